This is an optimization exercise on Yosys and OpenROAD, whose aim is small area, not a production implementation.
RTL that was checked went through simulation tests only; none was proved equivalent to the original.
Order is by start time. A run may have started before the one above it ended, and the first run may already hold edits.
The series may have gaps, and a smaller design here may also do less where the tests do not look.
Function not checked in run 1: the RTL went through the layout flow alone.
Power is estimated from default activity; no workload was simulated.

### flow/config.mk
export PLATFORM = sky130hd
export DESIGN_NAME = vespa_decode
export DESIGN_NICKNAME = vespa_decode
export VERILOG_FILES = /design/flow/design.v
export SDC_FILE = /design/flow/constraint.sdc
export NUM_CORES = 4
export LEC_CHECK = 0
export CAP_MARGIN = 20
export CORE_MARGIN = 2
export CORE_UTILIZATION = 30
export SLEW_MARGIN = 20
### flow/constraint.sdc
create_clock -name core_clock -period 6.0 [get_ports {i_clk_d}]
set_input_delay 1.2000 -clock core_clock [delete_from_list [all_inputs] [get_ports {i_clk_d}]]
set_output_delay 1.2000 -clock core_clock [all_outputs]
set_load 0.01 [all_outputs]
### flow/design.v
package vespa_pkg;
    localparam int NREGS   = 32;
    localparam int REG_MSB = 4;
    localparam int OP_HI   = 31;
    localparam int OP_LO   = 27;
    localparam int RD_HI   = 26;
    localparam int RD_LO   = 22;
    localparam int CD_HI   = 26;
    localparam int CD_LO   = 23;
    localparam int RS1_HI  = 21;
    localparam int RS1_LO  = 17;
    localparam int IMM_BIT = 16;
    localparam int RS2_HI  = 15;
    localparam int RS2_LO  = 11;
    typedef enum logic [4:0] {
        OP_NOP = 5'd0,
        OP_ADD = 5'd1,
        OP_SUB = 5'd2,
        OP_OR  = 5'd3,
        OP_AND = 5'd4,
        OP_NOT = 5'd5,
        OP_XOR = 5'd6,
        OP_CMP = 5'd7,
        OP_BXX = 5'd8,
        OP_JMP = 5'd9,
        OP_LD  = 5'd10,
        OP_LDI = 5'd11,
        OP_LDX = 5'd12,
        OP_ST  = 5'd13,
        OP_STX = 5'd14,
        OP_HLT = 5'd31
    } opcode_e;
    typedef enum logic {
        ST_RUN    = 1'b0,
        ST_HALTED = 1'b1
    } dec_state_e;
endpackage
module vespa_regfile #(
    parameter int DATA_W = 32,
    parameter int NREGS  = 32,
    parameter int AW     = $clog2(NREGS)
) (
    input  logic              clk,
    input  logic              rst_n,
    input  logic [AW-1:0]     rd1_addr,
    output logic [DATA_W-1:0] rd1_data,
    input  logic [AW-1:0]     rd2_addr,
    output logic [DATA_W-1:0] rd2_data,
    input  logic              wb_en,
    input  logic [AW-1:0]     wb_addr,
    input  logic [DATA_W-1:0] wb_data
);
    logic [DATA_W-1:0] regs [NREGS];
    always_ff @(posedge clk or negedge rst_n) begin
        if (!rst_n) begin
            for (int i = 0; i < NREGS; i++) begin
                regs[i] <= '0;
            end
        end else if (wb_en) begin
            regs[wb_addr] <= wb_data;
        end
    end
    assign rd1_data = (wb_en && (wb_addr == rd1_addr)) ? wb_data : regs[rd1_addr];
    assign rd2_data = (wb_en && (wb_addr == rd2_addr)) ? wb_data : regs[rd2_addr];
endmodule
module vespa_decode #(
    parameter int DATA_W = 32,
    parameter int NREGS  = 32
) (
    input  logic              i_clk_d,
    input  logic              i_rst_d,
    input  logic              i_valid_d,
    output logic              o_ready_d,
    input  logic [31:0]       i_PC_d,
    input  logic [31:0]       i_IR_d,
    input  logic              i_flush_d,
    input  logic              i_wb_en,
    input  logic [vespa_pkg::REG_MSB:0]  i_wb_addr,
    input  logic [DATA_W-1:0] i_wb_data,
    output logic              o_valid_x,
    input  logic              i_ready_x,
    output logic [31:0]       o_PC_x,
    output logic [4:0]        o_op_x,
    output logic [vespa_pkg::REG_MSB:0]  o_rdst_x,
    output logic [3:0]        o_cond_x,
    output logic [DATA_W-1:0] o_rs1_val_x,
    output logic [DATA_W-1:0] o_rs2_val_x,
    output logic [DATA_W-1:0] o_imm_x,
    output logic              o_use_imm_x,
    output logic              o_wen_x,
    output logic              o_mem_rd_x,
    output logic              o_mem_wr_x,
    output logic              o_halted
);
    function automatic logic signed [DATA_W-1:0] sext(input logic [31:0] raw, input int w);
        logic signed [31:0] t;
        t = $signed(raw << (32 - w));
        sext = t >>> (32 - w);
    endfunction
    logic                    state;
    logic [4:0]              op_p0;
    logic [vespa_pkg::REG_MSB:0]        rdst_p0;
    logic [vespa_pkg::REG_MSB:0]        rs1_addr_p0;
    logic [vespa_pkg::REG_MSB:0]        rs2_field_p0;
    logic [vespa_pkg::REG_MSB:0]        rs2_addr_p0;
    logic [DATA_W-1:0]       rs1_val_p0;
    logic [DATA_W-1:0]       rs2_val_p0;
    logic signed [DATA_W-1:0] imm_p0;
    logic                    use_imm_p0;
    logic                    wen_p0;
    logic                    mem_rd_p0;
    logic                    mem_wr_p0;
    logic                    store_p0;
    logic                    load_use_p0;
    logic                    load_en;
    logic                    accept;
    assign rdst_p0      = i_IR_d[vespa_pkg::RD_HI:vespa_pkg::RD_LO];
    assign rs1_addr_p0  = i_IR_d[vespa_pkg::RS1_HI:vespa_pkg::RS1_LO];
    assign rs2_field_p0 = i_IR_d[vespa_pkg::RS2_HI:vespa_pkg::RS2_LO];
    assign rs2_addr_p0  = store_p0 ? rdst_p0 : rs2_field_p0;
    always_comb begin
        op_p0      = i_IR_d[vespa_pkg::OP_HI:vespa_pkg::OP_LO];
        imm_p0     = '0;
        use_imm_p0 = 1'b0;
        wen_p0     = 1'b0;
        mem_rd_p0  = 1'b0;
        mem_wr_p0  = 1'b0;
        store_p0   = 1'b0;
        case (i_IR_d[vespa_pkg::OP_HI:vespa_pkg::OP_LO])
            vespa_pkg::OP_ADD, vespa_pkg::OP_SUB, vespa_pkg::OP_OR, vespa_pkg::OP_AND, vespa_pkg::OP_NOT, vespa_pkg::OP_XOR, vespa_pkg::OP_CMP: begin
                wen_p0 = (i_IR_d[vespa_pkg::OP_HI:vespa_pkg::OP_LO] != vespa_pkg::OP_CMP);
                if (i_IR_d[vespa_pkg::IMM_BIT]) begin
                    use_imm_p0 = 1'b1;
                    imm_p0     = sext(i_IR_d, 16);
                end
            end
            vespa_pkg::OP_BXX: begin
                use_imm_p0 = 1'b1;
                imm_p0     = sext(i_IR_d, 23);
            end
            vespa_pkg::OP_JMP: begin
                use_imm_p0 = 1'b1;
                imm_p0     = sext(i_IR_d, 16);
                wen_p0     = i_IR_d[vespa_pkg::IMM_BIT];
            end
            vespa_pkg::OP_LD, vespa_pkg::OP_LDI: begin
                use_imm_p0 = 1'b1;
                imm_p0     = sext(i_IR_d, 22);
                wen_p0     = 1'b1;
                mem_rd_p0  = (i_IR_d[vespa_pkg::OP_HI:vespa_pkg::OP_LO] == vespa_pkg::OP_LD);
            end
            vespa_pkg::OP_LDX: begin
                use_imm_p0 = 1'b1;
                imm_p0     = sext(i_IR_d, 17);
                wen_p0     = 1'b1;
                mem_rd_p0  = 1'b1;
            end
            vespa_pkg::OP_ST: begin
                use_imm_p0 = 1'b1;
                imm_p0     = sext(i_IR_d, 22);
                mem_wr_p0  = 1'b1;
                store_p0   = 1'b1;
            end
            vespa_pkg::OP_STX: begin
                use_imm_p0 = 1'b1;
                imm_p0     = sext(i_IR_d, 17);
                mem_wr_p0  = 1'b1;
                store_p0   = 1'b1;
            end
            vespa_pkg::OP_NOP, vespa_pkg::OP_HLT: ;
            default: op_p0 = vespa_pkg::OP_NOP;
        endcase
    end
    vespa_regfile #(
        .DATA_W (DATA_W),
        .NREGS  (NREGS)
    ) u_regfile (
        .clk      (i_clk_d),
        .rst_n    (i_rst_d),
        .rd1_addr (rs1_addr_p0),
        .rd1_data (rs1_val_p0),
        .rd2_addr (rs2_addr_p0),
        .rd2_data (rs2_val_p0),
        .wb_en    (i_wb_en),
        .wb_addr  (i_wb_addr),
        .wb_data  (i_wb_data)
    );
    assign load_use_p0 = o_valid_x && o_mem_rd_x &&
                         ((rs1_addr_p0 == o_rdst_x) ||
                          (store_p0 ? (rdst_p0 == o_rdst_x)
                                    : (!i_IR_d[vespa_pkg::IMM_BIT] && (rs2_field_p0 == o_rdst_x))));
    assign load_en   = !o_valid_x || i_ready_x;
    assign o_ready_d = i_flush_d || (load_en && !load_use_p0 && (state == vespa_pkg::ST_RUN));
    assign accept    = i_valid_d && o_ready_d && !i_flush_d;
    always_ff @(posedge i_clk_d or negedge i_rst_d) begin
        if (!i_rst_d) begin
            o_valid_x   <= 1'b0;
            o_PC_x      <= '0;
            o_op_x      <= '0;
            o_rdst_x    <= '0;
            o_cond_x    <= '0;
            o_rs1_val_x <= '0;
            o_rs2_val_x <= '0;
            o_imm_x     <= '0;
            o_use_imm_x <= 1'b0;
            o_wen_x     <= 1'b0;
            o_mem_rd_x  <= 1'b0;
            o_mem_wr_x  <= 1'b0;
        end else if (i_flush_d) begin
            o_valid_x <= 1'b0;
        end else if (load_en) begin
            o_valid_x <= accept;
            if (accept) begin
                o_PC_x      <= i_PC_d;
                o_op_x      <= op_p0;
                o_rdst_x    <= rdst_p0;
                o_cond_x    <= i_IR_d[vespa_pkg::CD_HI:vespa_pkg::CD_LO];
                o_rs1_val_x <= rs1_val_p0;
                o_rs2_val_x <= rs2_val_p0;
                o_imm_x     <= imm_p0;
                o_use_imm_x <= use_imm_p0;
                o_wen_x     <= wen_p0;
                o_mem_rd_x  <= mem_rd_p0;
                o_mem_wr_x  <= mem_wr_p0;
            end
        end
    end
    always_ff @(posedge i_clk_d or negedge i_rst_d) begin
        if (!i_rst_d) begin
            state    <= vespa_pkg::ST_RUN;
            o_halted <= 1'b0;
        end else begin
            case (state)
                vespa_pkg::ST_RUN: begin
                    if (accept && (op_p0 == vespa_pkg::OP_HLT)) begin
                        state    <= vespa_pkg::ST_HALTED;
                        o_halted <= 1'b1;
                    end
                end
                vespa_pkg::ST_HALTED: begin
                    if (i_flush_d) begin
                        state    <= vespa_pkg::ST_RUN;
                        o_halted <= 1'b0;
                    end
                end
                default: begin
                    state    <= vespa_pkg::ST_RUN;
                    o_halted <= 1'b0;
                end
            endcase
        end
    end
endmodule
### flow/run.sh
#!/bin/bash
# synth_recipe.tcl (not shown) runs the flow's synth.tcl, then flattens the netlist and writes it again
# the make line also repeats each setting of config.mk as NAME=value (left out here)
make -C /OpenROAD-flow-scripts/flow DESIGN_CONFIG=/design/flow/config.mk WORK_HOME=/design/flow/orfs CLKGATE_MAP_FILE= SYNTH_SCRIPT=/design/flow/synth_recipe.tcl finish
==> summary.txt, run 1 <==
Status
  • Status: no timing/DRC/antenna violations

Detailed routing
  • Routed Antenna Nets: 0
  • Routed WL: between 300000 and 400000 µm
  • Initial drt markers: 10690
  • DR DRC count: 0
  • Via count: between 50000 and 60000
  • DR WL/cell: 39.08 µm
  • Via density: 6.837
  • Drt first pass iters: 12

Global route
  • Antenna violations before repair: 32
  • GR Layer Usage met1: a little under two fifths
  • Largest net degree at the start of global routing: around 150
  • Total gr overflow: 0
  • Gr usage total: 29.69%
  • GRT busiest layer: met2
  • Global-route wire length before repair: approximately 410000 µm
  • Grt met2 use: 40.64%
  • Vias in the first global route: 50270
  • GR Layer Usage met3: around 14%

CTS
  • Max clock buf depth: 3
  • CTS Root Cell: clkbuf_16
  • CTS tree: built
  • H-tree depth: 4
  • Clk latency of the worst-skew pair: 0.84 ns
  • Post-CTS sizing: 0
  • Clock Pin Slew Worst Setup and Hold Paths: about 0.06 ns
  • Setup Fix Bufs, Post-CTS: 0
  • Clk sinks: about 1200
  • Hold_buf cts: 0
  • CTS buffer count: 132

Place
  • GP Congestion: approximately 0.99
  • HPWL Detailed: about 180000 µm
  • Placed insts: 7487
  • IO buf count: 255

Die
  • Initial Util: 30.13%
  • Die W: 443.4 µm
  • Area of the die: 196600 µm²
  • Core ar.: 192200 µm²
  • Row cnt: approximately 160
  • Die extent in y: 443.4 µm
  • I/O pins: 256

Power and ir drop
  • Power density over the cells: 334.7 nW/µm²
  • VDD IR max: 331.5 µV
  • Static Leakage: 29.78 nW

Synth
  • Xor and xnor fraction of the mapped netlist area: 0.4343%
  • EDFF count, synth: 0
  • Mux share of post-synthesis cell area: 20.29%
  • Mapped Area: between 50000 and 60000 µm²
  • Async set-reset flop share out of synthesis: 100.0%
  • Unique masters post-synth: 78
  • #FFs+latches synth: roughly 1200
  • Syn nets: 5099
  • Simple-gate share of the synthesized area: between 8 and 9%
  • Prevailing post-synth register cell: dfrtp_1
  • Gate Count Post-Synth: about 5000
  • Adder-Cell Fraction of Synth Area: 0%
  • Combinational family with the most area after synthesis: multiplexers
  • Seq/Total Area, Yosys: 50.13%
  • Syn_area_per_cell: around 12 µm²
  • Post-synthesis compound-gate area fraction: 16.23%
  • Ys Warns: 3

Timing
  • Worst slew pin tran: 1.367 ns
  • Final hold slack: 0.3390 ns
  • Final setup viols: 0
  • Setup TNS: 0 ns
  • Slew Limit Fails: 0
  • Relative slew slack: roughly 8.9%
  • Max Freq: 0.1903 GHz
  • Final worst-path cycle share: 87.59%
  • Endpoints failing hold: 0
  • Min Clock Period, post-route: 5.255 ns
  • Clock skew: about 0.033 ns
  • RSZ-0062 raised after global routing: no

Setup path
  • R2r setup slk: 2.54 ns
  • RR Endpoint: o_rs2_val_x[20]
  • Worst r2r path cells: 10
  • CP arrival: 4.06 ns
  • CP Max Fanout: 28
  • Crit path launch type: input pin
  • Critical path class: in2out
  • R2R Path Start: o_cond_x[1]
  • CP Capture Type: output port
  • Worst endpoint required time: 4.80 ns

Final layout
  • Multi-input logic area: roughly 27000 µm²
  • Most common cell after layout, fill and taps aside: dfrtp_1
  • FF/Latch Area: 29030 µm²
  • Final net count: 5203
  • Area grow syn2layout: 18.59%
  • Fillers: 18810
  • Most frequent cells in the layout: dfrtp_1, mux2_2, a22oi_1
  • Share of layout cells above drive strength 1: 31.28%
  • Post-Layout Cell Count: 7742

Worst hold path
  • Worst Hold Class: in2async

Flow run
  • Max-cap violations: 0
## flip-flops by register name, summed over array words and instances (netlist names), 4 cells and up
signal          cells
o_cond_x            4
o_rs1_val_x        32
o_rs2_val_x        32
u_regfile.regs   1024
o_op_x              5
o_imm_x            23
o_PC_x             32
## synthesized netlist by cell type (all sizes together) (10+ instances only)
cell	number	area share [%]
a2111oi	61	0.92
a211oi	11	0.14
a21oi	77	0.67
a221oi	152	2.4
a222oi	31	0.54
a22o	137	2.1
a22oi	550	7.1
a31o	15	0.23
a31oi	10	0.11
a32oi	10	0.15
a41o	11	0.19
and2	35	0.38
and3	167	1.8
buf	187	1.7
clkbuf	345	2.2
dfrtp	1160	50
inv	31	0.20
mux2	1022	20
mux2i	24	0.41
nand2	309	2.0
nand2b	15	0.16
nand3	119	1.0
nand4	90	0.97
nor2	53	0.35
nor2b	13	0.14
nor3	61	0.54
nor4	71	0.77
o2111ai	14	0.21
o21ai	74	0.64
o22ai	17	0.18
o31ai	13	0.17
or3	12	0.13
xnor2	11	0.18
xor2	16	0.25
## routing by layer
metal | up-vias | routed length [µm] | share of wire, %
met2 | 5328 | 119200 | 39
met3 | 1769 | 47530 | 16
met5 | - | 273 | 0.090
li1 | 19400 | - | -
met1 | 26410 | 109000 | 36
met4 | 32 | 26600 | 8.8
## worst max-delay path, cell delays in order
cell             delay [ns]
clkdlybuf4s50_1        0.73
nand3b_2               0.57
nor2_2                 0.34
nand4_1                0.14
a32oi_1                0.43
nand2_1                0.13
clkdlybuf4s50_1        0.51
## through the flow
stage | util (%) | instance area (µm²) | setup WS (ns) | total power (W)
floorplan | - | 57910 | 2.344 | 0.01239
global placement | 33.40 | 64180 | 0.7070 | 0.01431
detailed placement | 33.40 | 64190 | 0.6488 | 0.01440
CTS | 35.73 | 68660 | 0.8169 | 0.02281
global route | 35.71 | 68630 | 0.5979 | 0.02360
finish | 35.74 | 68680 | 0.7445 | 0.02299
## final cells by class
class / instances / share of cell area [%]
multi-input combinational: 3268 / 39.20
antenna: 21 / 0.07652
timing repair buffer: 502 / 7.178
tap: 2526 / 4.602
sequential: 1160 / 42.27
clock inverter: 47 / 0.9565
inverter: 32 / 0.1749
clock buffer: 186 / 5.544
## power by group
| part | total [W] | switching (W) | internal, W |
|---|---|---|---|
| Combinational | 0.00356 | 0.00177 | 0.00179 |
| Sequential | 0.0109 | 0.00158 | 0.00934 |
| Clock | 0.00850 | 0.00361 | 0.00490 |
## cell families after synthesis
logic type	count (synthesis)
compound gates	1212
xor+xnor	27
flops	1160
buf+inv	564
mux	1046
simple gates	983
## worst max-delay path by stage
| stage | start | endpoint | slack (ns) | depth (start not counted) |
|---|---|---|---|---|
| 3_3_place_gp | i_IR_d[19] | o_rs1_val_x[19] | 0.71 | 10 |
| 6_report | i_IR_d[29] | o_ready_d | 0.74 | 7 |
| 4_1_cts | i_IR_d[29] | o_ready_d | 0.82 | 7 |
| 2_1_floorplan | i_IR_d[31] | o_ready_d | 2.34 | 7 |
| 5_1_grt | i_IR_d[29] | o_ready_d | 0.60 | 7 |
| 3_5_place_dp | i_IR_d[19] | o_rs1_val_x[19] | 0.65 | 10 |
==> run 2, diff against run 1 <==
--- a/flow/design.v
+++ b/flow/design.v
@@ -42,26 +42,114 @@
 ) (
     input  logic              clk,
     input  logic              rst_n,
+    input  logic              rd_load,
     input  logic [AW-1:0]     rd1_addr,
-    output logic [DATA_W-1:0] rd1_data,
+    input  logic [DATA_W-1:0] rd1_q,
+    output logic [DATA_W-1:0] rd1_nxt,
     input  logic [AW-1:0]     rd2_addr,
-    output logic [DATA_W-1:0] rd2_data,
+    input  logic [DATA_W-1:0] rd2_q,
+    output logic [DATA_W-1:0] rd2_nxt,
     input  logic              wb_en,
     input  logic [AW-1:0]     wb_addr,
     input  logic [DATA_W-1:0] wb_data
 );
-    logic [DATA_W-1:0] regs [NREGS];
+    logic [NREGS*DATA_W-1:0] rf;
+    logic [NREGS-1:0]        written;
+    logic [NREGS-1:0]        we;
+    always_comb begin
+        for (int i = 0; i < NREGS; i++) we[i] = wb_en && (wb_addr == AW'(i));
+    end
     always_ff @(posedge clk or negedge rst_n) begin
-        if (!rst_n) begin
-            for (int i = 0; i < NREGS; i++) begin
-                regs[i] <= '0;
-            end
-        end else if (wb_en) begin
-            regs[wb_addr] <= wb_data;
+        if (!rst_n) written <= '0;
+        else        written <= written | we;
+    end
+    for (genvar i = 0; i < NREGS; i++) begin : g_reg
+        logic [DATA_W-1:0] q;
+        logic [DATA_W-1:0] nxt;
+        logic              ld, hold;
+        assign ld   = we[i];
+        assign hold = !we[i];
+        for (genvar b = 0; b < DATA_W; b++) begin : g_bit
+            vespa_cell_ao22 u_ld (.a1(wb_data[b]), .a2(ld), .b1(q[b]), .b2(hold), .y(nxt[b]));
         end
-    end
-    assign rd1_data = (wb_en && (wb_addr == rd1_addr)) ? wb_data : regs[rd1_addr];
-    assign rd2_data = (wb_en && (wb_addr == rd2_addr)) ? wb_data : regs[rd2_addr];
+        always_ff @(posedge clk) q <= nxt;
+        assign rf[i*DATA_W +: DATA_W] = q;
+    end
+    vespa_rdport #(.DATA_W(DATA_W), .NREGS(NREGS), .AW(AW)) u_rd1 (
+        .rf(rf), .written(written), .addr(rd1_addr), .load(rd_load), .q(rd1_q),
+        .wb_en(wb_en), .wb_addr(wb_addr), .wb_data(wb_data), .nxt(rd1_nxt)
+    );
+    vespa_rdport #(.DATA_W(DATA_W), .NREGS(NREGS), .AW(AW)) u_rd2 (
+        .rf(rf), .written(written), .addr(rd2_addr), .load(rd_load), .q(rd2_q),
+        .wb_en(wb_en), .wb_addr(wb_addr), .wb_data(wb_data), .nxt(rd2_nxt)
+    );
+endmodule
+module vespa_rdport #(
+    parameter int DATA_W = 32,
+    parameter int NREGS  = 32,
+    parameter int AW     = 5
+) (
+    input  logic [NREGS*DATA_W-1:0] rf,
+    input  logic [NREGS-1:0]        written,
+    input  logic [AW-1:0]           addr,
+    input  logic                    load,
+    input  logic [DATA_W-1:0]       q,
+    input  logic                    wb_en,
+    input  logic [AW-1:0]           wb_addr,
+    input  logic [DATA_W-1:0]       wb_data,
+    output logic [DATA_W-1:0]       nxt
+);
+    localparam int NT = NREGS + 1;           
+    localparam int NG = (NT + 2) / 3;        
+    logic          byp;
+    logic          hold;
+    logic [NG*3-1:0] sel;
+    assign byp  = wb_en && (wb_addr == addr);
+    assign hold = !load;
+    always_comb begin
+        sel = '0;
+        for (int i = 0; i < NREGS; i++) sel[i] = load && !byp && written[i] && (addr == AW'(i));
+        sel[NREGS] = load && byp;
+    end
+    for (genvar b = 0; b < DATA_W; b++) begin : g_bit
+        logic [NG*3-1:0] d;
+        logic [NG-1:0]   z;
+        logic            zh;
+        logic [2:0]      g;
+        always_comb begin
+            d = '0;
+            for (int i = 0; i < NREGS; i++) d[i] = rf[i*DATA_W + b];
+            d[NREGS] = wb_data[b];
+        end
+        for (genvar k = 0; k < NG; k++) begin : g_grp
+            vespa_cell_aoi222 u_aoi (
+                .a1(sel[3*k]),   .a2(d[3*k]),
+                .b1(sel[3*k+1]), .b2(d[3*k+1]),
+                .c1(sel[3*k+2]), .c2(d[3*k+2]),
+                .y(z[k])
+            );
+        end
+        vespa_cell_nand2 u_h  (.a(q[b]), .b(hold), .y(zh));
+        vespa_cell_nand4 u_g0 (.a(z[0]), .b(z[1]), .c(z[2]),  .d(z[3]),  .y(g[0]));
+        vespa_cell_nand4 u_g1 (.a(z[4]), .b(z[5]), .c(z[6]),  .d(z[7]),  .y(g[1]));
+        vespa_cell_nand4 u_g2 (.a(z[8]), .b(z[9]), .c(z[10]), .d(zh),    .y(g[2]));
+        vespa_cell_or3   u_o  (.a(g[0]), .b(g[1]), .c(g[2]), .y(nxt[b]));
+    end
+endmodule
+module vespa_cell_ao22 (input logic a1, a2, b1, b2, output logic y);
+    assign y = (a1 & a2) | (b1 & b2);
+endmodule
+module vespa_cell_aoi222 (input logic a1, a2, b1, b2, c1, c2, output logic y);
+    assign y = !((a1 & a2) | (b1 & b2) | (c1 & c2));
+endmodule
+module vespa_cell_nand2 (input logic a, b, output logic y);
+    assign y = !(a & b);
+endmodule
+module vespa_cell_nand4 (input logic a, b, c, d, output logic y);
+    assign y = !(a & b & c & d);
+endmodule
+module vespa_cell_or3 (input logic a, b, c, output logic y);
+    assign y = a | b | c;
 endmodule
 module vespa_decode #(
     parameter int DATA_W = 32,
@@ -97,7 +185,6 @@
         t = $signed(raw << (32 - w));
         sext = t >>> (32 - w);
     endfunction
-    logic                    state;
     logic [4:0]              op_p0;
     logic [vespa_pkg::REG_MSB:0]        rdst_p0;
     logic [vespa_pkg::REG_MSB:0]        rs1_addr_p0;
@@ -112,7 +199,6 @@
     logic                    mem_wr_p0;
     logic                    store_p0;
     logic                    load_use_p0;
-    logic                    load_en;
     logic                    accept;
     assign rdst_p0      = i_IR_d[vespa_pkg::RD_HI:vespa_pkg::RD_LO];
     assign rs1_addr_p0  = i_IR_d[vespa_pkg::RS1_HI:vespa_pkg::RS1_LO];
@@ -171,83 +257,83 @@
             default: op_p0 = vespa_pkg::OP_NOP;
         endcase
     end
+    logic              load, hold, ui_load;
+    logic [31:0]       pc_q, pc_nxt;
+    logic [4:0]        op_q, op_nxt;
+    logic [4:0]        rd_q, rd_nxt;
+    logic [22:0]       imm_q, imm_nxt;
+    logic [3:0]        fl_q, fl_nxt;
+    logic [3:0]        fl_p0;
+    logic [DATA_W-1:0] rs1_q, rs1_nxt;
+    logic [DATA_W-1:0] rs2_q, rs2_nxt;
+    assign load    = !o_valid_x || i_ready_x;
+    assign hold    = !load;
+    assign ui_load = use_imm_p0 && load;
+    assign fl_p0   = {use_imm_p0, wen_p0, mem_rd_p0, mem_wr_p0};
     vespa_regfile #(
         .DATA_W (DATA_W),
         .NREGS  (NREGS)
     ) u_regfile (
         .clk      (i_clk_d),
         .rst_n    (i_rst_d),
+        .rd_load  (load),
         .rd1_addr (rs1_addr_p0),
-        .rd1_data (rs1_val_p0),
+        .rd1_q    (rs1_q),
+        .rd1_nxt  (rs1_nxt),
         .rd2_addr (rs2_addr_p0),
-        .rd2_data (rs2_val_p0),
+        .rd2_q    (rs2_q),
+        .rd2_nxt  (rs2_nxt),
         .wb_en    (i_wb_en),
         .wb_addr  (i_wb_addr),
         .wb_data  (i_wb_data)
     );
+    for (genvar b = 0; b < 32; b++) begin : g_pc
+        vespa_cell_ao22 u_ld (.a1(i_PC_d[b]), .a2(load), .b1(pc_q[b]), .b2(hold), .y(pc_nxt[b]));
+    end
+    for (genvar b = 0; b < 5; b++) begin : g_op
+        vespa_cell_ao22 u_ld (.a1(op_p0[b]), .a2(load), .b1(op_q[b]), .b2(hold), .y(op_nxt[b]));
+        vespa_cell_ao22 u_rd (.a1(rdst_p0[b]), .a2(load), .b1(rd_q[b]), .b2(hold), .y(rd_nxt[b]));
+    end
+    for (genvar b = 0; b < 16; b++) begin : g_imm_lo
+        vespa_cell_ao22 u_ld (.a1(i_IR_d[b]), .a2(ui_load), .b1(imm_q[b]), .b2(hold), .y(imm_nxt[b]));
+    end
+    for (genvar b = 16; b < 23; b++) begin : g_imm_hi
+        vespa_cell_ao22 u_ld (.a1(imm_p0[b]), .a2(load), .b1(imm_q[b]), .b2(hold), .y(imm_nxt[b]));
+    end
+    for (genvar b = 0; b < 4; b++) begin : g_fl
+        vespa_cell_ao22 u_ld (.a1(fl_p0[b]), .a2(load), .b1(fl_q[b]), .b2(hold), .y(fl_nxt[b]));
+    end
+    always_ff @(posedge i_clk_d) begin
+        pc_q  <= pc_nxt;
+        op_q  <= op_nxt;
+        rd_q  <= rd_nxt;
+        imm_q <= imm_nxt;
+        fl_q  <= fl_nxt;
+        rs1_q <= rs1_nxt;
+        rs2_q <= rs2_nxt;
+    end
+    always_ff @(posedge i_clk_d or negedge i_rst_d) begin
+        if (!i_rst_d)        o_valid_x <= 1'b0;
+        else if (i_flush_d)  o_valid_x <= 1'b0;
+        else if (load)       o_valid_x <= accept;
+    end
+    assign o_PC_x      = pc_q;
+    assign o_op_x      = op_q;
+    assign o_rdst_x    = rd_q;
+    assign o_cond_x    = rd_q[4:1];
+    assign o_rs1_val_x = rs1_q;
+    assign o_rs2_val_x = rs2_q;
+    assign o_imm_x     = {{(DATA_W-23){imm_q[22]}}, imm_q};
+    assign {o_use_imm_x, o_wen_x, o_mem_rd_x, o_mem_wr_x} = fl_q;
     assign load_use_p0 = o_valid_x && o_mem_rd_x &&
                          ((rs1_addr_p0 == o_rdst_x) ||
                           (store_p0 ? (rdst_p0 == o_rdst_x)
                                     : (!i_IR_d[vespa_pkg::IMM_BIT] && (rs2_field_p0 == o_rdst_x))));
-    assign load_en   = !o_valid_x || i_ready_x;
-    assign o_ready_d = i_flush_d || (load_en && !load_use_p0 && (state == vespa_pkg::ST_RUN));
+    assign o_ready_d = i_flush_d || (load && !load_use_p0 && !o_halted);
     assign accept    = i_valid_d && o_ready_d && !i_flush_d;
     always_ff @(posedge i_clk_d or negedge i_rst_d) begin
-        if (!i_rst_d) begin
-            o_valid_x   <= 1'b0;
-            o_PC_x      <= '0;
-            o_op_x      <= '0;
-            o_rdst_x    <= '0;
-            o_cond_x    <= '0;
-            o_rs1_val_x <= '0;
-            o_rs2_val_x <= '0;
-            o_imm_x     <= '0;
-            o_use_imm_x <= 1'b0;
-            o_wen_x     <= 1'b0;
-            o_mem_rd_x  <= 1'b0;
-            o_mem_wr_x  <= 1'b0;
-        end else if (i_flush_d) begin
-            o_valid_x <= 1'b0;
-        end else if (load_en) begin
-            o_valid_x <= accept;
-            if (accept) begin
-                o_PC_x      <= i_PC_d;
-                o_op_x      <= op_p0;
-                o_rdst_x    <= rdst_p0;
-                o_cond_x    <= i_IR_d[vespa_pkg::CD_HI:vespa_pkg::CD_LO];
-                o_rs1_val_x <= rs1_val_p0;
-                o_rs2_val_x <= rs2_val_p0;
-                o_imm_x     <= imm_p0;
-                o_use_imm_x <= use_imm_p0;
-                o_wen_x     <= wen_p0;
-                o_mem_rd_x  <= mem_rd_p0;
-                o_mem_wr_x  <= mem_wr_p0;
-            end
-        end
-    end
-    always_ff @(posedge i_clk_d or negedge i_rst_d) begin
-        if (!i_rst_d) begin
-            state    <= vespa_pkg::ST_RUN;
-            o_halted <= 1'b0;
-        end else begin
-            case (state)
-                vespa_pkg::ST_RUN: begin
-                    if (accept && (op_p0 == vespa_pkg::OP_HLT)) begin
-                        state    <= vespa_pkg::ST_HALTED;
-                        o_halted <= 1'b1;
-                    end
-                end
-                vespa_pkg::ST_HALTED: begin
-                    if (i_flush_d) begin
-                        state    <= vespa_pkg::ST_RUN;
-                        o_halted <= 1'b0;
-                    end
-                end
-                default: begin
-                    state    <= vespa_pkg::ST_RUN;
-                    o_halted <= 1'b0;
-                end
-            endcase
-        end
-    end
-endmodule
+        if (!i_rst_d)                                    o_halted <= 1'b0;
+        else if (accept && (op_p0 == vespa_pkg::OP_HLT)) o_halted <= 1'b1;
+        else if (i_flush_d)                              o_halted <= 1'b0;
+    end
+endmodule
--- a/flow/config.mk
+++ b/flow/config.mk
@@ -9,3 +9,5 @@
 export CORE_MARGIN = 2
 export CORE_UTILIZATION = 30
 export SLEW_MARGIN = 20
+export SYNTH_HIERARCHICAL = 1
+export SYNTH_MINIMUM_KEEP_SIZE = 0
==> run 2 against run 1 <==
Effect of this change:
- still clean
- power down 5.7%
- sequential cell count up 31
- synthesized cell count down 25%
- sequential power about the same
- maximum frequency up 2.3%
- highest routed layer unchanged
==> summary.txt, run 2 <==
Setup path
  • CP arrival: 5.79 ns (+1.73 ns)
  • CP Capture Type: flop
  • Worst r2r path cells: 8 (-2)
  • CP max-delay cell: or3_1
  • Crit path largest cell delay: 0.57 ns (-0.16 ns)
  • Setup crit end: rs2_q[29]
  • Crit path launch type: input pin
  • CP startpoint: i_IR_d[30]
  • CP delay by family, top: simple AND/OR/NAND/NOR gates
  • Critical Path, Cell by Cell: clkdlybuf4s50_1 -> nor2b_1 -> and3_1 -> mux2_2 -> xor2_2 -> nor4_4 -> buf_12 -> a21oi_4 -> buf_4 -> a222oi_1 -> nand4_1 -> or3_1
  • Worst endpoint required time: 6.65 ns (+1.85 ns)
  • R2R Path Start: o_valid_x
  • Critical path class: in2reg
  • RR Endpoint: rs2_q[29]
  • R2r setup slk: 2.30 ns (-0.24 ns)
  • Crit path buf inv count: 3 (+1)
  • Crit. path cell count: 12 (+5)
  • CP Max Fanout: 19 (-32%)

Die
  • Die extent in y: 392.6 µm (-11%)
  • I/O pins: 256 (unchanged)
  • Area of the die: 154200 µm² (-22%)
  • Die W: 392.6 µm (-11%)
  • Row cnt: 142 (-12%)
  • Initial Util: 30.22% (+0.084 points)
  • Core ar.: 150000 µm² (-22%)

Detailed routing
  • DR WL/cell: 35.00 µm (-10%)
  • Routed Antenna Nets: 0 (unchanged)
  • DR DRC count: 0 (unchanged)
  • Drt first pass iters: 15 (+3)
  • Initial drt markers: 12890 (+21%)
  • Routed WL: 224800 µm (-26%)
  • Via count: 46230 (-13%)
  • Via density: 7.198 (+5.3%)

Place
  • Placed cell area: 52920 µm² (-18%)
  • Place WS: 0.3330 ns (-0.3158 ns)
  • GP Congestion: 0.9389 (-5.1%)
  • HPWL Detailed: 136300 µm (-23%)
  • IO buf count: 255 (unchanged)

Timing
  • Setup TNS: 0 ns (unchanged)
  • Max Freq: 0.1947 GHz (+2.3%)
  • RSZ-0062 raised after global routing: no
  • Slew Limit Fails: 0 (unchanged)
  • Clock skew: 0.03253 ns (-0.0009640 ns)
  • Endpoints failing hold: 0 (unchanged)
  • Worst slew pin tran: 1.300 ns (-0.06705 ns)
  • Relative slew slack: 13.13% (+4.3 points)
  • Final worst setup slack: 0.8629 ns (+0.1184 ns)
  • Min Clock Period, post-route: 5.137 ns (-0.1184 ns)
  • Final setup viols: 0 (unchanged)
  • Final worst-path cycle share: 85.62% (-2.0 points)

Power and ir drop
  • Clock Power Share: 36.8% (-0.2 points)
  • Power density over the cells: 378.5 nW/µm² (+13%)
  • VDD IR max: 263.8 µV (-20%)
  • Sequential share of power: 50.5% (+3.0 points)
  • Net Switching: 0.006142 W (-12%)
  • P_int: 0.01554 W (-3.1%)
  • Sw frac: 28.33% (-1.9 points)
  • Static Leakage: 22.20 nW (-25%)
  • Comb pwr share: 12.7% (-2.8 points)
  • Total Power: 0.02168 W (-5.7%)

Synth
  • Commonest cells in the synthesized netlist: dfxtp_1, a22o_1, a222oi_1
  • Syn_area_per_cell: 12.04 µm² (+3.7%)
  • EDFF count, synth: 0 (unchanged)
  • Top post-synthesis cells by area: dfxtp_1, a22o_1, a222oi_1
  • Seq/Total Area, Yosys: 52.99% (+2.9 points)
  • Share of the synthesized area in the top cell type: 51.12% (+0.99 points)
  • Synth area leader: dfxtp_1
  • Syn nets: 3872 (-24%)
  • Mapped Area: 45310 µm² (-22%)
  • Ys Warns: 9 (+6)
  • Unique masters post-synth: 56 (-28%)
  • Count leader, synth: dfxtp_1
  • Gate Count Post-Synth: 3765 (-25%)
  • Prevailing post-synth register cell: dfxtp_1
  • #FFs+latches synth: 1191 (+2.7%)
  • Async set-reset flop share out of synthesis: 2.855% (-97 points)

CTS
  • Clk latency of the worst-skew pair: 0.79 ns (-0.05 ns)
  • CTS tree: built
  • Clock Pin Slew Worst Setup and Hold Paths: 0.06 ns (about the same)
  • H-tree depth: 4 (unchanged)
  • Max clock buf depth: 3 (unchanged)
  • Post-CTS sizing: 0 (unchanged)
  • Clk sinks: 1191 (+2.7%)
  • Setup Fix Bufs, Post-CTS: 0 (unchanged)
  • CTS buffer count: 130 (-1.5%)
  • CTS Root Cell: clkbuf_16
  • Hold_buf cts: 0 (unchanged)

Final layout
  • Final net count: 4411 (-15%)
  • Most common cell after layout, fill and taps aside: dfxtp_1
  • Most frequent cells in the layout: dfxtp_1, a22o_1, a222oi_1
  • Most flop-heavy register: u_regfile.g.q
  • Finished Cell Area: 57280 µm² (-17%)
  • Share of layout cells above drive strength 1: 12.54% (-19 points)
  • Area grow syn2layout: 26.41%
  • Max FFs per register: 1024 (unchanged)

Global route
  • Antenna violations before repair: 8 (-75%)
  • Gr usage total: 27.66% (-2.0 points)
  • Largest net degree at the start of global routing: 72 (-53%)
  • Global-route wire length before repair: 316000 µm (-24%)
  • Total gr overflow: 0 (unchanged)
  • Vias in the first global route: 43880 (-13%)

Flow run
  • Max-cap violations: 0 (unchanged)

Status
  • Status: no timing/DRC/antenna violations

Worst hold path
  • Worst Hold Class: reg2reg
  • Hold depth: 1
## run 2: worst min-delay path by stage
stage | start | end
6_report | pc_q[16] | pc_q[16]
5_1_grt | pc_q[3] | pc_q[3]
4_1_cts | pc_q[26] | pc_q[26]
3_5_place_dp | op_q[0] | op_q[0]
3_3_place_gp | imm_q[11] | imm_q[11]
2_1_floorplan | u_regfile.written[0] | u_regfile.written[0]
## run 2: metal layers
layer | track usage, % | vias up | part of all wire (%)
met2 | 39.09 | 4567 | 40
met4 | 17.55 | 4 | 7.2
met3 | 9.984 | 924 | 16
met1 | 35.41 | 22450 | 37
li1 | - | 18290 | -
met5 | 0.06380 | - | 0.0085
## run 2: modules after synthesis (local to each module, per instance), excerpt
module             times used  area (µm²)
vespa_cell_nand2           64       3.754
vespa_cell_or3             64       6.256
vespa_cell_aoi222         704       10.01
vespa_cell_nand4          192       6.256
vespa_cell_ao22          1093       8.758
vespa_decode                1        3457
## run 2: layout make-up
cell class | instances | area, µm²
Timing Repair Buffer | 474 | 4684
Tap cell | 2016 | 2522
Clock buffer | 193 | 3836
Multi-Input combinational cell | 2500 | 21860
Sequential cell | 1191 | 24010
Antenna cell | 5 | 12.51
Clock inverter | 36 | 325.3
Inverter | 7 | 26.28
Fill cell | 14450 | 92680
## run 2: power by group through the flow
stage	registers (W)	clock network, W	logic, W
after floorplan	0.0105	0	0.00157
after global placement	0.0110	0	0.00261
after detailed placement	0.0109	0	0.00269
after CTS	0.0108	0.00803	0.00269
after global routing	0.0111	0.00836	0.00290
final	0.0109	0.00798	0.00276
## run 2: metrics by stage
| stage | utilization [%] | hold slack (ns) | cells |
|---|---|---|---|
| after global placement | 35.15 | 0.4561 | 6172 |
| final | 38.20 | 0.4764 | 6422 |
| after global routing | 38.19 | 0.4882 | 6417 |
| after floorplan | - | 0.4483 | 3765 |
| after detailed placement | 35.29 | 0.4542 | 6181 |
| after CTS | 38.07 | 0.4759 | 6410 |
## run 2: kinds of logic after synthesis
logic type | after synthesis | synth area share (%)
xor+xnor | 29 | 0.5937
buf+inv | 74 | 0.9637
compound gates | 1914 | 38.32
flops | 1191 | 52.99
simple gates | 552 | 7.008
mux | 5 | 0.1242
==> run 3, diff against run 2 <==
--- a/flow/design.v
+++ b/flow/design.v
@@ -262,14 +262,12 @@
     logic [4:0]        op_q, op_nxt;
     logic [4:0]        rd_q, rd_nxt;
     logic [22:0]       imm_q, imm_nxt;
-    logic [3:0]        fl_q, fl_nxt;
-    logic [3:0]        fl_p0;
+    logic              f16_q, f16_nxt;
     logic [DATA_W-1:0] rs1_q, rs1_nxt;
     logic [DATA_W-1:0] rs2_q, rs2_nxt;
     assign load    = !o_valid_x || i_ready_x;
     assign hold    = !load;
     assign ui_load = use_imm_p0 && load;
-    assign fl_p0   = {use_imm_p0, wen_p0, mem_rd_p0, mem_wr_p0};
     vespa_regfile #(
         .DATA_W (DATA_W),
         .NREGS  (NREGS)
@@ -300,15 +298,13 @@
     for (genvar b = 16; b < 23; b++) begin : g_imm_hi
         vespa_cell_ao22 u_ld (.a1(imm_p0[b]), .a2(load), .b1(imm_q[b]), .b2(hold), .y(imm_nxt[b]));
     end
-    for (genvar b = 0; b < 4; b++) begin : g_fl
-        vespa_cell_ao22 u_ld (.a1(fl_p0[b]), .a2(load), .b1(fl_q[b]), .b2(hold), .y(fl_nxt[b]));
-    end
+    vespa_cell_ao22 u_f16 (.a1(i_IR_d[vespa_pkg::IMM_BIT]), .a2(load), .b1(f16_q), .b2(hold), .y(f16_nxt));
     always_ff @(posedge i_clk_d) begin
         pc_q  <= pc_nxt;
         op_q  <= op_nxt;
         rd_q  <= rd_nxt;
         imm_q <= imm_nxt;
-        fl_q  <= fl_nxt;
+        f16_q <= f16_nxt;
         rs1_q <= rs1_nxt;
         rs2_q <= rs2_nxt;
     end
@@ -324,7 +320,13 @@
     assign o_rs1_val_x = rs1_q;
     assign o_rs2_val_x = rs2_q;
     assign o_imm_x     = {{(DATA_W-23){imm_q[22]}}, imm_q};
-    assign {o_use_imm_x, o_wen_x, o_mem_rd_x, o_mem_wr_x} = fl_q;
+    assign o_use_imm_x = ((op_q >= vespa_pkg::OP_BXX) && (op_q <= vespa_pkg::OP_STX)) ||
+                         ((op_q >= vespa_pkg::OP_ADD) && (op_q <= vespa_pkg::OP_CMP) && f16_q);
+    assign o_wen_x     = ((op_q >= vespa_pkg::OP_ADD) && (op_q <= vespa_pkg::OP_XOR)) ||
+                         ((op_q >= vespa_pkg::OP_LD) && (op_q <= vespa_pkg::OP_LDX)) ||
+                         ((op_q == vespa_pkg::OP_JMP) && f16_q);
+    assign o_mem_rd_x  = (op_q == vespa_pkg::OP_LD) || (op_q == vespa_pkg::OP_LDX);
+    assign o_mem_wr_x  = (op_q == vespa_pkg::OP_ST) || (op_q == vespa_pkg::OP_STX);
     assign load_use_p0 = o_valid_x && o_mem_rd_x &&
                          ((rs1_addr_p0 == o_rdst_x) ||
                           (store_p0 ? (rdst_p0 == o_rdst_x)
==> flow/flow/run.sh (new file) <==
#!/bin/bash
# Own layout flow: the standard flow (standard.sh, unchanged synthesis) with two changes:
#  - the port buffers are buf_1 cells instead of the resizer's default choice;
#  - clock tree: larger sink clusters driven by clkbuf_16 and no dummy balancing loads.
# Each run's full output goes to a log file in this folder; ORFS keeps its per-step logs in orfs/logs.
set -euo pipefail
export BUFFER_PORTS_ARGS="-buffer_cell sky130_fd_sc_hd__buf_1"
export CTS_ARGS="-sink_clustering_enable -repair_clock_nets -sink_clustering_size 30 -sink_clustering_max_diameter 60 -buf_list sky130_fd_sc_hd__clkbuf_16 -dont_use_dummy_load"
bash standard.sh > standard_flow.log 2>&1
==> flow/standard.sh (new file) <==
#!/bin/bash
# synth_recipe.tcl (not shown) runs the flow's synth.tcl, then flattens the netlist and writes it again
# the make line also repeats each setting of config.mk as NAME=value (left out here)
make -C /OpenROAD-flow-scripts/flow DESIGN_CONFIG=/design/flow/config.mk WORK_HOME=/design/flow/orfs CLKGATE_MAP_FILE= SYNTH_SCRIPT=/design/flow/synth_recipe.tcl "${@:-finish}"
--- a/flow/config.mk
+++ b/flow/config.mk
@@ -7,7 +7,7 @@
 export LEC_CHECK = 0
 export CAP_MARGIN = 20
 export CORE_MARGIN = 2
-export CORE_UTILIZATION = 30
+export CORE_UTILIZATION = 60
 export SLEW_MARGIN = 20
 export SYNTH_HIERARCHICAL = 1
 export SYNTH_MINIMUM_KEEP_SIZE = 0
removed: flow/run.sh
==> run 3 against run 2 <==
Effect of this change:
- still clean on timing, DRC and antenna
- register-to-register slack got worse by 0.33 ns
- sequential share of layout area rose by 4.7 points
- die area fell by 50%
- core utilization rose by 31 points
- cell area fell by 10%
- sequential cell count fell by 3
- final cell count fell by 19%
- combinational power fell by 8.0%
- area after synthesis fell by 0.16%
- worst hold slack got worse by 0.0033 ns
- power fell by 16%
- first-iteration DRC count rose by 5.8%
- largest cell class unchanged
==> summary.txt, run 3 <==
Timing
  • Final hold slack: 0.4731 ns (-0.003336 ns)
  • Relative slew slack: 11.68% (-1.5 points)
  • Final setup viols: 0 (unchanged)
  • Min Clock Period, post-route: 5.393 ns (+0.2559 ns)
  • Slew Limit Fails: 0 (unchanged)
  • Max Freq: 0.1854 GHz (-4.7%)
  • Setup TNS: 0 ns (unchanged)
  • Endpoints failing hold: 0 (unchanged)
  • Final worst-path cycle share: 89.88% (+4.3 points)
  • Worst slew pin tran: 1.322 ns (+0.02179 ns)
  • RSZ-0062 raised after global routing: no
  • Clock skew: 0.07645 ns (+0.04391 ns)

Global route
  • Total gr overflow: 0 (unchanged)
  • Antenna violations before repair: 20 (+12)
  • Largest net degree at the start of global routing: 70 (-2.8%)
  • Vias in the first global route: 44160 (+0.64%)
  • Gr usage total: 51.64% (+24 points)
  • GRT busiest layer: met2
  • GR Layer Usage met1: 62.09% (+27 points)
  • GR Layer Usage met3: 22.83% (+13 points)
  • Global-route wire length before repair: 298900 µm (-5.4%)
  • Grt met2 use: 71.41% (+32 points)

Synth
  • Mapped Area: 45240 µm² (-0.16%)
  • Top post-synthesis cells by area: dfxtp_1, a22o_1, a222oi_1
  • #FFs+latches synth: 1188 (-0.25%)
  • Syn_area_per_cell: 12.06 µm² (+0.21%)
  • Gate Count Post-Synth: 3751 (-0.37%)
  • Count leader, synth: dfxtp_1
  • Syn nets: 3858 (-0.36%)
  • Commonest cells in the synthesized netlist: dfxtp_1, a22o_1, a222oi_1
  • Prevailing post-synth register cell: dfxtp_1
  • Async set-reset flop share out of synthesis: 2.862% (+0.0072 points)
  • Synth area leader: dfxtp_1
  • Ys Warns: 9 (unchanged)
  • Seq/Total Area, Yosys: 52.95% (about the same)
  • EDFF count, synth: 0 (unchanged)
  • Share of the synthesized area in the top cell type: 51.06% (about the same)
  • Unique masters post-synth: 64 (+14%)

Setup path
  • Worst endpoint required time: 6.51 ns (-0.14 ns)
  • CP arrival: 5.90 ns (+0.11 ns)
  • CP Capture Type: flop
  • CP Max Fanout: 33 (+14)
  • Critical path class: in2reg
  • Crit path launch type: input pin

CTS
  • Post-CTS sizing: 0 (unchanged)
  • H-tree depth: 3 (-1)
  • Clock Pin Slew Worst Setup and Hold Paths: 0.05 ns (about the same)
  • Max clock buf depth: 3 (unchanged)
  • CTS Root Cell: clkbuf_16
  • Clk sinks: 1188 (-0.25%)
  • CTS buffer count: 71 (-45%)
  • Clk latency of the worst-skew pair: 0.67 ns (-0.12 ns)
  • CTS tree: built
  • Setup Fix Bufs, Post-CTS: 0 (unchanged)
  • Hold_buf cts: 0 (unchanged)

Final layout
  • Most common cell after layout, fill and taps aside: dfxtp_1
  • Share of layout cells above drive strength 1: 9.678% (-2.9 points)
  • Area grow syn2layout: 13.54%
  • Fillers: 5485 (-62%)
  • Most frequent cells in the layout: dfxtp_1, a22o_1, a222oi_1
  • Max FFs per register: 1024 (unchanged)
  • Most flop-heavy register: u_regfile.g.q
  • Final net count: 4304 (-2.4%)

Detailed routing
  • Drt first pass iters: 15 (unchanged)
  • Initial drt markers: 13640 (+5.8%)
  • DR WL/cell: 40.89 µm (+17%)
  • Via count: 46870 (+1.4%)
  • DR DRC count: 0 (unchanged)
  • Routed WL: 211700 µm (-5.8%)
  • Via density: 9.051 (+26%)
  • Routed Antenna Nets: 0 (unchanged)

Flow run
  • Max-cap violations: 0 (unchanged)

Die
  • Area of the die: 77620 µm² (-50%)
  • Die extent in y: 278.6 µm (-29%)
  • Die W: 278.6 µm (-29%)
  • I/O pins: 256 (unchanged)
  • Initial Util: 60.67% (+30 points)
  • Row cnt: 100 (-30%)
  • Core ar.: 74570 µm² (-50%)

Worst hold path
  • Worst Hold Class: reg2reg

Power and ir drop
  • Total Power: 0.01811 W (-16%)
  • VDD IR max: 360.0 µV (+36%)
  • Power density over the cells: 352.5 nW/µm² (-6.9%)
  • Static Leakage: 20.11 nW (-9.4%)

Place
  • HPWL Detailed: 123900 µm (-9.1%)
  • GP Congestion: 1.021 (+8.8%)
  • IO buf count: 255 (unchanged)

Status
  • Status: no timing/DRC/antenna violations
[run 3: where the power goes]
group / leakage [nW] / total (W) / internal [W] / switching [W]
Sequential: 9.99 / 0.0108 / 0.00943 / 0.00140
Clock: 0.875 / 0.00473 / 0.00211 / 0.00262
Combinational: 9.24 / 0.00254 / 0.00128 / 0.00127
Total: 20.1 / 0.0181 / 0.0128 / 0.00529
[run 3: worst paths after layout]
kind / depth (start not counted) / slack (ns) / endpoint / start
setup / recovery: 11 / 0.61 / rs2_q[24] / i_IR_d[28]
hold / removal: 1 / 0.47 / pc_q[28] / pc_q[28]
setup reg to reg: 8 / 1.97 / rs1_q[23] / o_valid_x
hold reg to reg: 1 / 0.47 / pc_q[28] / pc_q[28]
max in group asynchronous: 1 / 4.70 / u_regfile.written[8] / i_rst_d
min in group asynchronous: 1 / 0.65 / u_regfile.written[3] / i_rst_d
[run 3: worst max-delay path: stages]
cell      delay [ns]
buf_1           0.23
or2b_2          0.36
a21oi_4         0.27
mux2_2          0.45
xnor2_1         0.15
and2_4          0.86
a21oi_4         0.49
buf_4           0.32
a222oi_1        0.47
nand4_1         0.53
or3_1           0.50
[run 3: logic make-up (layout without fill, tap and decap cells)]
| logic type | Yosys count | count (layout) | synth area share (%) |
|---|---|---|---|
| muxes | 6 | 6 | 0.1466 |
| other | 0 | 14 | 0 |
| xor gates and xnor gates | 29 | 29 | 0.5946 |
| buffers and inverters | 71 | 515 | 0.9320 |
| AOI/OAI and AO/OA | 1913 | 1913 | 38.40 |
| and+or+nand+nor | 544 | 544 | 6.986 |
| DFF | 1188 | 1188 | 52.95 |
[run 3: layout make-up]
cell class / instances / area, µm² / area share (%)
flip-flops and latches: 1188 / 23950 / 46.63
repair buffers: 437 / 2603 / 5.066
well taps: 969 / 1212 / 2.360
diodes: 14 / 35.03 / 0.06820
clock buffers: 71 / 1777 / 3.459
multi-input cells: 2492 / 21760 / 42.36
inverters: 7 / 27.53 / 0.05359
[run 3: per-module statistics from Yosys (local to each module, per instance), a selection]
module	times used	cells inside
vespa_cell_nand2	64	1
vespa_cell_ao22	1090	1
vespa_cell_or3	64	1
vespa_cell_aoi222	704	1
vespa_decode	1	234
vespa_cell_nand4	192	1
[run 3: per-layer routing]
metal | vias to the layer above | part of all wire (%) | wire length (µm)
met5 | - | 0.034 | 73
met1 | 22260 | 33 | 70320
li1 | 17960 | - | -
met4 | 12 | 9.5 | 20060
met2 | 5271 | 40 | 83750
met3 | 1357 | 18 | 37530
[run 3: metrics by stage]
step / utilization (%) / std cells / setup slack [ns] / cell area (µm²)
after floorplan: - / 3751 / 0.7147 / 45240
after global placement: 66.09 / 5082 / 0.3300 / 49280
after detailed placement: 66.15 / 5084 / 0.3188 / 49330
after CTS: 68.54 / 5155 / 0.9621 / 51110
after global routing: 68.84 / 5165 / 0.6355 / 51340
final: 68.88 / 5178 / 0.6069 / 51370
==> run 4, diff against run 3 <==
--- a/flow/design.v
+++ b/flow/design.v
@@ -56,8 +56,21 @@
     logic [NREGS*DATA_W-1:0] rf;
     logic [NREGS-1:0]        written;
     logic [NREGS-1:0]        we;
-    always_comb begin
-        for (int i = 0; i < NREGS; i++) we[i] = wb_en && (wb_addr == AW'(i));
+    logic [7:0]       whi;
+    logic [3:0]       wlo;
+    logic [NREGS-1:0] whold;
+    for (genvar k = 0; k < 8; k++) begin : g_whi
+        vespa_cell_and4 u_dec (
+            .a(wb_addr[4] == k[2]), .b(wb_addr[3] == k[1]), .c(wb_addr[2] == k[0]), .d(wb_en),
+            .y(whi[k])
+        );
+    end
+    for (genvar k = 0; k < 4; k++) begin : g_wlo
+        vespa_cell_and2 u_dec (.a(wb_addr[1] == k[1]), .b(wb_addr[0] == k[0]), .y(wlo[k]));
+    end
+    for (genvar i = 0; i < NREGS; i++) begin : g_we
+        vespa_cell_nand2 u_hold (.a(whi[i / 4]), .b(wlo[i % 4]), .y(whold[i]));
+        vespa_cell_inv   u_we   (.a(whold[i]), .y(we[i]));
     end
     always_ff @(posedge clk or negedge rst_n) begin
         if (!rst_n) written <= '0;
@@ -68,7 +81,7 @@
         logic [DATA_W-1:0] nxt;
         logic              ld, hold;
         assign ld   = we[i];
-        assign hold = !we[i];
+        assign hold = whold[i];
         for (genvar b = 0; b < DATA_W; b++) begin : g_bit
             vespa_cell_ao22 u_ld (.a1(wb_data[b]), .a2(ld), .b1(q[b]), .b2(hold), .y(nxt[b]));
         end
@@ -104,13 +117,29 @@
     logic          byp;
     logic          hold;
     logic [NG*3-1:0] sel;
+    logic [NREGS-1:0] sel_r;
     assign byp  = wb_en && (wb_addr == addr);
     assign hold = !load;
+    logic       en;
+    logic [7:0] hi;
+    logic [3:0] lo;
+    assign en = load && !byp;
+    for (genvar k = 0; k < 8; k++) begin : g_hi
+        vespa_cell_and4 u_dec (
+            .a(addr[4] == k[2]), .b(addr[3] == k[1]), .c(addr[2] == k[0]), .d(en), .y(hi[k])
+        );
+    end
+    for (genvar k = 0; k < 4; k++) begin : g_lo
+        vespa_cell_and2 u_dec (.a(addr[1] == k[1]), .b(addr[0] == k[0]), .y(lo[k]));
+    end
     always_comb begin
         sel = '0;
-        for (int i = 0; i < NREGS; i++) sel[i] = load && !byp && written[i] && (addr == AW'(i));
+        sel[NREGS-1:0] = sel_r;
         sel[NREGS] = load && byp;
     end
+    for (genvar i = 0; i < NREGS; i++) begin : g_sel
+        vespa_cell_and3 u_sel (.a(hi[i / 4]), .b(lo[i % 4]), .c(written[i]), .y(sel_r[i]));
+    end
     for (genvar b = 0; b < DATA_W; b++) begin : g_bit
         logic [NG*3-1:0] d;
         logic [NG-1:0]   z;
@@ -151,6 +180,18 @@
 module vespa_cell_or3 (input logic a, b, c, output logic y);
     assign y = a | b | c;
 endmodule
+module vespa_cell_and2 (input logic a, b, output logic y);
+    assign y = a & b;
+endmodule
+module vespa_cell_and3 (input logic a, b, c, output logic y);
+    assign y = a & b & c;
+endmodule
+module vespa_cell_and4 (input logic a, b, c, d, output logic y);
+    assign y = a & b & c & d;
+endmodule
+module vespa_cell_inv (input logic a, output logic y);
+    assign y = !a;
+endmodule
 module vespa_decode #(
     parameter int DATA_W = 32,
     parameter int NREGS  = 32
==> run 4 against run 3 <==
Effect of this change:
- still clean
- core utilization is 0.75 points lower
- sequential share of layout area is 1.4 points higher
- cell area is 2.9% lower
- global-route usage is 2.0 points lower
- wire length is 5.3% lower
- sequential power hardly changed
- worst hold slack better by 0.0020 ns
- non-clock buffer count is 6 higher
- clock power is 2% higher
- first-iteration DRC count is 7.6% higher
- setup slack better by 0.14 ns
- largest cell class unchanged
==> summary.txt, run 4 <==
CTS
  • Clk sinks: 1188 (unchanged)
  • H-tree depth: 3 (unchanged)
  • Clock Pin Slew Worst Setup and Hold Paths: 0.09 ns (+0.04 ns)
  • Post-CTS sizing: 0 (unchanged)
  • Max clock buf depth: 3 (unchanged)
  • Setup Fix Bufs, Post-CTS: 0 (unchanged)
  • CTS buffer count: 74 (+4.2%)
  • Hold_buf cts: 0 (unchanged)
  • Clk latency of the worst-skew pair: 0.67 ns (about the same)
  • CTS tree: built
  • CTS Root Cell: clkbuf_16

Die
  • Row cnt: 99 (-1.0%)
  • Die extent in y: 276.3 µm (-0.83%)
  • Die W: 276.3 µm (-0.83%)
  • Initial Util: 60.76% (+0.090 points)
  • Area of the die: 76330 µm² (-1.7%)
  • I/O pins: 256 (unchanged)
  • Core ar.: 73210 µm² (-1.8%)

Global route
  • Vias in the first global route: 43990 (-0.37%)
  • Global-route wire length before repair: 287600 µm (-3.8%)
  • Largest net degree at the start of global routing: 56 (-20%)
  • Gr usage total: 49.64% (-2.0 points)
  • Total gr overflow: 0 (unchanged)
  • Antenna violations before repair: 9 (-55%)

Timing
  • Worst slew pin tran: 1.234 ns (-0.08752 ns)
  • Setup TNS: 0 ns (unchanged)
  • Endpoints failing hold: 0 (unchanged)
  • Clock skew: 0.05646 ns (-0.01999 ns)
  • Slew Limit Fails: 0 (unchanged)
  • Max Freq: 0.1903 GHz (+2.6%)
  • Relative slew slack: 17.71% (+6.0 points)
  • Min Clock Period, post-route: 5.254 ns (-0.1391 ns)
  • Final worst-path cycle share: 87.57% (-2.3 points)
  • RSZ-0062 raised after global routing: no
  • Final setup viols: 0 (unchanged)
  • Final worst setup slack: 0.7460 ns (+0.1391 ns)

Synth
  • #FFs+latches synth: 1188 (unchanged)
  • Gate Count Post-Synth: 3633 (-3.1%)
  • Seq/Total Area, Yosys: 53.85% (+0.91 points)
  • Syn_area_per_cell: 12.24 µm² (+1.5%)
  • Commonest cells in the synthesized netlist: dfxtp_1, a22o_1, a222oi_1
  • Async set-reset flop share out of synthesis: 2.862% (unchanged)
  • Count leader, synth: dfxtp_1
  • Top post-synthesis cells by area: dfxtp_1, a22o_1, a222oi_1
  • Synth area leader: dfxtp_1
  • Prevailing post-synth register cell: dfxtp_1
  • Mapped Area: 44480 µm² (-1.7%)
  • EDFF count, synth: 0 (unchanged)
  • Share of the synthesized area in the top cell type: 51.94% (+0.87 points)
  • Unique masters post-synth: 47 (-27%)
  • Syn nets: 3740 (-3.1%)
  • Ys Warns: 9 (unchanged)

Status
  • Status: no timing/DRC/antenna violations

Final layout
  • Most flop-heavy register: u_regfile.g.q
  • Most frequent cells in the layout: dfxtp_1, a22o_1, a222oi_1
  • Post-Layout Cell Count: 5106 (-1.4%)
  • Core Util, Final: 68.13% (-0.75 points)
  • Max FFs per register: 1024 (unchanged)
  • Area grow syn2layout: 12.14%
  • Final net count: 4244 (-1.4%)
  • Most common cell after layout, fill and taps aside: dfxtp_1
  • Share of layout cells above drive strength 1: 7.037% (-2.6 points)

Detailed routing
  • DR DRC count: 0 (unchanged)
  • Drt first pass iters: 20 (+5)
  • Initial drt markers: 14680 (+7.6%)
  • DR WL/cell: 39.27 µm (-4.0%)
  • Via density: 8.966 (-0.94%)
  • Routed WL: 200500 µm (-5.3%)
  • Via count: 45780 (-2.3%)
  • Routed Antenna Nets: 0 (unchanged)

Power and ir drop
  • Sw frac: 28.48% (-0.73 points)
  • Comb pwr share: 13.1% (-1.0 points)
  • Clock Power Share: 26.8% (+0.7 points)
  • VDD IR max: 291.6 µV (-19%)
  • Static Leakage: 20.36 nW (+1.3%)
  • Net Switching: 0.005125 W (-3.1%)
  • Sequential share of power: 60.1% (+0.3 points)
  • Power density over the cells: 360.8 nW/µm² (+2.4%)
  • P_int: 0.01287 W (+0.42%)

Setup path
  • Critical path class: in2reg
  • Crit path launch type: input pin
  • Worst endpoint required time: 6.54 ns (+0.03 ns)
  • CP Max Fanout: 16 (-52%)
  • CP Capture Type: flop
  • CP arrival: 5.79 ns (-0.11 ns)

Place
  • Place WS: 0.3215 ns (+0.002674 ns)
  • Placed insts: 5020 (-1.3%)
  • HPWL Detailed: 114300 µm (-7.7%)
  • GP Congestion: 0.9851 (-3.5%)
  • IO buf count: 255 (unchanged)

Worst hold path
  • Worst Hold Class: reg2reg

Flow run
  • Max-cap violations: 0 (unchanged)
-- run 4: changes by cell type after synthesis, moves of 12 or more --
cell | before | now
a21o_1 | 38 | 6
a21oi_1 | 59 | 5
and3_1 | 3 | 65
and4_1 | 1 | 26
buf_2 | 13 | 1
clkbuf_1 | 15 | 0
inv_1 | 7 | 54
nand2_1 | 111 | 98
nand3_1 | 34 | 2
nand4_1 | 222 | 195
nor2_1 | 37 | 4
or2_1 | 0 | 32
-- run 4: worst paths after layout --
path                            start               endpoint  slack, ns  cells past startpoint
setup / recovery           i_IR_d[28]               rs2_q[8]       0.75                     13
hold reg to reg              imm_q[3]               imm_q[3]       0.48                      1
hold / removal               imm_q[3]               imm_q[3]       0.48                      1
max in group asynchronous     i_rst_d  u_regfile.written[31]       4.64                      1
setup reg to reg            o_valid_x              rs1_q[21]       2.29                      9
min in group asynchronous     i_rst_d  u_regfile.written[25]       0.70                      1
-- run 4: per-stage QoR --
stage	area, µm²	hold WS, ns	power (W)
6_report	49880	0.4750	0.01800
5_1_grt	49850	0.4906	0.01845
4_1_cts	49840	0.4749	0.01773
3_5_place_dp	47990	0.4554	0.01309
3_3_place_gp	47990	0.4537	0.01291
2_1_floorplan	44480	0.4394	0.01196
-- run 4: power by group through the flow --
stage / logic (W) / clock network, W / registers [W]
floorplan: 0.00149 / 0 / 0.0105
global placement: 0.00215 / 0 / 0.0108
detailed placement: 0.00225 / 0 / 0.0108
CTS: 0.00226 / 0.00478 / 0.0107
global route: 0.00246 / 0.00507 / 0.0109
finish: 0.00236 / 0.00482 / 0.0108
-- run 4: kinds of logic after synthesis --
group	after synthesis	share of synthesized area [%]
buffers and inverters	69	0.7032
AOI/OAI and AO/OA	1819	37.73
DFF	1188	53.85
and+or+nand+nor	522	6.993
muxes	6	0.1491
xor gates and xnor gates	29	0.5711
-- run 4: final cells by class --
type,count,area (µm²)
clock buffers,74,1852
well taps,959,1200
repair buffers,443,2414
multi-input cells,2376,20230
fillers,5410,23330
flip-flops and latches,1188,23950
inverters,54,202.7
diodes,12,30.03
-- run 4: critical path: stages --
cell	delay, ns
buf_1	0.24
or2b_2	0.36
a21oi_4	0.28
mux2_2	0.42
xor2_1	0.18
nor4_2	0.32
a31oi_1	0.23
and4_1	0.38
and3_1	0.53
buf_12	0.32
a222oi_1	0.53
nand4_1	0.34
or3_1	0.43
-- run 4: per-module statistics from Yosys, one instance, submodules excluded, a selection --
| module | cells inside | cell area, µm² | copies in the design | flops+latches |
|---|---|---|---|---|
| vespa_cell_and2 | 1 | 6.256 | 12 | 0 |
| vespa_cell_and4 | 1 | 8.758 | 24 | 0 |
| vespa_cell_ao22 | 1 | 8.758 | 1090 | 0 |
| vespa_cell_inv | 1 | 3.754 | 32 | 0 |
| vespa_cell_and3 | 1 | 6.256 | 64 | 0 |
| vespa_cell_nand4 | 1 | 6.256 | 192 | 0 |
| vespa_decode | 234 | 3411 | 1 | 132 |
| vespa_cell_aoi222 | 1 | 10.01 | 704 | 0 |
| vespa_cell_or3 | 1 | 6.256 | 64 | 0 |
| vespa_cell_nand2 | 1 | 3.754 | 96 | 0 |
-- run 4: metal layers --
metal	GRT usage (%)	routed length [µm]	up-vias
li1	-	-	17600
met1	62.55	67830	21750
met2	68.12	78960	5216
met3	18.24	34410	1203
met4	39.47	19230	8
met5	1.251	93	-
==> run 5, diff against run 4 <==
==> flow/flow/run.sh (replaced) <==
#!/bin/bash
# Own layout flow: the standard flow (standard.sh, unchanged synthesis) with these changes:
#  - the port buffers are buf_1 cells instead of the resizer's default choice;
#  - clock tree: larger sink clusters driven by clkbuf_16 and no dummy balancing loads;
# The full output goes to a log file in this folder; ORFS keeps its per-step logs in orfs/logs.
set -euo pipefail
export BUFFER_PORTS_ARGS="-buffer_cell sky130_fd_sc_hd__buf_1"
export CTS_ARGS="-sink_clustering_enable -repair_clock_nets -sink_clustering_size 30 -sink_clustering_max_diameter 60 -buf_list sky130_fd_sc_hd__clkbuf_16 -dont_use_dummy_load"
bash standard.sh > standard_flow.log 2>&1
--- a/flow/config.mk
+++ b/flow/config.mk
@@ -7,7 +7,7 @@
 export LEC_CHECK = 0
 export CAP_MARGIN = 20
 export CORE_MARGIN = 2
-export CORE_UTILIZATION = 60
+export CORE_UTILIZATION = 65
 export SLEW_MARGIN = 20
 export SYNTH_HIERARCHICAL = 1
 export SYNTH_MINIMUM_KEEP_SIZE = 0
==> run 5 against run 4 <==
Effect of this change:
- clock power fell by 5.0%
- highest routed layer unchanged
- area after synthesis did not move
- synthesized cell count did not move
- maximum frequency fell by 4.9%
- first-iteration DRC count rose by 4.1%
- register-to-register slack got worse by 0.74 ns
- sequential power barely moved
- worst hold slack got worse by 0.041 ns
- clock skew rose by 0.021 ns
- critical path depth did not move
==> summary.txt, run 5 <==
Timing
  • Max Freq: 0.1809 GHz (-4.9%)
  • Clock skew: 0.07751 ns (+0.02105 ns)
  • Worst slew pin tran: 1.385 ns (+0.1508 ns)
  • Final setup viols: 0 (unchanged)
  • Slew Limit Fails: 0 (unchanged)
  • Final hold slack: 0.4344 ns (-0.04060 ns)
  • Relative slew slack: 7.656% (-10 points)
  • Setup TNS: 0 ns (unchanged)
  • Min Clock Period, post-route: 5.527 ns (+0.2732 ns)
  • Endpoints failing hold: 0 (unchanged)
  • Final worst-path cycle share: 92.12% (+4.6 points)
  • RSZ-0062 raised after global routing: no

Power and ir drop
  • VDD IR max: 272.4 µV (-6.6%)
  • Power density over the cells: 359.0 nW/µm² (-0.50%)
  • Sequential share of power: 60.9% (+0.8 points)
  • P_int: 0.01267 W (-1.5%)
  • Comb pwr share: 13.4% (+0.3 points)
  • Clock Power Share: 25.7% (-1.1 points)
  • Static Leakage: 20.28 nW (-0.43%)
  • Sw frac: 28.80% (+0.31 points)
  • Net Switching: 0.005125 W (about the same)

Setup path
  • Critical Path, Cell by Cell: buf_1 -> or2b_2 -> a21oi_4 -> mux2_2 -> xor2_1 -> nor4_2 -> a31oi_1 -> and4_1 -> and3_1 -> buf_4 -> a222oi_1 -> nand4_1 -> or3_1
  • CP arrival: 6.05 ns (+0.26 ns)
  • RR Endpoint: rs2_q[15]
  • Critical path class: in2reg
  • CP Capture Type: flop
  • R2r setup slk: 1.55 ns (-0.74 ns)
  • R2R Path Start: o_valid_x
  • Crit path launch type: input pin
  • CP delay by family, top: simple AND/OR/NAND/NOR gates
  • Crit path largest cell delay: 0.78 ns (+0.25 ns)
  • Crit path buf inv count: 2 (unchanged)
  • CP max-delay cell: nand4_1
  • Worst r2r path cells: 10 (+1)
  • Worst endpoint required time: 6.52 ns (-0.02 ns)
  • CP Max Fanout: 32 (+16)

Global route
  • Antenna violations before repair: 11 (+2)
  • Total gr overflow: 0 (unchanged)
  • Gr usage total: 53.36% (+3.7 points)
  • Vias in the first global route: 44070 (+0.18%)
  • Largest net degree at the start of global routing: 56 (unchanged)
  • Global-route wire length before repair: 284000 µm (-1.2%)

Synth
  • Seq/Total Area, Yosys: 53.85% (unchanged)
  • Prevailing post-synth register cell: dfxtp_1
  • #FFs+latches synth: 1188 (unchanged)
  • Syn_area_per_cell: 12.24 µm² (unchanged)
  • Commonest cells in the synthesized netlist: dfxtp_1, a22o_1, a222oi_1
  • Post-synthesis compound-gate area fraction: 37.73% (unchanged)
  • Adder-Cell Fraction of Synth Area: 0% (unchanged)
  • Mux share of post-synthesis cell area: 0.1491% (unchanged)
  • Gate Count Post-Synth: 3633 (unchanged)
  • Xor and xnor fraction of the mapped netlist area: 0.5710% (unchanged)
  • Simple-gate share of the synthesized area: 6.993% (unchanged)
  • Mapped Area: 44480 µm² (unchanged)
  • Share of the synthesized area in the top cell type: 51.94% (unchanged)
  • Combinational family with the most area after synthesis: compound AO/OA/AOI/OAI gates
  • Ys Warns: 9 (unchanged)
  • EDFF count, synth: 0 (unchanged)
  • Top post-synthesis cells by area: dfxtp_1, a22o_1, a222oi_1
  • Syn nets: 3740 (unchanged)
  • Synth area leader: dfxtp_1
  • Async set-reset flop share out of synthesis: 2.862% (unchanged)
  • Unique masters post-synth: 47 (unchanged)
  • Count leader, synth: dfxtp_1

Final layout
  • Max FFs per register: 1024 (unchanged)
  • Most frequent cells in the layout: dfxtp_1, a22o_1, a222oi_1
  • Share of layout cells above drive strength 1: 6.762% (-0.28 points)
  • Final net count: 4235 (-0.21%)
  • Fillers: 4700 (-13%)
  • FF/Latch Area: 23950 µm² (unchanged)
  • Most common cell after layout, fill and taps aside: dfxtp_1
  • Multi-input logic area: 20230 µm² (about the same)
  • Most flop-heavy register: u_regfile.g.q
  • Area grow syn2layout: 11.47%
  • Finished Cell Area: 49580 µm² (-0.60%)

Die
  • Core ar.: 67510 µm² (-7.8%)
  • I/O pins: 256 (unchanged)
  • Die W: 265.6 µm (-3.9%)
  • Area of the die: 70540 µm² (-7.6%)
  • Row cnt: 95 (-4.0%)
  • Initial Util: 65.88% (+5.1 points)
  • Die extent in y: 265.6 µm (-3.9%)

Detailed routing
  • Via count: 46550 (+1.7%)
  • Initial drt markers: 15280 (+4.1%)
  • DR WL/cell: 39.77 µm (+1.3%)
  • Routed Antenna Nets: 0 (unchanged)
  • Drt first pass iters: 17 (-15%)
  • DR DRC count: 0 (unchanged)
  • Via density: 9.293 (+3.6%)
  • Routed WL: 199200 µm (-0.65%)

Place
  • HPWL Detailed: 114900 µm (+0.49%)
  • GP Congestion: 1.071 (+8.7%)
  • Placed cell area: 47830 µm² (-0.33%)
  • IO buf count: 255 (unchanged)

CTS
  • CTS buffer count: 67 (-9.5%)
  • H-tree depth: 3 (unchanged)
  • Setup Fix Bufs, Post-CTS: 0 (unchanged)
  • Post-CTS sizing: 0 (unchanged)
  • Hold_buf cts: 0 (unchanged)
  • CTS tree: built
  • Clk sinks: 1188 (unchanged)
  • CTS Root Cell: clkbuf_16
  • Max clock buf depth: 3 (unchanged)
  • Clk latency of the worst-skew pair: 0.67 ns (about the same)
  • Clock Pin Slew Worst Setup and Hold Paths: 0.08 ns (about the same)

Status
  • Status: no timing/DRC/antenna violations

Flow run
  • Max-cap violations: 0 (unchanged)

Worst hold path
  • Worst Hold Class: in2async
[run 5: cell counts after synthesis]
Identical to the previous run, type by type.
[run 5: final cells by class]
type	instances	area share, %
diodes	10	0.05047
clock buffers	67	3.382
inverters	54	0.4088
multi-input cells	2376	40.79
flip-flops and latches	1188	48.31
well taps	873	2.203
repair buffers	441	4.850
[run 5: cells by family (layout without fill, tap and decap cells)]
logic type / after synthesis / count (layout)
and+or+nand+nor: 522 / 522
muxes: 6 / 6
other: 0 / 10
xor gates and xnor gates: 29 / 29
AOI/OAI and AO/OA: 1819 / 1819
buffers and inverters: 69 / 562
DFF: 1188 / 1188
[run 5: how the worst max path moves through the flow]
stage,start,to,slack (ns),cells after the start
2_1_floorplan,i_ready_x,imm_q[0],0.89,4
4_1_cts,i_IR_d[28],rs2_q[21],1.02,13
3_3_place_gp,i_IR_d[28],rs2_q[21],0.42,13
3_5_place_dp,i_IR_d[28],rs2_q[21],0.37,13
5_1_grt,i_IR_d[28],rs2_q[15],0.45,13
6_report,i_IR_d[28],rs2_q[15],0.47,13
[run 5: routing by layer]
| layer | vias up | track usage, % | wire (µm) | share of wire, % |
|---|---|---|---|---|
| met4 | 8 | 42.94 | 20250 | 10 |
| met2 | 5669 | 71.58 | 76510 | 38 |
| met5 | - | 0.7623 | 58 | 0.029 |
| met1 | 21830 | 66.28 | 64440 | 32 |
| li1 | 17560 | - | - | - |
| met3 | 1488 | 23.02 | 37940 | 19 |
[run 5: per-stage QoR]
step | std cells | setup slack, ns | utilization (%) | total power, W
2_1_floorplan | 3633 | 0.8866 | - | 0.01196
3_3_place_gp | 4929 | 0.4162 | 70.84 | 0.01290
3_5_place_dp | 4929 | 0.3682 | 70.85 | 0.01308
4_1_cts | 4996 | 1.020 | 73.33 | 0.01746
5_1_grt | 5000 | 0.4536 | 73.40 | 0.01818
6_report | 5009 | 0.4728 | 73.44 | 0.01780
[run 5: power groups by stage]
stage	clock [W]	sequential (W)	combinational (W)
2_1_floorplan	0	0.0105	0.00149
4_1_cts	0.00451	0.0107	0.00226
6_report	0.00458	0.0108	0.00238
5_1_grt	0.00479	0.0109	0.00247
3_5_place_dp	0	0.0108	0.00224
3_3_place_gp	0	0.0108	0.00214
[run 5: modules after synthesis, one instance, submodules excluded, excerpt]
module             cells  copies in the design
vespa_cell_nand2       1                    96
vespa_cell_inv         1                    32
vespa_cell_ao22        1                  1090
vespa_decode         234                     1
vespa_cell_and4        1                    24
vespa_cell_aoi222      1                   704
vespa_cell_and3        1                    64
vespa_cell_and2        1                    12
vespa_cell_nand4       1                   192
vespa_cell_or3         1                    64
[run 5: worst register-to-register path: cells and delay by family, from the launching register on]
kind            cells  cell delay, ns
simple gates        5            2.30
flops               1            0.40
buf+inv             3            0.91
compound gates      2            0.73
==> run 6, diff against run 5 <==
--- a/flow/config.mk
+++ b/flow/config.mk
@@ -7,7 +7,7 @@
 export LEC_CHECK = 0
 export CAP_MARGIN = 20
 export CORE_MARGIN = 2
-export CORE_UTILIZATION = 65
+export CORE_UTILIZATION = 70
 export SLEW_MARGIN = 20
 export SYNTH_HIERARCHICAL = 1
 export SYNTH_MINIMUM_KEEP_SIZE = 0
==> run 6 against run 5 <==
Effect of this change:
- die area is 7.0% lower
- first-iteration DRC count rose by 7.9%
- cell area is 0.93% lower
- synthesized cell count stayed put
- power shrank 2.1%
- count of clock-buffer cells in the layout down 10
- via count rose by 0.35%
- global-route usage up 2.9 points
- core utilization up 4.6 points
- clock skew fell by 0.0071 ns
- sequential power is essentially flat
- worst hold slack improved by 0.047 ns
==> summary.txt, run 6 <==
Place
  • IO buf count: 255 (unchanged)
  • Placed cell area: 47670 µm² (-0.33%)
  • HPWL Detailed: 109800 µm (-4.5%)
  • Place WS: 0.3406 ns (-0.02762 ns)
  • GP Congestion: 1.025 (-4.3%)

Timing
  • Setup TNS: 0 ns (unchanged)
  • Relative slew slack: 28.84% (+21 points)
  • Endpoints failing hold: 0 (unchanged)
  • Max Freq: 0.1810 GHz (about the same)
  • Final worst setup slack: 0.4755 ns (+0.002787 ns)
  • Min Clock Period, post-route: 5.524 ns (-0.002787 ns)
  • Worst slew pin tran: 1.066 ns (-0.3189 ns)
  • Slew Limit Fails: 0 (unchanged)
  • Clock skew: 0.07036 ns (-0.007144 ns)
  • Final setup viols: 0 (unchanged)
  • RSZ-0062 raised after global routing: no
  • Final worst-path cycle share: 92.07% (about the same)

Synth
  • Commonest cells in the synthesized netlist: dfxtp_1, a22o_1, a222oi_1
  • Prevailing post-synth register cell: dfxtp_1
  • Synth area leader: dfxtp_1
  • Syn nets: 3740 (unchanged)
  • Mapped Area: 44480 µm² (unchanged)
  • Async set-reset flop share out of synthesis: 2.862% (unchanged)
  • Gate Count Post-Synth: 3633 (unchanged)
  • EDFF count, synth: 0 (unchanged)
  • Top post-synthesis cells by area: dfxtp_1, a22o_1, a222oi_1
  • Ys Warns: 9 (unchanged)
  • Count leader, synth: dfxtp_1
  • Syn_area_per_cell: 12.24 µm² (unchanged)
  • Unique masters post-synth: 47 (unchanged)
  • Share of the synthesized area in the top cell type: 51.94% (unchanged)
  • #FFs+latches synth: 1188 (unchanged)
  • Seq/Total Area, Yosys: 53.85% (unchanged)

Global route
  • Largest net degree at the start of global routing: 70 (+25%)
  • Global-route wire length before repair: 280800 µm (-1.1%)
  • Total gr overflow: 0 (unchanged)
  • Antenna violations before repair: 9 (-2)
  • Gr usage total: 56.23% (+2.9 points)
  • Vias in the first global route: 44580 (+1.2%)

Die
  • Area of the die: 65570 µm² (-7.0%)
  • I/O pins: 256 (unchanged)
  • Die W: 256.1 µm (-3.6%)
  • Core ar.: 62970 µm² (-6.7%)
  • Die extent in y: 256.1 µm (-3.6%)
  • Initial Util: 70.64% (+4.8 points)
  • Row cnt: 92 (-3.2%)

Setup path
  • Worst endpoint required time: 6.56 ns (+0.04 ns)
  • CP arrival: 6.09 ns (+0.04 ns)
  • Crit path launch type: input pin
  • Critical path class: in2reg
  • CP Max Fanout: 20 (-38%)
  • CP Capture Type: flop

Final layout
  • Most flop-heavy register: u_regfile.g.q
  • Final net count: 4209 (-0.61%)
  • Most frequent cells in the layout: dfxtp_1, a22o_1, a222oi_1
  • Share of layout cells above drive strength 1: 6.049% (-0.71 points)
  • FF/Latch Area: 23950 µm² (unchanged)
  • Finished Cell Area: 49120 µm² (-0.93%)
  • Multi-input logic area: 20220 µm² (about the same)
  • Core Util, Final: 78.01% (+4.6 points)
  • Max FFs per register: 1024 (unchanged)
  • Most common cell after layout, fill and taps aside: dfxtp_1
  • Area grow syn2layout: 10.43%
  • Fillers: 4071 (-13%)

CTS
  • Clk sinks: 1188 (unchanged)
  • Hold_buf cts: 0 (unchanged)
  • Setup Fix Bufs, Post-CTS: 0 (unchanged)
  • Post-CTS sizing: 0 (unchanged)
  • Clk latency of the worst-skew pair: 0.70 ns (+0.03 ns)
  • H-tree depth: 2 (-1)
  • CTS buffer count: 57 (-15%)
  • CTS Root Cell: clkbuf_16
  • Clock Pin Slew Worst Setup and Hold Paths: 0.10 ns (+0.02 ns)
  • CTS tree: built
  • Max clock buf depth: 3 (unchanged)

Detailed routing
  • Routed Antenna Nets: 0 (unchanged)
  • Via density: 9.430 (+1.5%)
  • Initial drt markers: 16490 (+7.9%)
  • DR DRC count: 0 (unchanged)
  • Via count: 46720 (+0.35%)
  • DR WL/cell: 39.61 µm (-0.41%)
  • Routed WL: 196200 µm (-1.5%)
  • Drt first pass iters: 22 (+5)

Power and ir drop
  • Power density over the cells: 354.6 nW/µm² (-1.2%)
  • Static Leakage: 20.06 nW (-1.1%)
  • VDD IR max: 339.9 µV (+25%)

Worst hold path
  • Worst Hold Class: reg2reg

Flow run
  • Max-cap violations: 0 (unchanged)

Status
  • Status: no timing/DRC/antenna violations
run 6: cell counts after synthesis:
No cell type changed its count.
run 6: worst max-delay path, stage by stage:
cell and delay [ns]:
buf_1 0.26, or2b_2 0.36, a21oi_4 0.26, mux2_2 0.43, xor2_1 0.18, nor4_2 0.32, a31oi_1 0.23, and4_1 0.36
and3_1 0.48, buf_4 0.40, a222oi_1 0.37, nand4_1 0.61, or3_1 0.58
run 6: layout make-up:
type | instances | area share, %
Sequential cell | 1188 | 48.76
Multi-Input combinational cell | 2376 | 41.17
Timing Repair Buffer | 425 | 4.552
Clock buffer | 57 | 2.904
Tap cell | 846 | 2.155
Inverter | 54 | 0.4152
Antenna cell | 8 | 0.04076
run 6: worst paths after layout:
| check | from | to | slack (ns) | cells after the start |
|---|---|---|---|---|
| max reg2reg | o_valid_x | rs2_q[3] | 2.10 | 9 |
| min in group asynchronous | i_rst_d | u_regfile.written[10] | 0.67 | 1 |
| min reg2reg | imm_q[10] | imm_q[10] | 0.48 | 1 |
| max in group asynchronous | i_rst_d | o_valid_x | 4.64 | 1 |
| max | i_IR_d[28] | rs2_q[3] | 0.48 | 13 |
| min | imm_q[10] | imm_q[10] | 0.48 | 1 |
run 6: metal layers:
metal	share of wire [%]	global-route usage [%]
met4	11	46.35
met3	20	26.26
met1	31	68.47
met5	0.027	0.6579
met2	38	75.10
run 6: modules after synthesis, one instance, submodules excluded, excerpt:
module / cells inside / flops+latches / copies in the design / area (µm²)
vespa_cell_and2: 1 / 0 / 12 / 6.256
vespa_cell_or3: 1 / 0 / 64 / 6.256
vespa_decode: 234 / 132 / 1 / 3411
vespa_cell_and3: 1 / 0 / 64 / 6.256
vespa_cell_nand4: 1 / 0 / 192 / 6.256
vespa_cell_aoi222: 1 / 0 / 704 / 10.01
vespa_cell_inv: 1 / 0 / 32 / 3.754
vespa_cell_nand2: 1 / 0 / 96 / 3.754
vespa_cell_ao22: 1 / 0 / 1090 / 8.758
vespa_cell_and4: 1 / 0 / 24 / 8.758
run 6: kinds of logic after synthesis:
kind of cell | synth area share (%)
AOI/OAI and AO/OA | 37.73
DFF | 53.85
and+or+nand+nor | 6.993
buffers and inverters | 0.7032
xor gates and xnor gates | 0.5711
muxes | 0.1491
run 6: power breakdown:
| group | internal [W] | switching, W |
|---|---|---|
| registers | 0.00943 | 0.00142 |
| clock network | 0.00169 | 0.00252 |
| logic | 0.00125 | 0.00112 |
run 6: stage by stage:
step	hold slack, ns	total power [W]	cells
CTS	0.4804	0.01704	4946
finish	0.4816	0.01742	4954
global placement	0.4545	0.01285	4889
global route	0.4959	0.01776	4946
detailed placement	0.4544	0.01307	4889
floorplan	0.4394	0.01196	3633

-- separate check: timing with driven ports --
No port has a modelled driver above. Below, the same layouts with a new extraction and two added sets of constraints. Step 1: set_driving_cell puts a clkbuf_16 on i_clk_d and a buf_2 on each other input, an assumption about the parent block. Step 2 times the ports against the registers' clock, not the clock port: input delays grow and output delays shrink by t, the midpoint of the rising clock arrivals with the driver on. Slacks: no drivers / after step 1 / after step 2; pairs: no drivers / after step 1.
run | t, ns | setup WS [ns] | clock arrival spread, ns
run 1 | 0.901 | 0.745 / 0.711 / 0.187 | 0.049 / 0.048
run 2 | 0.849 | 0.863 / 0.922 / 0.074 | 0.037 / 0.037
run 3 | 0.707 | 0.607 / 0.645 / -0.061 | 0.081 / 0.081
run 4 | 0.716 | 0.746 / 0.799 / 0.083 | 0.057 / 0.056
run 5 | 0.708 | 0.473 / 0.522 / -0.186 | 0.078 / 0.079
run 6 | 0.739 | 0.476 / 0.528 / -0.211 | 0.072 / 0.072
With both steps, setup timing fails in run 3, run 5 and run 6, where it was met with ideal ports. For run 2, which loses most, drivers alone change the setup slack by +0.059 ns; drivers and shift together by -0.789 ns.
